From an optimization exercise on the open Yosys and OpenROAD flow, aimed at small area; shortcuts taken in it are not production practice.
At most, simulation tests tie the RTL to the original design; equivalence was not proved.
Runs are listed by start time; runs that overlapped did not see each other's results, and the first one shown may already differ from the original design.
Some runs may be left out. An edit can pass the tests and still lose a function that they never use.
Only the layout flow was run in run 3; the RTL was not checked for function there.
No driver is modelled on the clock port, so clocking that relies on it looks cheaper here than on a real chip.
Power is estimated from default activity; no workload was simulated.

File: run.sh
#!/bin/bash
# synth_recipe.tcl (not shown) runs the flow's synth.tcl, then flattens the netlist and writes it again
# the make line also repeats each setting of config.mk as NAME=value (left out here)
make -C /OpenROAD-flow-scripts/flow DESIGN_CONFIG=/design/flow/config.mk WORK_HOME=/design/flow/orfs CLKGATE_MAP_FILE= SYNTH_SCRIPT=/design/flow/synth_recipe.tcl finish
File: config.mk
export PLATFORM = sky130hd
export DESIGN_NAME = miner_nonce_dispatch
export DESIGN_NICKNAME = miner_nonce_dispatch
export VERILOG_FILES = /design/flow/design.v
export SDC_FILE = /design/flow/constraint.sdc
export NUM_CORES = 4
export LEC_CHECK = 0
export CAP_MARGIN = 20
export CORE_AREA = 10 10 690 690
export DIE_AREA = 0 0 700 700
export SLEW_MARGIN = 20
File: constraint.sdc
create_clock -name core_clock -period 10.0 [get_ports {clk}]
set_input_delay 2.0000 -clock core_clock [delete_from_list [all_inputs] [get_ports {clk}]]
set_output_delay 2.0000 -clock core_clock [all_outputs]
set_load 0.01 [all_outputs]
File: design.v
package miner_pkg;
    localparam int DEF_NONCE_W  = 32;
    localparam int DEF_HEADER_W = 608;
    localparam int DEF_TARGET_W = 256;
    localparam logic [11:0] PAD_BITS = 12'h800;
    typedef enum logic [1:0] {
        IDLE  = 2'd0,
        RUN   = 2'd1,
        DRAIN = 2'd2
    } state_t;
endpackage
module miner_found_fifo #(
    parameter int WIDTH = 32,
    parameter int DEPTH = 4
) (
    input  logic             clk,
    input  logic             rst_n,
    input  logic             push,
    input  logic [WIDTH-1:0] push_data,
    input  logic             pop,
    output logic [WIDTH-1:0] head_data,
    output logic             full,
    output logic             empty
);
    localparam int AW = $clog2(DEPTH);
    logic [WIDTH-1:0] mem [DEPTH];
    logic [AW-1:0]    wr_ptr;
    logic [AW-1:0]    rd_ptr;
    logic [AW:0]      count;
    logic             do_push;
    logic             do_pop;
    assign empty     = (count == '0);
    assign full      = (count == (AW+1)'(DEPTH));
    assign do_pop    = pop && !empty;
    assign do_push   = push && (!full || do_pop);
    assign head_data = empty ? '0 : mem[rd_ptr];
    always_ff @(posedge clk) begin
        if (!rst_n) begin
            wr_ptr <= '0;
            rd_ptr <= '0;
            count  <= '0;
        end else begin
            if (do_push) wr_ptr <= wr_ptr + AW'(1);
            if (do_pop)  rd_ptr <= rd_ptr + AW'(1);
            if (do_push && !do_pop)      count <= count + (AW+1)'(1);
            else if (!do_push && do_pop) count <= count - (AW+1)'(1);
        end
    end
    always_ff @(posedge clk) begin
        if (do_push) mem[wr_ptr] <= push_data;
    end
endmodule
module miner_nonce_dispatch #(
    parameter int NUM_CORES  = 4,
    parameter int NONCE_W    = miner_pkg::DEF_NONCE_W,
    parameter int HEADER_W   = miner_pkg::DEF_HEADER_W,
    parameter int TARGET_W   = miner_pkg::DEF_TARGET_W,
    parameter int FIFO_DEPTH = 4,
    parameter int PAD_W      = NONCE_W + 12
) (
    input  logic                 clk,
    input  logic                 rst_n,
    input  logic                 job_valid,
    output logic                 job_ready,
    input  logic [HEADER_W-1:0]  job_header,
    input  logic [TARGET_W-1:0]  job_target,
    input  logic [NONCE_W-1:0]   job_nonce_lo,
    input  logic [NONCE_W-1:0]   job_nonce_hi,
    input  logic                 job_stop_first,
    input  logic                 abort,
    output logic [HEADER_W-1:0]  hdr_out,
    input  logic [NUM_CORES-1:0] core_ready,
    output logic [NUM_CORES-1:0] core_issue,
    output logic [NONCE_W-1:0]   core_nonce,
    input  logic                 res_valid,
    input  logic [NONCE_W-1:0]   res_nonce,
    input  logic [TARGET_W-1:0]  res_digest,
    output logic                 found_valid,
    input  logic                 found_ready,
    output logic [NONCE_W-1:0]   found_nonce,
    output logic [PAD_W-1:0]     found_padded,
    output logic                 job_done,
    output logic                 overflow,
    output logic                 busy
);
    localparam int IDX_W = (NUM_CORES > 1) ? $clog2(NUM_CORES) : 1;
    localparam int CNT_W = $clog2(NUM_CORES * 4) + 1;
    miner_pkg::state_t               state;
    miner_pkg::state_t               state_nxt;
    logic [HEADER_W-1:0]  header_q;
    logic [TARGET_W-1:0]  target_q;
    logic [NONCE_W-1:0]   hi_q;
    logic [NONCE_W-1:0]   next_nonce;
    logic [NONCE_W-1:0]   hit_nonce_q;
    logic                 stop_first_q;
    logic                 hit_q;
    logic [IDX_W-1:0]     last_grant;
    logic [IDX_W-1:0]     grant_idx;
    logic [IDX_W-1:0]     cand;
    logic                 grant_any;
    logic                 grant;
    logic                 res_live;
    logic                 hit_now;
    logic                 last_issue;
    logic [CNT_W-1:0]     outstanding;
    logic                 fifo_full;
    logic                 fifo_empty;
    logic                 pop;
    always_comb begin
        grant_any = 1'b0;
        grant_idx = last_grant;
        cand      = last_grant;
        for (int i = 1; i <= NUM_CORES; i++) begin
            cand = IDX_W'((int'(last_grant) + i) % NUM_CORES);
            if (!grant_any && core_ready[cand]) begin
                grant_any = 1'b1;
                grant_idx = cand;
            end
        end
    end
    assign res_live   = res_valid && (state != miner_pkg::IDLE) && !abort;
    assign hit_now    = res_live && (res_digest <= target_q);
    assign grant      = (state == miner_pkg::RUN) && !abort && grant_any && !(stop_first_q && hit_now);
    assign last_issue = grant && (next_nonce == hi_q);
    assign core_issue = grant ? (NUM_CORES'(1) << grant_idx) : '0;
    assign core_nonce = grant ? next_nonce : '0;
    assign hdr_out    = header_q;
    assign job_ready  = (state == miner_pkg::IDLE);
    assign busy       = (state != miner_pkg::IDLE);
    always_ff @(posedge clk) begin
        if (!rst_n) state <= miner_pkg::IDLE;
        else        state <= state_nxt;
    end
    always_comb begin
        state_nxt = state;
        job_done  = 1'b0;
        if (abort && state != miner_pkg::IDLE) begin
            state_nxt = miner_pkg::IDLE;
        end else begin
            case (state)
                miner_pkg::IDLE:  if (job_valid) state_nxt = (job_nonce_lo > job_nonce_hi) ? miner_pkg::DRAIN : miner_pkg::RUN;
                miner_pkg::RUN:   if (last_issue || (stop_first_q && hit_now)) state_nxt = miner_pkg::DRAIN;
                miner_pkg::DRAIN: if (outstanding == '0) begin
                           job_done  = 1'b1;
                           state_nxt = miner_pkg::IDLE;
                       end
                default: state_nxt = miner_pkg::IDLE;
            endcase
        end
    end
    always_ff @(posedge clk) begin
        if (!rst_n) begin
            header_q     <= '0;
            target_q     <= '0;
            hi_q         <= '0;
            next_nonce   <= '0;
            stop_first_q <= 1'b0;
            last_grant   <= IDX_W'(NUM_CORES - 1);
            hit_q        <= 1'b0;
            hit_nonce_q  <= '0;
        end else begin
            hit_q       <= hit_now;
            hit_nonce_q <= res_nonce;
            if (state == miner_pkg::IDLE && job_valid) begin
                header_q     <= job_header;
                target_q     <= job_target;
                hi_q         <= job_nonce_hi;
                next_nonce   <= job_nonce_lo;
                stop_first_q <= job_stop_first;
                last_grant   <= IDX_W'(NUM_CORES - 1);
            end else if (grant) begin
                last_grant <= grant_idx;
                if (!last_issue) next_nonce <= next_nonce + NONCE_W'(1);
            end
        end
    end
    always_ff @(posedge clk) begin
        if (!rst_n) begin
            outstanding <= '0;
        end else if (abort) begin
            outstanding <= '0;
        end else if (grant && !res_live) begin
            outstanding <= outstanding + CNT_W'(1);
        end else if (!grant && res_live && outstanding != '0) begin
            outstanding <= outstanding - CNT_W'(1);
        end
    end
    assign pop = found_ready && found_valid;
    always_ff @(posedge clk) begin
        if (!rst_n)                              overflow <= 1'b0;
        else if (hit_q && fifo_full && !pop)     overflow <= 1'b1;
    end
    miner_found_fifo #(
        .WIDTH (NONCE_W),
        .DEPTH (FIFO_DEPTH)
    ) u_found_fifo (
        .clk       (clk),
        .rst_n     (rst_n),
        .push      (hit_q),
        .push_data (hit_nonce_q),
        .pop       (pop),
        .head_data (found_nonce),
        .full      (fifo_full),
        .empty     (fifo_empty)
    );
    assign found_valid  = !fifo_empty;
    assign found_padded = found_valid ? PAD_W'({found_nonce, miner_pkg::PAD_BITS}) : '0;
endmodule
==> metrics.md, run 1 <==
| Metric | Value |
|---|---|
| XOR/XNOR Fraction of Synth Area | 0.7261% |
| Drt drc | 0 |
| Fin crit period | 9251 ps |
| Final Slew Violations | 0 |
| Commonest non-fill, non-tap cell in the layout | clkdlybuf4s50_1 |
| EDFF count, synth | 128 |
| Crit path required time | 8000 ps |
| Placed Cells incl. Taps | 13470 |
| TritonCTS clock tree | done |
| Main combinational cell family by area after synthesis | simple AND/OR/NAND/NOR gates |
| Area added between synthesis and finish | 64.43% |
| Synth Register Bits | 1109 |
| Via density | 3.622 |
| Via count | 50444 |
| GP Congestion | 0.9895 |
| CTS Buf Count | 157 |
| Critical Path AT | 7250 ps |
| Num ports | 1952 |
| Worst vdd ir | 0.1111 mV |
| Static leakage | 28.59 nW |
| Post-synth top flop | dfxtp_1 |
| Routed length per instance | 32.51 um |
| Starting Density | 10.74% |
| Multiplexer area fraction after synthesis | 1.579% |
| Clock Sinks | 1109 |
| F_max | 108.1 MHz |
| Pwr Total | 14.43 mW |
| Initial drt markers | 4272 |
| CP Class | primary input to output pin |
| Post-CTS Setup Bufs | 0 |
| Avg Synthesized Cell Area | 8.673 um^2 |
| Cell count after synthesis | 5702 |
| Most frequent cells in the layout | 1930 x clkdlybuf4s50_1, 1868 x nand2_1, 980 x dfxtp_1 |
| Sequential area share after synthesis | 47.48% |
| Max-Cap Viols | 0 |
| CP startpoint kind | primary input |
| Clock Pin Slew Worst Setup and Hold Paths | 50 ps |
| Vias in the first global route | 47135 |
| Post-CTS sizing | 0 |
| DP HPWL | 390.7 mm |
| Die X | 700 um |
| Rows | 249 |
| Clock tree buffer depth | 4 |
| All-Layer GR Usage | 17.56% |
| Initial antenna violation count | 484 |
| Overflow after GRT | 0 |
| Clock latency (worst-skew pair) | 890 ps |
| FFs w/ async S/R, synth | 0% |
| Crit end category | output pin |
| Hold Fails Final Rpt | 0 |
| Antenna Nets Post-Route | 0 |
| IO Port Bufs | 1940 |
| Skew final | 70.34 ps |
| Worst-path maximum fanout | 19 |
| Status | complete, no violations |
| Finished Layout Cells | 13926 |
| Pre-CTS worst setup slack | 806.3 ps |
| Die Height | 700 um |
| Final setup fails | 0 |
| Period utilization | 92.51% |
| Fraction of the mapped netlist area in adder cells | 7.595% |
| WHS | 462.2 ps |
| Mapped Area | 49460 um^2 |
| Drt total wl | 452.8 mm |
| Synth cell types | 65 |
| Largest net degree at the start of global routing | 226 |
| Post-route setup slack | 748.5 ps |
| Setup Total Neg Slack | 0 ps |
| Core area | 460500 um^2 |
| Compound-cell area share of the yosys netlist | 17.97% |
| First-pass GRT wire length | 556.1 mm |
| PwrDens | 177.4 nW/um^2 |
| Simple-gate area share of the yosys netlist | 19.05% |
| Cts hold-fix bufs | 0 |
| # nets final | 9006 |
| Clock root cell | clkbuf_16 |
| Worst Hold Class | flip-flop to flip-flop |
| Full die area | 490000 um^2 |
| DRT Pass-1 Iters | 6 |
| Worst-Margin Slew | 1212 ps |
| Fraction of layout cells with a size suffix above 1 | 4.617% |
| Synth warn | 2 |
| H-tree depth | 4 |
| RSZ-0062 raised after global routing | false |
| Rel. slew slack | 19.17% |
-- kinds of logic (layout without fill, tap and decap cells) --
family	count (synthesis)	count (layout)
xor gates and xnor gates	41	41
other	1	186
adders and majority gates	299	299
muxes	38	38
AOI/OAI and AO/OA	1251	1251
and+or+nand+nor	2273	2273
buffers and inverters	690	2580
DFF	1109	1109
-- state kept, by name (all words and copies together) (netlist names), 3 cells and up, named ones only --
name	cells
header_q	608
target_q	256
u_found_fifo.mem	128
hi_q	32
hit_nonce_q	32
next_nonce	32
outstanding	5
u_found_fifo.count	3
-- per-layer routing --
layer  vias up  routed length [um]  share of wire (%)  track usage [%]
li1      22714                   -                  -                -
met1     23836              171100                 38            19.72
met2      2733              192700                 43            26.85
met3       973               67830                 15            11.18
met4       188               19910                4.4            6.193
met5         -                1219               0.27                0
-- path summary, 6_finish.rpt --
path | startpoint | end | slack (ps) | cells past startpoint
max reg2reg | target_q[171] | last_grant[0] | 4860 | 16
min reg2reg | header_q[329] | header_q[329] | 460 | 2
max | res_digest[170] | core_nonce[27] | 750 | 15
min | header_q[329] | header_q[329] | 460 | 2
-- layout make-up --
type,instances,area [um^2]
fillers,51717,379200
flip-flops and latches,1109,23480
multi-input cells,3913,23290
repair buffers,1989,19920
well taps,6149,7694
clock buffers,220,4501
inverters,310,1164
clock inverters,61,825.8
diodes,175,437.9
-- where the power goes --
| part | switching (mW) | internal [mW] | total, mW |
|---|---|---|---|
| Sequential | 0.217 | 4.81 | 5.03 |
| Combinational | 1.94 | 1.51 | 3.45 |
| Clock | 2.42 | 3.52 | 5.95 |
-- per-stage QoR --
step                      utilization (%)  area (um^2)
final                               17.66        81320
after global routing                17.61        81080
after floorplan                         -        49490
after global placement              16.41        75560
after CTS                           17.57        80880
after detailed placement            16.41        75560
-- cell usage after synthesis, drive strengths merged, types with 3 or more instances --
cell     instances  share of area [%]
nand2         1869                 14
a211oi           7               0.11
nor2b            9               0.11
nor3b            4              0.061
and3            11               0.14
ha             297                7.5
a21oi          122                1.2
nand3b           3              0.046
a221oi           9               0.16
nand4           73               0.92
nand3           48               0.49
nor2            44               0.33
buf             57               0.79
a21o            41               0.62
dfxtp          981                 40
nand2b           8               0.10
a31oi           33               0.42
xnor2            6               0.11
a221o            6               0.12
o31ai            5              0.076
o211ai           5               0.13
and4             6               0.11
mux2i            6               0.12
or4             10               0.16
xor2            35               0.62
o21a             3              0.061
nor4b            3              0.066
nor3            22               0.22
or3             33               0.42
and2           101                1.3
o2111ai          3              0.053
a21boi         900                 14
clkbuf         323                2.5
inv            310                2.4
mux4            32                1.5
nor4            25               0.35
o21ai          101                1.0
edfxtp         128                7.8
-- critical path, cell delays in order --
cell and delay (ps):
clkdlybuf4s50_1 540, ha_1 360, nand4_1 160, nor4_1 620
buf_4 250, nand2_1 50, nor4_1 390, nand4_1 650
or4_1 800, o21ai_1 130, buf_4 170, a31oi_4 110
buf_4 260, and2_1 220, clkdlybuf4s50_1 490
==> inputs of run 2 (changes only) <==
--- a/design.v
+++ b/design.v
@@ -35,3 +35,3 @@
     assign do_push   = push && (!full || do_pop);
-    assign head_data = empty ? '0 : mem[rd_ptr];
+    assign head_data = mem[rd_ptr];
     always_ff @(posedge clk) begin
@@ -51,2 +51,37 @@
     end
+endmodule
+module miner_cmp_gt #(
+    parameter int W = 32
+) (
+    input  logic [W-1:0] a,
+    input  logic [W-1:0] b,
+    output logic         gt
+);
+    localparam int LV = (W > 1) ? $clog2(W) : 1;
+    localparam int N  = 1 << LV;
+    logic [N-1:0] g [LV+1];
+    logic [N-1:0] p [LV+1];
+    always_comb begin
+        for (int i = 0; i < N; i++) begin
+            if (i < W) begin
+                g[0][i] = a[i] & ~b[i];
+                p[0][i] = a[i] | ~b[i];
+            end else begin
+                g[0][i] = 1'b0;
+                p[0][i] = 1'b1;
+            end
+        end
+        for (int l = 1; l <= LV; l++) begin
+            for (int i = 0; i < N; i++) begin
+                if (i < (N >> l)) begin
+                    g[l][i] = g[l-1][2*i+1] | (p[l-1][2*i+1] & g[l-1][2*i]);
+                    p[l][i] = p[l-1][2*i+1] & p[l-1][2*i];
+                end else begin
+                    g[l][i] = 1'b0;
+                    p[l][i] = 1'b1;
+                end
+            end
+        end
+    end
+    assign gt = g[LV][0];
 endmodule
@@ -87,4 +122,4 @@
     localparam int CNT_W = $clog2(NUM_CORES * 4) + 1;
-    miner_pkg::state_t               state;
-    miner_pkg::state_t               state_nxt;
+    miner_pkg::state_t    state;
+    miner_pkg::state_t    state_nxt;
     logic [HEADER_W-1:0]  header_q;
@@ -101,4 +136,7 @@
     logic                 grant;
+    logic                 idle;
     logic                 res_live;
+    logic                 miss_now;
     logic                 hit_now;
+    logic                 lo_gt_hi;
     logic                 last_issue;
@@ -120,4 +158,15 @@
     end
-    assign res_live   = res_valid && (state != miner_pkg::IDLE) && !abort;
-    assign hit_now    = res_live && (res_digest <= target_q);
+    miner_cmp_gt #(.W(TARGET_W)) u_cmp_digest (
+        .a  (res_digest),
+        .b  (target_q),
+        .gt (miss_now)
+    );
+    miner_cmp_gt #(.W(NONCE_W)) u_cmp_range (
+        .a  (job_nonce_lo),
+        .b  (job_nonce_hi),
+        .gt (lo_gt_hi)
+    );
+    assign idle       = (state == miner_pkg::IDLE);
+    assign res_live   = res_valid && !idle && !abort;
+    assign hit_now    = res_live && !miss_now;
     assign grant      = (state == miner_pkg::RUN) && !abort && grant_any && !(stop_first_q && hit_now);
@@ -125,6 +174,6 @@
     assign core_issue = grant ? (NUM_CORES'(1) << grant_idx) : '0;
-    assign core_nonce = grant ? next_nonce : '0;
+    assign core_nonce = next_nonce;
     assign hdr_out    = header_q;
-    assign job_ready  = (state == miner_pkg::IDLE);
-    assign busy       = (state != miner_pkg::IDLE);
+    assign job_ready  = idle;
+    assign busy       = !idle;
     always_ff @(posedge clk) begin
@@ -140,3 +189,3 @@
             case (state)
-                miner_pkg::IDLE:  if (job_valid) state_nxt = (job_nonce_lo > job_nonce_hi) ? miner_pkg::DRAIN : miner_pkg::RUN;
+                miner_pkg::IDLE:  if (job_valid) state_nxt = lo_gt_hi ? miner_pkg::DRAIN : miner_pkg::RUN;
                 miner_pkg::RUN:   if (last_issue || (stop_first_q && hit_now)) state_nxt = miner_pkg::DRAIN;
@@ -151,26 +200,26 @@
     always_ff @(posedge clk) begin
-        if (!rst_n) begin
-            header_q     <= '0;
-            target_q     <= '0;
-            hi_q         <= '0;
-            next_nonce   <= '0;
-            stop_first_q <= 1'b0;
-            last_grant   <= IDX_W'(NUM_CORES - 1);
-            hit_q        <= 1'b0;
-            hit_nonce_q  <= '0;
-        end else begin
-            hit_q       <= hit_now;
-            hit_nonce_q <= res_nonce;
-            if (state == miner_pkg::IDLE && job_valid) begin
-                header_q     <= job_header;
-                target_q     <= job_target;
-                hi_q         <= job_nonce_hi;
-                next_nonce   <= job_nonce_lo;
-                stop_first_q <= job_stop_first;
-                last_grant   <= IDX_W'(NUM_CORES - 1);
-            end else if (grant) begin
-                last_grant <= grant_idx;
-                if (!last_issue) next_nonce <= next_nonce + NONCE_W'(1);
-            end
-        end
+        if (idle && job_valid) header_q <= job_header;
+    end
+    always_ff @(posedge clk) begin
+        if (idle) begin
+            target_q     <= job_target;
+            hi_q         <= job_nonce_hi;
+            stop_first_q <= job_stop_first;
+        end
+    end
+    always_ff @(posedge clk) begin
+        if (idle) begin
+            next_nonce <= job_nonce_lo;
+            last_grant <= IDX_W'(NUM_CORES - 1);
+        end else if (grant) begin
+            next_nonce <= next_nonce + NONCE_W'(1);
+            last_grant <= grant_idx;
+        end
+    end
+    always_ff @(posedge clk) begin
+        hit_nonce_q <= res_nonce;
+    end
+    always_ff @(posedge clk) begin
+        if (!rst_n) hit_q <= 1'b0;
+        else        hit_q <= hit_now;
     end
@@ -206,3 +255,3 @@
     assign found_valid  = !fifo_empty;
-    assign found_padded = found_valid ? PAD_W'({found_nonce, miner_pkg::PAD_BITS}) : '0;
+    assign found_padded = PAD_W'({found_nonce, miner_pkg::PAD_BITS});
 endmodule
==> run 2 against run 1 <==
Against the previous run:
- die area stayed put
- sequential share of layout area is 15 points higher
- synthesized cell count is 58% lower
- sequential power is 21% higher
- wire length is 3.9% higher
==> metrics.md, run 2 <==
| Metric | Value |
|---|---|
| Setup Total Neg Slack | 0 ps (unchanged) |
| Final setup fails | 0 (unchanged) |
| Post-CTS sizing | 0 (unchanged) |
| H-tree depth | 4 (unchanged) |
| Worst-path maximum fanout | 8 (-11) |
| Clock network power share | 39.9% (-1.3 points) |
| Skew final | 63.24 ps (-7.099 ps) |
| Largest net degree at the start of global routing | 121 (-46%) |
| Most frequent CP cell | buf_4 |
| Area of the multi-input gates | 7431 um^2 (-68%) |
| Die Height | 700 um (unchanged) |
| Critical path's slowest cell | nor4_2 |
| Mapped Area | 41430 um^2 (-16%) |
| Cell area after layout | 74100 um^2 (-8.9%) |
| IO Port Bufs | 1939 (-0.052%) |
| WHS | 473.9 ps (+11.66 ps) |
| Commonest non-fill, non-tap cell in the layout | clkdlybuf4s50_1 |
| Antenna Nets Post-Route | 0 (unchanged) |
| Num ports | 1952 (unchanged) |
| Critical Path AT | 7190 ps (-60 ps) |
| FFs w/ async S/R, synth | 0% (unchanged) |
| Vias in the first global route | 32388 (-31%) |
| Max-Cap Viols | 0 (unchanged) |
| Worst vdd ir | 0.1258 mV (+13%) |
| Largest register FFs | 608 (unchanged) |
| Worst-Margin Slew | 1094 ps (-118.6 ps) |
| Drt drc | 0 (unchanged) |
| Core area | 460500 um^2 (unchanged) |
| Area added between synthesis and finish | 78.87% |
| Synth top area cells | edfxtp_1 77%, dfxtp_1 2.5%, inv_1 2.2% |
| F_max | 108.8 MHz (+0.69%) |
| Initial drt markers | 3432 (-20%) |
| Storage cell area | 32780 um^2 (+40%) |
| Die X | 700 um (unchanged) |
| Clock Sinks | 1109 (unchanged) |
| RSZ-0062 raised after global routing | false |
| CTS Buf Count | 157 (unchanged) |
| Most common cell in the netlist | edfxtp_1 |
| DP HPWL | 425.1 mm (+8.8%) |
| CP Cell Sequence | clkdlybuf4s50_1 -> nand2b_1 -> o2111ai_2 -> buf_4 -> nor4_2 -> buf_4 -> nand4_1 -> nor4_2 -> buf_4 -> and3_1 -> o211ai_1 -> nand4_1 -> o21a_1 -> and3_1 -> clkdlybuf4s50_1 |
| Synth Register Bits | 1109 (unchanged) |
| Largest area contributor in the synthesized netlist | edfxtp_1 |
| Hold Fails Final Rpt | 0 (unchanged) |
| WP buf/inv | 5 (unchanged) |
| Post-synth top cells | 1057 x edfxtp_1, 247 x inv_1, 105 x nand2b_1 |
| Pre-CTS worst setup slack | 712.5 ps (-93.74 ps) |
| Rel. slew slack | 27.08% (+7.9 points) |
| Placed Cells incl. Taps | 10486 (-22%) |
| Avg Synthesized Cell Area | 17.13 um^2 (+97%) |
| Worst path top cell family by delay | simple AND/OR/NAND/NOR gates |
| # fillers | 50843 (-1.7%) |
| Switching Power | 4.362 mW (-4.7%) |
| Most frequent cells in the layout | 1939 x clkdlybuf4s50_1, 1057 x edfxtp_1, 247 x inv_1 |
| Biggest register | header_q |
| Post-synth top flop | edfxtp_1 |
| First-pass GRT wire length | 541.5 mm (-2.6%) |
| Clock Pin Slew Worst Setup and Hold Paths | 60 ps (about the same) |
| Finished Layout Cells | 10937 (-21%) |
| Via density | 3.144 (-13%) |
| All-Layer GR Usage | 18.36% (+0.80 points) |
| # nets final | 5734 (-36%) |
| Internal power | 10.27 mW (+4.2%) |
| CP startpoint kind | primary input |
| EDFF count, synth | 1057 (+730%) |
| Fraction of layout cells with a size suffix above 1 | 7.389% (+2.8 points) |
| Routed length per instance | 43.01 um (+32%) |
| PwrDens | 197.4 nW/um^2 (+11%) |
| Sequential share of power | 41.7% (+6.8 points) |
| Drt total wl | 470.4 mm (+3.9%) |
| Clock tree buffer depth | 4 (unchanged) |
| Crit end category | output pin |
| Final Slew Violations | 0 (unchanged) |
| Overflow after GRT | 0 (unchanged) |
| Synth cell types | 77 (+18%) |
| Via count | 34391 (-32%) |
| Period utilization | 91.88% (-0.64 points) |
| Top flop regs | header_q (608), target_q (256), u_found_fifo.mem (128) |
| Fin crit period | 9188 ps (-63.80 ps) |
| Post-CTS Setup Bufs | 0 (unchanged) |
| Full die area | 490000 um^2 (unchanged) |
| TritonCTS clock tree | done |
| GP Congestion | 0.9829 (-0.67%) |
| Starting Density | 8.997% (-1.7 points) |
| CP Class | primary input to output pin |
| Net Sw Frac | 29.82% (-1.9 points) |
| Crit path required time | 8000 ps (about the same) |
| Post-route setup slack | 812.3 ps (+63.81 ps) |
| Synth warn | 8 (+6) |
| Worst Hold Class | flip-flop to flip-flop |
| Clock root cell | clkbuf_16 |
| Initial antenna violation count | 696 (+44%) |
| DRT Pass-1 Iters | 5 (-1) |
| Part of the power in combinational logic | 18.4% (-5.5 points) |
| Placed Area | 68530 um^2 (-9.3%) |
| Clock latency (worst-skew pair) | 880 ps (about the same) |
| Cell count after synthesis | 2419 (-58%) |
| Status | complete, no violations |
| Cts hold-fix bufs | 0 (unchanged) |
| Worst path max stage delay | 610 ps (-190 ps) |
| Static leakage | 24.57 nW (-14%) |
| Rows | 249 (unchanged) |
| Sequential area share after synthesis | 79.13% (+32 points) |
| Yosys top cell area share | 76.62% (+37 points) |
[run 2: cell types whose count changed after synthesis, sizes merged, moves of 57 or more]
| cell | delta |
|---|---|
| edfxtp | +929 |
| a21boi | -896 |
| dfxtp | -929 |
| nand2 | -1775 |
| nor2b | +76 |
| a21oi | -79 |
| nand4 | -57 |
| clkbuf | -309 |
| and2 | -90 |
| maj3 | +75 |
| ha | -288 |
| inv | -63 |
| nand2b | +97 |
[run 2: area by class of cell]
cell class / count / share of cell area (%)
antenna: 173 / 0.5842
inverter: 248 / 1.266
tap: 6149 / 10.38
clock buffer: 187 / 5.537
clock inverter: 91 / 1.401
multi-input combinational: 1008 / 10.03
timing repair buffer: 1972 / 26.56
sequential: 1109 / 44.24
[run 2: power groups by stage]
stage,combinational [mW],sequential (mW),clock (mW)
after CTS,2.77,6.12,6.08
after floorplan,0.692,6.23,0
final,2.68,6.11,5.84
after global routing,2.86,6.15,6.21
after detailed placement,2.75,6.20,0
after global placement,2.76,6.20,0
[run 2: layer usage]
layer	track usage (%)	up-vias	part of all wire (%)
met4	4.827	274	4.0
li1	-	13603	-
met2	31.48	2960	47
met1	17.61	16219	32
met3	13.18	1335	16
met5	0	-	0.39
[run 2: worst register-to-register path, delay by kind of cell, from the launching register on]
kind | cells | cell delay, ps
fa+ha+maj | 1 | 320
flops | 1 | 360
compound gates | 6 | 1520
xor+xnor | 1 | 100
simple gates | 7 | 2640
buf+inv | 3 | 1070
[run 2: logic make-up after synthesis]
family / synth area share [%]
XOR/XNOR: 1.459
multiplexers: 1.999
adder cells (fa/ha/maj): 2.187
AO/OA/AOI/OAI: 5.787
AND/OR/NAND/NOR: 6.185
other: 0.01813
flip-flops: 79.13
buffers and inverters: 3.235
[run 2: final timing paths]
kind / startpoint / end / slack, ps / depth (start not counted)
setup / recovery: res_digest[246] / core_issue[2] / 810 / 15
hold / removal: hit_nonce_q[23] / u_found_fifo.mem[2][23] / 470 / 0
setup reg to reg: target_q[238] / outstanding[3] / 3900 / 18
hold reg to reg: hit_nonce_q[23] / u_found_fifo.mem[2][23] / 470 / 0
[run 2: stage by stage]
step / power (mW) / utilization [%]
2_1_floorplan: 6.917 / -
3_3_place_gp: 8.955 / 14.88
3_5_place_dp: 8.952 / 14.88
4_1_cts: 14.97 / 16.00
5_1_grt: 15.22 / 16.03
6_report: 14.63 / 16.09
==> inputs of run 3 (changes only) <==
--- a/design.v
+++ b/design.v
@@ -26,4 +26,4 @@
     logic [WIDTH-1:0] mem [DEPTH];
-    logic [AW-1:0]    wr_ptr;
-    logic [AW-1:0]    rd_ptr;
+    logic [DEPTH-1:0] wr_oh;
+    logic [DEPTH-1:0] rd_oh;
     logic [AW:0]      count;
@@ -35,11 +35,15 @@
     assign do_push   = push && (!full || do_pop);
-    assign head_data = mem[rd_ptr];
+    always_comb begin
+        head_data = '0;
+        for (int i = 0; i < DEPTH; i++)
+            if (rd_oh[i]) head_data = head_data | mem[i];
+    end
     always_ff @(posedge clk) begin
         if (!rst_n) begin
-            wr_ptr <= '0;
-            rd_ptr <= '0;
-            count  <= '0;
+            wr_oh <= DEPTH'(1);
+            rd_oh <= DEPTH'(1);
+            count <= '0;
         end else begin
-            if (do_push) wr_ptr <= wr_ptr + AW'(1);
-            if (do_pop)  rd_ptr <= rd_ptr + AW'(1);
+            if (do_push) wr_oh <= {wr_oh[DEPTH-2:0], wr_oh[DEPTH-1]};
+            if (do_pop)  rd_oh <= {rd_oh[DEPTH-2:0], rd_oh[DEPTH-1]};
             if (do_push && !do_pop)      count <= count + (AW+1)'(1);
@@ -49,3 +53,4 @@
     always_ff @(posedge clk) begin
-        if (do_push) mem[wr_ptr] <= push_data;
+        for (int i = 0; i < DEPTH; i++)
+            if (do_push && wr_oh[i]) mem[i] <= push_data;
     end
==> flow/run.sh (new file) <==
#!/bin/bash
# The standard layout, with the port buffers made of the smallest buffer cell
# and the pins allowed on every routing track, so a small die holds all ports.
set -uo pipefail
export BUFFER_PORTS_ARGS="-buffer_cell sky130_fd_sc_hd__buf_1"
export PLACE_PINS_ARGS="-min_distance 1 -min_distance_in_tracks"
bash standard.sh > standard.log 2>&1
==> standard.sh (new file) <==
#!/bin/bash
# synth_recipe.tcl (not shown) runs the flow's synth.tcl, then flattens the netlist and writes it again
# the make line also repeats each setting of config.mk as NAME=value (left out here)
make -C /OpenROAD-flow-scripts/flow DESIGN_CONFIG=/design/flow/config.mk WORK_HOME=/design/flow/orfs CLKGATE_MAP_FILE= SYNTH_SCRIPT=/design/flow/synth_recipe.tcl "${@:-finish}"
--- a/config.mk
+++ b/config.mk
@@ -8,4 +8,4 @@
 export CAP_MARGIN = 20
-export CORE_AREA = 10 10 690 690
-export DIE_AREA = 0 0 700 700
+export CORE_AREA = 5 5 315 315
+export DIE_AREA = 0 0 320 320
 export SLEW_MARGIN = 20
removed: run.sh
==> run 3 against run 2 <==
Against the previous run:
- the flow now stops in global routing (5_1_grt)
- area after synthesis decreased by 0.39%
- synthesized cell count increased by 3.4%
==> metrics.md, run 3 <==
| Metric | Value |
|---|---|
| Status | did not finish |
| Stopped at | global routing (5_1_grt) |
| First Err | [ERROR GRT-0116] Global routing finished with congestion. Check the congestion regions in the DRC Viewer. |
| Cts hold-fix bufs | 0 (unchanged) |
| Placed Area | 49870 um^2 (-27%) |
| Clock tree buffer depth | 3 (-1) |
| First-pass GRT wire length | 287.5 mm |
| Post-CTS sizing | 0 (unchanged) |
| GP Congestion | 1.242 (+26%) |
| DP HPWL | 185.3 mm (-56%) |
| Synth warn | 9 (+1) |
| Synth Register Bits | 1111 (+0.18%) |
| FFs w/ async S/R, synth | 0% (unchanged) |
| Rows | 113 (-55%) |
| Sequential area share after synthesis | 79.54% (+0.41 points) |
| Synth top area cells | edfxtp_1 77%, dfxtp_1 2.6%, inv_1 2.4% |
| Pre-CTS worst setup slack | 2540 ps (+1828 ps) |
| Overflow after GRT | 6 |
| IO Port Bufs | 1939 (unchanged) |
| Post-synth top cells | 1057 x edfxtp_1, 268 x inv_1, 139 x nand2_1 |
| Clock Sinks | 1111 (+0.18%) |
| Largest area contributor in the synthesized netlist | edfxtp_1 |
| Vias in the first global route | 33658 |
| Num ports | 1952 (unchanged) |
| H-tree depth | 3 (-1) |
| Starting Density | 43.37% (+34 points) |
| Post-CTS Setup Bufs | 0 (unchanged) |
| Mapped Area | 41270 um^2 (-0.39%) |
| Most common cell in the netlist | edfxtp_1 |
| All-Layer GR Usage | 42.42% |
| CTS Buf Count | 113 (-28%) |
| Clock root cell | clkbuf_16 |
| Yosys top cell area share | 76.92% (+0.30 points) |
| Post-synth top flop | edfxtp_1 |
| Cell count after synthesis | 2502 (+3.4%) |
| Die Height | 320 um (-54%) |
| Largest net degree at the start of global routing | 156 |
| Die X | 320 um (-54%) |
| Avg Synthesized Cell Area | 16.49 um^2 (-3.7%) |
| Placed Cells incl. Taps | 5658 (-46%) |
| Synth cell types | 74 (-3.9%) |
| EDFF count, synth | 1057 (unchanged) |
==> run 3: worst min path at each step <==
stage                              end  depth (start not counted)  slack [ps]
3_3_place_gp     u_found_fifo.wr_oh[0]                          2         450
4_1_cts          u_found_fifo.wr_oh[0]                          2         470
2_1_floorplan    u_found_fifo.wr_oh[0]                          2         430
3_5_place_dp   u_found_fifo.mem[2][30]                          0         460
==> run 3: metrics by stage <==
stage,total power [mW],utilization [%]
2_1_floorplan,8.207,-
3_3_place_gp,9.338,52.41
3_5_place_dp,9.366,52.41
4_1_cts,13.87,56.60
==> run 3: cells by family after synthesis <==
family / Yosys count / share of synthesized area (%)
compound gates: 412 / 7.392
xor+xnor: 66 / 1.401
fa+ha+maj: 76 / 1.928
buf+inv: 345 / 3.547
flops: 1111 / 79.54
mux: 10 / 0.2426
other cells: 2 / 0.01820
simple gates: 480 / 5.934
==> run 3: per-layer routing <==
metal	GRT overflow	track usage [%]
met2	3	61.32
met5	0	2.593
met1	0	38.99
met3	0	25.38
met4	3	46.19
==> run 3: power groups by stage <==
stage | sequential, mW | clock, mW | combinational (mW)
after floorplan | 7.06 | 0 | 1.15
after CTS | 6.66 | 4.59 | 2.63
after detailed placement | 6.75 | 0 | 2.62
after global placement | 6.73 | 0 | 2.61
==> inputs of run 4 (changes only) <==
--- a/design.v
+++ b/design.v
@@ -64,15 +64,15 @@
 );
-    localparam int LV = (W > 1) ? $clog2(W) : 1;
+    localparam int NG = (W + 1) / 2;
+    localparam int LV = (NG > 1) ? $clog2(NG) : 0;
     localparam int N  = 1 << LV;
-    logic [N-1:0] g [LV+1];
-    logic [N-1:0] p [LV+1];
+    logic [2*N-1:0] ax;
+    logic [2*N-1:0] bx;
+    logic [N-1:0]   g [LV+1];
+    logic [N-1:0]   p [LV+1];
+    assign ax = (2*N)'(a);
+    assign bx = (2*N)'(b);
     always_comb begin
         for (int i = 0; i < N; i++) begin
-            if (i < W) begin
-                g[0][i] = a[i] & ~b[i];
-                p[0][i] = a[i] | ~b[i];
-            end else begin
-                g[0][i] = 1'b0;
-                p[0][i] = 1'b1;
-            end
+            g[0][i] = (ax[2*i+1] & ~bx[2*i+1]) | ((ax[2*i+1] | ~bx[2*i+1]) & ax[2*i] & ~bx[2*i]);
+            p[0][i] = (ax[2*i+1] | ~bx[2*i+1]) & (ax[2*i] | ~bx[2*i]);
         end
==> flow/run.sh (replaced) <==
#!/bin/bash
# The standard layout, with the port buffers made of the smallest buffer cell,
# the pins allowed on every routing track (so a small die holds all ports, the
# clock pin kept apart from them), and a clock tree of small buffers without
# dummy loads.
set -uo pipefail
export BUFFER_PORTS_ARGS="-buffer_cell sky130_fd_sc_hd__buf_1"
export PRE_IO_PLACEMENT_TCL="$PWD/flow/io.tcl"
export PLACE_PINS_ARGS="-min_distance 1 -min_distance_in_tracks -exclude left:160-180"
export CTS_ARGS="-sink_clustering_enable -repair_clock_nets -dont_use_dummy_load -buf_list {sky130_fd_sc_hd__clkbuf_4 sky130_fd_sc_hd__clkbuf_8} -sink_clustering_size 16 -sink_clustering_max_diameter 60"
bash standard.sh > standard.log 2>&1
==> flow/io.tcl (new file) <==
# Keep the clock pin clear of the dense signal pins: fixed mid left edge,
# with the stretch around it excluded from place_pins.
place_pin -pin_name clk -layer met3 -location {0 170} -pin_size {0.8 0.3} -force_to_die_boundary
--- a/config.mk
+++ b/config.mk
@@ -8,4 +8,4 @@
 export CAP_MARGIN = 20
-export CORE_AREA = 5 5 315 315
-export DIE_AREA = 0 0 320 320
+export CORE_AREA = 5 5 335 335
+export DIE_AREA = 0 0 340 340
 export SLEW_MARGIN = 20
==> run 4 against run 3 <==
Against the previous run:
- the run again fails in global routing (5_1_grt)
- area after synthesis decreased by 0.31%
- synthesized cell count is 1.3% lower
==> metrics.md, run 4 <==
| Metric | Value |
|---|---|
| Synth Register Bits | 1111 (unchanged) |
| IO Port Bufs | 1939 (unchanged) |
| EDFF count, synth | 1057 (unchanged) |
| Mapped Area | 41140 um^2 (-0.31%) |
| GP Congestion | 1.212 (-2.4%) |
| Pre-CTS worst setup slack | 2488 ps (-52.82 ps) |
| Post-synth top cells | 1057 x edfxtp_1, 267 x inv_1, 137 x nand2_1 |
| FFs w/ async S/R, synth | 0% (unchanged) |
| Die Height | 340 um (+6.3%) |
| Post-CTS sizing | 0 (unchanged) |
| Placed Cells incl. Taps | 5775 (+2.1%) |
| Synth top area cells | edfxtp_1 77%, dfxtp_1 2.6%, inv_1 2.4% |
| Rows | 121 (+7.1%) |
| Die X | 340 um (+6.3%) |
| Placed Area | 49960 um^2 (+0.17%) |
| Clock root cell | clkbuf_8 |
| Synth cell types | 79 (+6.8%) |
| First-pass GRT wire length | 294.0 mm |
| CTS Buf Count | 109 (-3.5%) |
| DP HPWL | 197.3 mm (+6.5%) |
| All-Layer GR Usage | 38.74% |
| Clock tree buffer depth | 3 (unchanged) |
| H-tree depth | 3 (unchanged) |
| Yosys top cell area share | 77.16% (+0.24 points) |
| Clock Sinks | 1111 (unchanged) |
| Sequential area share after synthesis | 79.78% (+0.25 points) |
| Vias in the first global route | 33462 |
| Most common cell in the netlist | edfxtp_1 |
| Post-synth top flop | edfxtp_1 |
| Largest area contributor in the synthesized netlist | edfxtp_1 |
| Post-CTS Setup Bufs | 0 (unchanged) |
| Cts hold-fix bufs | 0 (unchanged) |
| Largest net degree at the start of global routing | 185 |
| Overflow after GRT | 4 |
| Status | did not finish |
| First Err | [ERROR GRT-0116] Global routing finished with congestion. Check the congestion regions in the DRC Viewer. |
| Cell count after synthesis | 2469 (-1.3%) |
| Stopped at | global routing (5_1_grt) |
| Synth warn | 9 (unchanged) |
| Avg Synthesized Cell Area | 16.66 um^2 (+1.0%) |
| Starting Density | 37.90% (-5.5 points) |
| Num ports | 1952 (unchanged) |
-- run 4: cell types whose count changed after synthesis, moves of 11 or more --
cell / before / now
a21oi_1: 32 / 43
nor2_1: 67 / 49
xnor2_1: 12 / 39
a222oi_1: 16 / 31
xor2_1: 54 / 27
-- run 4: power by group through the flow --
| stage | Clock (mW) | Sequential [mW] | Combinational [mW] |
|---|---|---|---|
| after floorplan | 0 | 6.37 | 0.790 |
| after global placement | 0 | 6.21 | 1.89 |
| after detailed placement | 0 | 6.23 | 1.91 |
| after CTS | 2.53 | 6.12 | 1.92 |
-- run 4: metrics by stage --
step / utilization [%] / power [mW]
after floorplan: - / 7.165
after global placement: 46.02 / 8.108
after detailed placement: 46.02 / 8.141
after CTS: 47.41 / 10.57
-- run 4: how the worst min path moves through the flow --
| stage | startpoint | end | slack, ps |
|---|---|---|---|
| after floorplan | u_found_fifo.wr_oh[0] | u_found_fifo.wr_oh[0] | 430 |
| after CTS | hit_nonce_q[0] | u_found_fifo.mem[0][0] | 430 |
| after detailed placement | u_found_fifo.wr_oh[0] | u_found_fifo.wr_oh[0] | 460 |
| after global placement | hit_nonce_q[16] | u_found_fifo.mem[1][16] | 440 |
-- run 4: metal layers --
| metal | overflow | GRT usage, % |
|---|---|---|
| met1 | 0 | 35.90 |
| met2 | 3 | 58.54 |
| met3 | 0 | 17.49 |
| met4 | 1 | 45.46 |
| met5 | 0 | 1.708 |
-- run 4: cells by family after synthesis --
group	after synthesis	synth area share, %
xor gates and xnor gates	66	1.405
adders and majority gates	71	1.816
AOI/OAI and AO/OA	401	7.178
DFF	1111	79.78
other	2	0.01826
and+or+nand+nor	473	6.171
muxes	5	0.1217
buffers and inverters	340	3.507
==> inputs of run 5 (changes only) <==
--- a/flow/run.sh
+++ b/flow/run.sh
@@ -8,3 +8,3 @@
 export PRE_IO_PLACEMENT_TCL="$PWD/flow/io.tcl"
-export PLACE_PINS_ARGS="-min_distance 1 -min_distance_in_tracks -exclude left:160-180"
+export PLACE_PINS_ARGS="-min_distance 1 -min_distance_in_tracks -exclude left:190-210"
 export CTS_ARGS="-sink_clustering_enable -repair_clock_nets -dont_use_dummy_load -buf_list {sky130_fd_sc_hd__clkbuf_4 sky130_fd_sc_hd__clkbuf_8} -sink_clustering_size 16 -sink_clustering_max_diameter 60"
==> flow/io.tcl (replaced) <==
# Keep the clock pin clear of the dense signal pins: fixed mid left edge,
# with the stretch around it excluded from place_pins.
place_pin -pin_name clk -layer met3 -location {0 200} -pin_size {0.8 0.3} -force_to_die_boundary
--- a/config.mk
+++ b/config.mk
@@ -8,4 +8,4 @@
 export CAP_MARGIN = 20
-export CORE_AREA = 5 5 335 335
-export DIE_AREA = 0 0 340 340
+export CORE_AREA = 5 5 395 395
+export DIE_AREA = 0 0 400 400
 export SLEW_MARGIN = 20
==> run 5 against run 4 <==
Against the previous run:
- the flow again stops in global routing (5_1_grt)
- area after synthesis is the same
- synthesized cell count is the same
==> metrics.md, run 5 <==
| Metric | Value |
|---|---|
| Status | did not finish |
| Stopped at | global routing (5_1_grt) |
| First Err | [ERROR GRT-0116] Global routing finished with congestion. Check the congestion regions in the DRC Viewer. |
| Pre-CTS worst setup slack | 2209 ps (-278.9 ps) |
| Synth Register Bits | 1111 (unchanged) |
| Rows | 143 (+18%) |
| Cell count after synthesis | 2469 (unchanged) |
| Die X | 400 um (+18%) |
| Placed Cells incl. Taps | 6390 (+11%) |
| Post-CTS Setup Bufs | 0 (unchanged) |
| IO Port Bufs | 1939 (unchanged) |
| FFs w/ async S/R, synth | 0% (unchanged) |
| Mapped Area | 41140 um^2 (unchanged) |
| All-Layer GR Usage | 23.36% |
| DP HPWL | 168.0 mm (-15%) |
| Largest area contributor in the synthesized netlist | edfxtp_1 |
| First-pass GRT wire length | 254.4 mm |
| Most common cell in the netlist | edfxtp_1 |
| Yosys top cell area share | 77.16% (unchanged) |
| Largest net degree at the start of global routing | 192 |
| GP Congestion | 1.066 (-12%) |
| Avg Synthesized Cell Area | 16.66 um^2 (unchanged) |
| Synth top area cells | edfxtp_1 77%, dfxtp_1 2.6%, inv_1 2.4% |
| H-tree depth | 3 (unchanged) |
| EDFF count, synth | 1057 (unchanged) |
| Clock Sinks | 1111 (unchanged) |
| Overflow after GRT | 3 |
| Die Height | 400 um (+18%) |
| CTS Buf Count | 112 (+2.8%) |
| Synth warn | 9 (unchanged) |
| Clock root cell | clkbuf_8 |
| Synth cell types | 79 (unchanged) |
| Post-synth top flop | edfxtp_1 |
| Vias in the first global route | 32890 |
| Cts hold-fix bufs | 0 (unchanged) |
| Clock tree buffer depth | 3 (unchanged) |
| Post-CTS sizing | 0 (unchanged) |
| Starting Density | 27.15% (-11 points) |
| Sequential area share after synthesis | 79.78% (unchanged) |
| Post-synth top cells | 1057 x edfxtp_1, 267 x inv_1, 137 x nand2_1 |
| Num ports | 1952 (unchanged) |
[run 5: worst max-delay path by stage]
stage | depth (start not counted) | slack (ps) | startpoint | to
after CTS | 12 | 2200 | res_digest[87] | core_issue[3]
after detailed placement | 12 | 2210 | res_digest[87] | core_issue[3]
after global placement | 12 | 2290 | res_digest[87] | core_issue[3]
after floorplan | 3 | -60 | job_valid | state[0]
[run 5: metrics by stage]
step / cell area, um^2 / total power [mW] / utilization, % / hold WS (ps) / setup TNS (ps)
floorplan: 41180 / 7.165 / - / 432.7 / -55.03
global placement: 50720 / 7.996 / 33.47 / 448.0 / 0
detailed placement: 50720 / 8.017 / 33.47 / 456.2 / 0
CTS: 52260 / 10.54 / 34.49 / 448.9 / 0
[run 5: metal layers]
| metal | GRT overflow | GRT usage [%] |
|---|---|---|
| met2 | 2 | 38.31 |
| met1 | 0 | 20.51 |
| met3 | 0 | 11.17 |
| met5 | 0 | 0.7389 |
| met4 | 1 | 23.17 |
[run 5: power by group through the flow]
stage          Clock [mW]  Combinational (mW)  Sequential [mW]
2_1_floorplan           0               0.790             6.37
4_1_cts              2.62                1.75             6.17
3_3_place_gp            0                1.74             6.26
3_5_place_dp            0                1.75             6.27
[run 5: cells by family after synthesis]
group / count (synthesis) / synth area share, %
DFF: 1111 / 79.78
muxes: 5 / 0.1217
buffers and inverters: 340 / 3.507
AOI/OAI and AO/OA: 401 / 7.178
other: 2 / 0.01826
and+or+nand+nor: 473 / 6.171
adders and majority gates: 71 / 1.816
xor gates and xnor gates: 66 / 1.405
==> inputs of run 6 (changes only) <==
--- a/flow/run.sh
+++ b/flow/run.sh
@@ -8,4 +8,5 @@
 export PRE_IO_PLACEMENT_TCL="$PWD/flow/io.tcl"
-export PLACE_PINS_ARGS="-min_distance 1 -min_distance_in_tracks -exclude left:190-210"
+export PLACE_PINS_ARGS="-min_distance 1 -min_distance_in_tracks -exclude left:170-190"
 export CTS_ARGS="-sink_clustering_enable -repair_clock_nets -dont_use_dummy_load -buf_list {sky130_fd_sc_hd__clkbuf_4 sky130_fd_sc_hd__clkbuf_8} -sink_clustering_size 16 -sink_clustering_max_diameter 60"
+export FASTROUTE_TCL="$PWD/flow/fastroute.tcl"
 bash standard.sh > standard.log 2>&1
==> flow/fastroute.tcl (new file) <==
# Global routing with a lighter reserve on every layer than the platform's 0.2.
set_global_routing_layer_adjustment $::env(MIN_ROUTING_LAYER)-$::env(MAX_ROUTING_LAYER) 0.1
==> flow/io.tcl (replaced) <==
# Keep the clock pin clear of the dense signal pins: fixed mid left edge,
# with the stretch around it excluded from place_pins.
place_pin -pin_name clk -layer met3 -location {0 180} -pin_size {0.8 0.3} -force_to_die_boundary
--- a/config.mk
+++ b/config.mk
@@ -8,4 +8,4 @@
 export CAP_MARGIN = 20
-export CORE_AREA = 5 5 395 395
-export DIE_AREA = 0 0 400 400
+export CORE_AREA = 5 5 355 355
+export DIE_AREA = 0 0 360 360
 export SLEW_MARGIN = 20
==> run 6 against run 5 <==
Against the previous run:
- area after synthesis is the same
- synthesized cell count is the same
- now clean on timing, DRC and antenna
==> metrics.md, run 6 <==
| Metric | Value |
|---|---|
| Post-route setup slack | 2521 ps |
| Worst Hold Class | flip-flop to flip-flop |
| Clock latency (worst-skew pair) | 800 ps |
| Clock Pin Slew Worst Setup and Hold Paths | 90 ps |
| EDFF count, synth | 1057 (unchanged) |
| Status | complete, no violations |
| Post-synth top flop | edfxtp_1 |
| Drt drc | 0 |
| Starting Density | 33.80% (+6.7 points) |
| Final Slew Violations | 0 |
| Clock root cell | clkbuf_8 |
| DR WL met2 | 92.36 mm |
| Synth Register Bits | 1111 (unchanged) |
| Initial antenna violation count | 218 |
| PwrDens | 199.1 nW/um^2 |
| Via density | 5.131 |
| RSZ-0062 raised after global routing | false |
| Placed Cells incl. Taps | 5989 (-6.3%) |
| F_max | 133.7 MHz |
| Overflow after GRT | 0 |
| Most frequent cells in the layout | 1939 x buf_1, 1057 x edfxtp_1, 267 x inv_1 |
| Vias in the first global route | 30479 |
| Num ports | 1952 (unchanged) |
| Post-CTS Setup Bufs | 0 (unchanged) |
| Crit end category | output pin |
| Fraction of layout cells with a size suffix above 1 | 3.511% |
| GP Congestion | 1.123 (+5.4%) |
| Clock tree buffer depth | 3 (unchanged) |
| Post-synth top cells | 1057 x edfxtp_1, 267 x inv_1, 137 x nand2_1 |
| Die Height | 360 um (-10%) |
| CTS Buf Count | 108 (-3.6%) |
| DP HPWL | 164.4 mm (-2.2%) |
| Most common cell in the netlist | edfxtp_1 |
| WHS | 461.3 ps |
| Largest area contributor in the synthesized netlist | edfxtp_1 |
| CP Class | primary input to output pin |
| Synth top area cells | edfxtp_1 77%, dfxtp_1 2.6%, inv_1 2.4% |
| Worst vdd ir | 0.1294 mV |
| # nets final | 5708 |
| Full die area | 129600 um^2 |
| Worst-Margin Slew | 1108 ps |
| H-tree depth | 3 (unchanged) |
| Period utilization | 74.79% |
| Antenna Nets Post-Route | 0 |
| All-Layer GR Usage | 25.55% |
| Routed length per instance | 31.43 um |
| Rel. slew slack | 25.93% |
| Mapped Area | 41140 um^2 (unchanged) |
| Setup Total Neg Slack | 0 ps |
| Worst Hold Depth | 0 |
| Met3 Wirelength | 23.55 mm |
| Worst r2r path cells | 11 |
| Commonest non-fill, non-tap cell in the layout | buf_1 |
| Fin crit period | 7479 ps |
| Top flop regs | header_q (608), target_q (256), u_found_fifo.mem (128) |
| Top layer in use | met5 |
| Static leakage | 17.40 nW |
| Skew final | 100.1 ps |
| Synth cell types | 79 (unchanged) |
| Cts hold-fix bufs | 0 (unchanged) |
| Clock Sinks | 1111 (unchanged) |
| Die X | 360 um (-10%) |
| Avg Synthesized Cell Area | 16.66 um^2 (unchanged) |
| Biggest register | header_q |
| Crit path required time | 8000 ps |
| Final setup fails | 0 |
| CP startpoint kind | primary input |
| Sequential area share after synthesis | 79.78% (unchanged) |
| Hold Fails Final Rpt | 0 |
| Yosys top cell area share | 77.16% (unchanged) |
| First-pass GRT wire length | 253.7 mm |
| Largest net degree at the start of global routing | 174 |
| TritonCTS clock tree | done |
| Via count | 31996 |
| Drt total wl | 196.0 mm |
| Max-Cap Viols | 0 |
| IO Port Bufs | 1939 (unchanged) |
| Critical Path AT | 5480 ps |
| Initial drt markers | 4010 |
| Area added between synthesis and finish | 26.56% |
| DRT Pass-1 Iters | 8 |
| Cell count after synthesis | 2469 (unchanged) |
| Finished Layout Cells | 6236 |
| Met1 WL | 61.27 mm |
| Rows | 128 (-10%) |
| Worst-path maximum fanout | 8 |
| Pre-CTS worst setup slack | 2429 ps (+220.8 ps) |
| FFs w/ async S/R, synth | 0% (unchanged) |
| Post-CTS sizing | 0 (unchanged) |
| Synth warn | 9 (unchanged) |
| Core area | 121700 um^2 |
| Largest register FFs | 608 |
==> run 6: cell counts after synthesis <==
No cell type changed its count.
==> run 6: kinds of logic (layout without fill, tap and decap cells) <==
kind of cell | after synthesis | count (layout) | synth area share (%)
AOI/OAI and AO/OA | 401 | 401 | 7.178
xor gates and xnor gates | 66 | 66 | 1.405
adders and majority gates | 71 | 71 | 1.816
buffers and inverters | 340 | 2333 | 3.507
DFF | 1111 | 1111 | 79.78
muxes | 5 | 5 | 0.1217
other | 2 | 151 | 0.01826
and+or+nand+nor | 473 | 473 | 6.171
==> run 6: cell type report <==
| type | count | area [um^2] |
|---|---|---|
| clock buffers | 108 | 1486 |
| repair buffers | 1957 | 7438 |
| flip-flops and latches | 1111 | 32820 |
| multi-input cells | 1028 | 6925 |
| fillers | 11660 | 69650 |
| diodes | 139 | 347.8 |
| inverters | 268 | 1013 |
| well taps | 1625 | 2033 |
==> run 6: worst paths after layout <==
kind | from | to | slack (ps)
hold reg to reg | hit_nonce_q[19] | u_found_fifo.mem[1][19] | 460
hold / removal | hit_nonce_q[19] | u_found_fifo.mem[1][19] | 460
setup / recovery | res_digest[235] | core_issue[2] | 2520
setup reg to reg | target_q[63] | next_nonce[30] | 5540
==> run 6: stage by stage <==
stage          power [mW]  utilization (%)  cell area, um^2
2_1_floorplan       7.165                -            41180
3_3_place_gp        7.997            41.26            50230
3_5_place_dp        8.015            41.27            50230
4_1_cts             10.44            42.49            51720
5_1_grt             10.76            42.68            51950
6_report            10.37            42.78            52070
==> run 6: routing by layer <==
metal | GRT usage [%] | vias up
li1 | - | 13387
met3 | 10.66 | 826
met5 | 0 | -
met2 | 43.16 | 2561
met1 | 25.14 | 15146
met4 | 19.13 | 76
==> run 6: power breakdown <==
| group | switching (mW) | total [mW] | internal [mW] |
|---|---|---|---|
| logic | 1.30 | 1.84 | 0.544 |
| clock network | 1.47 | 2.43 | 0.955 |
| registers | 0.313 | 6.10 | 5.79 |
| total | 3.08 | 10.4 | 7.29 |
==> run 6: critical path, cell delays in order <==
cell,delay [ps]
buf_1,110
inv_1,50
a222oi_1,570
nand4_1,370
nor4_4,360
nand3_2,270
a2111oi_2,740
nor4_1,140
nand2_1,190
o21ai_2,190
nor3b_1,280
buf_1,190
==> inputs of run 7 (changes only) <==
==> flow/run.sh (replaced) <==
#!/bin/bash
# The standard layout (bash standard.sh), with these changes:
# - the port buffers are the smallest buffer cell, and after global placement
#   each input port's buffer is moved next to its pin (the pin-to-buffer net
#   then stays short and needs no antenna diodes);
# - pins may sit on every routing track, so a small die holds all ports; the
#   clock pin is fixed mid left edge, clear of the signal pins;
# - global routing keeps a 10% reserve per layer instead of 20%;
# - the clock tree uses clkbuf_8 in clusters of up to 16 sinks, no dummy loads.
set -uo pipefail
export BUFFER_PORTS_ARGS="-buffer_cell sky130_fd_sc_hd__buf_1"
export POST_GLOBAL_PLACE_TCL="$PWD/flow/move_inbuf.tcl"
export PRE_IO_PLACEMENT_TCL="$PWD/flow/io.tcl"
export PLACE_PINS_ARGS="-min_distance 1 -min_distance_in_tracks -exclude left:170-190"
export CTS_ARGS="-sink_clustering_enable -repair_clock_nets -dont_use_dummy_load -buf_list {sky130_fd_sc_hd__clkbuf_8} -sink_clustering_size 16 -sink_clustering_max_diameter 100"
export FASTROUTE_TCL="$PWD/flow/fastroute.tcl"
bash standard.sh > standard.log 2>&1
==> flow/move_inbuf.tcl (new file) <==
# Move each input port's buffer next to its pin, so the unbuffered net from
# the pin (which has no diffusion to protect the buffer's gate) stays short.
set block [ord::get_db_block]
set core [$block getCoreArea]
set moved 0
foreach bt [$block getBTerms] {
  if {[$bt getIoType] != "INPUT"} { continue }
  set net [$bt getNet]
  if {$net == "NULL"} { continue }
  set its [$net getITerms]
  if {[llength $its] != 1} { continue }
  set inst [[lindex $its 0] getInst]
  if {[$inst isFixed]} { continue }
  set bp [lindex [$bt getBPins] 0]
  set box [$bp getBBox]
  set m [$inst getMaster]
  set x [expr {([$box xMin] + [$box xMax]) / 2 - [$m getWidth] / 2}]
  set y [expr {([$box yMin] + [$box yMax]) / 2 - [$m getHeight] / 2}]
  set x [expr {max([$core xMin], min($x, [$core xMax] - [$m getWidth]))}]
  set y [expr {max([$core yMin], min($y, [$core yMax] - [$m getHeight]))}]
  $inst setLocation $x $y
  incr moved
}
puts "moved $moved input buffers next to their pins"
==> run 7 against run 6 <==
Against the previous run:
- still clean on timing, DRC and antenna
- critical path depth is the same
- design area shrank 1.3%
- synthesized cell count did not move
- cell count is 2.3% lower
- setup slack worse by 240 ps
- core utilization shrank 0.55 points
- via count up 2.2%
- sequential power is essentially flat
- register-to-register slack got worse by 70 ps
==> metrics.md, run 7 <==
| Metric | Value |
|---|---|
| Die Height | 360 um (unchanged) |
| Largest register FFs | 608 (unchanged) |
| Worst Hold Depth | 0 (unchanged) |
| Post-synth top flop | edfxtp_1 |
| Compound-cell area share of the yosys netlist | 7.178% (unchanged) |
| Max-Cap Viols | 0 (unchanged) |
| Rel. slew slack | 22.80% (-3.1 points) |
| Worst-path maximum fanout | 8 (unchanged) |
| Routed length per instance | 32.19 um (+2.4%) |
| Crit end category | output pin |
| Fraction of the mapped netlist area in adder cells | 1.816% (unchanged) |
| Post-CTS Setup Bufs | 0 (unchanged) |
| EDFF count, synth | 1057 (unchanged) |
| Skew final | 99.18 ps (-0.9251 ps) |
| Rows | 128 (unchanged) |
| Yosys top cell area share | 77.16% (unchanged) |
| First-pass GRT wire length | 250.7 mm (-1.2%) |
| # nets final | 5681 (-0.47%) |
| Crit path required time | 8000 ps (about the same) |
| Cell count after synthesis | 2469 (unchanged) |
| WHS | 454.7 ps (-6.641 ps) |
| Worst-Margin Slew | 1155 ps (+46.88 ps) |
| Final setup fails | 0 (unchanged) |
| Drt drc | 0 (unchanged) |
| Via density | 5.367 (+4.6%) |
| Worst Hold Class | flip-flop to flip-flop |
| Via count | 32686 (+2.2%) |
| DR WL met2 | 91.68 mm (-0.74%) |
| Hold Fails Final Rpt | 0 (unchanged) |
| All-Layer GR Usage | 25.25% (-0.29 points) |
| Area added between synthesis and finish | 24.94% |
| Clock Pin Slew Worst Setup and Hold Paths | 90 ps (about the same) |
| F_max | 129.5 MHz (-3.1%) |
| Final Slew Violations | 0 (unchanged) |
| DP HPWL | 163.9 mm (-0.29%) |
| Largest net degree at the start of global routing | 174 (unchanged) |
| Fin crit period | 7720 ps (+241.0 ps) |
| Largest area contributor in the synthesized netlist | edfxtp_1 |
| Fraction of layout cells with a size suffix above 1 | 2.947% (-0.56 points) |
| Clock latency (worst-skew pair) | 770 ps (-30 ps) |
| Antenna Nets Post-Route | 0 (unchanged) |
| Clock root cell | clkbuf_8 |
| CP Class | primary input to output pin |
| Drt total wl | 196.1 mm (about the same) |
| Cts hold-fix bufs | 0 (unchanged) |
| Full die area | 129600 um^2 (unchanged) |
| Synth cell types | 79 (unchanged) |
| Worst vdd ir | 0.1409 mV (+8.9%) |
| Met3 Wirelength | 20.76 mm (-12%) |
| CP startpoint kind | primary input |
| IO Port Bufs | 1939 (unchanged) |
| Die X | 360 um (unchanged) |
| XOR/XNOR Fraction of Synth Area | 1.405% (unchanged) |
| Clock Sinks | 1111 (unchanged) |
| CTS Buf Count | 81 (-25%) |
| Synth top area cells | edfxtp_1 77%, dfxtp_1 2.6%, inv_1 2.4% |
| Synth warn | 9 (unchanged) |
| Initial drt markers | 4662 (+16%) |
| Period utilization | 77.20% (+2.4 points) |
| Finished Layout Cells | 6090 (-2.3%) |
| Top flop regs | header_q (608), target_q (256), u_found_fifo.mem (128) |
| Overflow after GRT | 0 (unchanged) |
| Initial antenna violation count | 33 (-85%) |
| Met1 WL | 64.14 mm (+4.7%) |
| Storage cell area | 32820 um^2 (unchanged) |
| Main combinational cell family by area after synthesis | compound AO/OA/AOI/OAI gates |
| TritonCTS clock tree | done |
| Post-CTS sizing | 0 (unchanged) |
| # fillers | 11125 (-4.6%) |
| FFs w/ async S/R, synth | 0% (unchanged) |
| PwrDens | 199.1 nW/um^2 (about the same) |
| Most common cell in the netlist | edfxtp_1 |
| Worst r2r path cells | 10 (-1) |
| Avg Synthesized Cell Area | 16.66 um^2 (unchanged) |
| Area of the multi-input gates | 6925 um^2 (unchanged) |
| Mapped Area | 41140 um^2 (unchanged) |
| Num ports | 1952 (unchanged) |
| H-tree depth | 3 (unchanged) |
| Placed Cells incl. Taps | 5989 (unchanged) |
| Clock tree buffer depth | 3 (unchanged) |
| Top layer in use | met5 |
| Multiplexer area fraction after synthesis | 0.1217% (unchanged) |
| Starting Density | 33.80% (unchanged) |
| Post-synth top cells | 1057 x edfxtp_1, 267 x inv_1, 137 x nand2_1 |
| DRT Pass-1 Iters | 9 (+1) |
| Sequential area share after synthesis | 79.78% (unchanged) |
| Most frequent cells in the layout | 1938 x buf_1, 1057 x edfxtp_1, 267 x inv_1 |
| Critical Path AT | 5720 ps (+240 ps) |
| Status | complete, no violations |
| RSZ-0062 raised after global routing | false |
| Synth Register Bits | 1111 (unchanged) |
| Static leakage | 17.21 nW (-1.1%) |
| Biggest register | header_q |
| Simple-gate area share of the yosys netlist | 6.171% (unchanged) |
| Vias in the first global route | 30706 (+0.74%) |
| Core area | 121700 um^2 (unchanged) |
| Commonest non-fill, non-tap cell in the layout | buf_1 |
-- run 7: cell counts after synthesis --
Identical to the previous run, type by type.
-- run 7: layer usage --
layer | global-route usage (%) | vias to the layer above
li1 | - | 13187
met1 | 27.35 | 15475
met3 | 7.104 | 914
met4 | 18.06 | 8
met5 | 0 | -
met2 | 42.84 | 3102
-- run 7: metrics by stage --
| step | area (um^2) | power [mW] | worst slack (ps) | utilization [%] | setup TNS (ps) |
|---|---|---|---|---|---|
| 6_report | 51400 | 10.23 | 2280 | 42.23 | 0 |
| 5_1_grt | 51350 | 10.59 | 2098 | 42.19 | 0 |
| 4_1_cts | 51350 | 10.30 | 2165 | 42.19 | 0 |
| 3_5_place_dp | 50230 | 8.160 | 2190 | 41.27 | 0 |
| 3_3_place_gp | 50230 | 7.997 | 1705 | 41.26 | 0 |
| 2_1_floorplan | 41180 | 7.165 | -55.03 | - | -55.03 |
-- run 7: critical path, cell delays in order --
cell,delay (ps)
buf_1,390
inv_1,90
a222oi_1,490
nand4_1,330
nor4_4,400
nand3_2,270
a2111oi_2,720
nor4_1,150
nand2_1,190
o21ai_2,190
nor3b_1,290
buf_1,180
-- run 7: worst paths after layout --
check	startpoint	end	slack (ps)
worst min-delay path	hit_nonce_q[24]	u_found_fifo.mem[0][24]	450
worst max-delay path	res_digest[255]	core_issue[2]	2280
worst min register to register	hit_nonce_q[24]	u_found_fifo.mem[0][24]	450
worst max register to register	target_q[63]	next_nonce[23]	5470
-- run 7: where the power goes --
group / switching (mW) / internal [mW] / total, mW
logic: 1.45 / 0.544 / 1.99
registers: 0.313 / 5.78 / 6.10
clock network: 1.42 / 0.729 / 2.14
-- run 7: cell type report --
type | count | area share (%)
diodes | 20 | 0.09737
clock buffers | 81 | 2.169
inverters | 268 | 1.972
multi-input cells | 1028 | 13.47
flip-flops and latches | 1111 | 63.86
well taps | 1625 | 3.956
repair buffers | 1957 | 14.47
-- run 7: logic make-up (layout without fill, tap and decap cells) --
kind of cell | Yosys count | count (layout)
AOI/OAI and AO/OA | 401 | 401
xor gates and xnor gates | 66 | 66
adders and majority gates | 71 | 71
buffers and inverters | 340 | 2306
DFF | 1111 | 1111
muxes | 5 | 5
other | 2 | 32
and+or+nand+nor | 473 | 473
==> inputs of run 8 (changes only) <==
--- a/flow/run.sh
+++ b/flow/run.sh
@@ -8,3 +8,4 @@
 # - global routing keeps a 10% reserve per layer instead of 20%;
-# - the clock tree uses clkbuf_8 in clusters of up to 16 sinks, no dummy loads.
+# - the clock tree uses clkbuf_8 in clusters of up to 16 sinks, no dummy loads;
+#   after it, cells on paths with slack to spare are sized down.
 set -uo pipefail
@@ -15,2 +16,3 @@
 export CTS_ARGS="-sink_clustering_enable -repair_clock_nets -dont_use_dummy_load -buf_list {sky130_fd_sc_hd__clkbuf_8} -sink_clustering_size 16 -sink_clustering_max_diameter 100"
+export POST_CTS_TCL="$PWD/flow/recover.tcl"
 export FASTROUTE_TCL="$PWD/flow/fastroute.tcl"
==> flow/recover.tcl (new file) <==
# After the clock tree and its timing repair: size down cells on paths with
# timing slack to spare, then legalize the placement again.
repair_timing -recover_power 100
detailed_placement
check_placement -verbose
==> run 8 against run 7 <==
Against the previous run:
- largest cell class unchanged
- power rose by 0.25%
- critical path depth unchanged
- combinational power increased by 2%
- critical endpoint unchanged
- area after synthesis stayed put
- core utilization rose by 0.24 points
==> metrics.md, run 8 <==
| Metric | Value |
|---|---|
| Skew final | 82.69 ps (-16.49 ps) |
| Synth warn | 9 (unchanged) |
| R2R Setup Slk | 5420 ps (-50 ps) |
| IO Port Bufs | 1939 (unchanged) |
| CP Class | primary input to output pin |
| Status | complete, no violations |
| Static leakage | 17.33 nW (+0.72%) |
| Largest net degree at the start of global routing | 174 (unchanged) |
| Yosys top cell area share | 77.16% (unchanged) |
| DRT Pass-1 Iters | 9 (unchanged) |
| Crit path required time | 8000 ps (about the same) |
| Mapped Area | 41140 um^2 (unchanged) |
| F_max | 127.4 MHz (-1.7%) |
| Drt total wl | 196.0 mm (about the same) |
| Main combinational cell family by area after synthesis | compound AO/OA/AOI/OAI gates |
| All-Layer GR Usage | 25.28% (about the same) |
| XOR/XNOR Fraction of Synth Area | 1.405% (unchanged) |
| FFs w/ async S/R, synth | 0% (unchanged) |
| Synth Register Bits | 1111 (unchanged) |
| WHS | 452.9 ps (-1.750 ps) |
| Num ports | 1952 (unchanged) |
| Rows | 128 (unchanged) |
| Worst vdd ir | 0.1417 mV (+0.53%) |
| Biggest register | header_q |
| Post-route setup slack | 2150 ps (-130.6 ps) |
| Die Height | 360 um (unchanged) |
| Starting Density | 33.80% (unchanged) |
| Final Slew Violations | 0 (unchanged) |
| # nets final | 5694 (+0.23%) |
| Most common cell in the netlist | edfxtp_1 |
| Top flop regs | header_q (608), target_q (256), u_found_fifo.mem (128) |
| Full die area | 129600 um^2 (unchanged) |
| Overflow after GRT | 0 (unchanged) |
| Sequential area share after synthesis | 79.78% (unchanged) |
| Drt drc | 0 (unchanged) |
| Via count | 32729 (+0.13%) |
| Vias in the first global route | 30718 (+0.039%) |
| Worst Hold Class | flip-flop to flip-flop |
| Antenna Nets Post-Route | 0 (unchanged) |
| Max-Cap Viols | 0 (unchanged) |
| Worst-Margin Slew | 1169 ps (+14.10 ps) |
| Crit end category | output pin |
| Die X | 360 um (unchanged) |
| Hold Fails Final Rpt | 0 (unchanged) |
| Area added between synthesis and finish | 25.64% |
| Compound-cell area share of the yosys netlist | 7.178% (unchanged) |
| EDFF count, synth | 1057 (unchanged) |
| Critical Path AT | 5850 ps (+130 ps) |
| Largest area contributor in the synthesized netlist | edfxtp_1 |
| Most frequent cells in the layout | 1737 x buf_1, 1057 x edfxtp_1, 267 x inv_1 |
| Fraction of the mapped netlist area in adder cells | 1.816% (unchanged) |
| Clock Pin Slew Worst Setup and Hold Paths | 90 ps (about the same) |
| Finished Layout Cells | 6107 (+0.28%) |
| Placed Area | 50230 um^2 (unchanged) |
| Pre-CTS worst setup slack | 2190 ps (unchanged) |
| Worst-path maximum fanout | 8 (unchanged) |
| Setup Total Neg Slack | 0 ps (unchanged) |
| Commonest non-fill, non-tap cell in the layout | buf_1 |
| Cell area after layout | 51680 um^2 (+0.56%) |
| Period utilization | 78.50% (+1.3 points) |
| Cell count after synthesis | 2469 (unchanged) |
| Final setup fails | 0 (unchanged) |
| PwrDens | 198.5 nW/um^2 (-0.30%) |
| Via density | 5.359 (-0.15%) |
| First-pass GRT wire length | 251.3 mm (+0.24%) |
| Core area | 121700 um^2 (unchanged) |
| RSZ-0062 raised after global routing | false |
| Post-synth top flop | edfxtp_1 |
| Largest register FFs | 608 (unchanged) |
| Fraction of layout cells with a size suffix above 1 | 3.118% (+0.17 points) |
| CP startpoint kind | primary input |
| Initial drt markers | 4703 (+0.88%) |
| DP HPWL | 163.9 mm (unchanged) |
| Clock latency (worst-skew pair) | 750 ps (-20 ps) |
| Routed length per instance | 32.09 um (-0.32%) |
| Placed Cells incl. Taps | 5989 (unchanged) |
| Simple-gate area share of the yosys netlist | 6.171% (unchanged) |
| Synth top area cells | edfxtp_1 77%, dfxtp_1 2.6%, inv_1 2.4% |
| Rel. slew slack | 21.86% (-0.94 points) |
| Synth cell types | 79 (unchanged) |
| Avg Synthesized Cell Area | 16.66 um^2 (unchanged) |
| Final core utilization | 42.46% (+0.24 points) |
| Initial antenna violation count | 36 (+9.1%) |
| Pwr Total | 10.26 mW (+0.25%) |
| Post-synth top cells | 1057 x edfxtp_1, 267 x inv_1, 137 x nand2_1 |
| Multiplexer area fraction after synthesis | 0.1217% (unchanged) |
| Clock Sinks | 1111 (unchanged) |
| TritonCTS clock tree | done |
| Fin crit period | 7850 ps (+130.6 ps) |
## run 8: layout make-up
class	instances	area (um^2)
fillers	11116	70030
flip-flops and latches	1111	32820
repair buffers	1970	7747
multi-input cells	1028	6894
well taps	1625	2033
clock buffers	81	1115
inverters	268	1013
diodes	24	60.06
## run 8: power breakdown
group	total, mW	internal (mW)	switching [mW]
logic	2.03	0.576	1.45
registers	6.09	5.77	0.312
clock network	2.14	0.729	1.41
total	10.3	7.08	3.18
## run 8: cells by family after synthesis
kind of cell	Yosys count
AO/OA/AOI/OAI	401
XOR/XNOR	66
adder cells (fa/ha/maj)	71
buffers and inverters	340
flip-flops	1111
multiplexers	5
other	2
AND/OR/NAND/NOR	473
## run 8: metal layers
metal,global-route usage [%],share of wire [%]
met1,27.96,33
met2,43.17,47
met3,6.311,10
met4,17.37,9.5
met5,0,0.092
## run 8: path summary, 6_finish.rpt
kind / start / to / cells past startpoint
hold reg to reg: hit_nonce_q[24] / u_found_fifo.mem[0][24] / 0
setup / recovery: res_digest[255] / core_issue[2] / 12
hold / removal: hit_nonce_q[24] / u_found_fifo.mem[0][24] / 0
setup reg to reg: target_q[247] / next_nonce[23] / 12
## run 8: worst max-delay path: stages
cell and delay (ps):
clkbuf_1 340, inv_1 90, a222oi_1 490, nand4_1 280, nor4_1 480, nand3_1 420, a2111oi_2 760, nor4_1 150
nand2_1 180, o21ai_2 180, nor3b_1 280, buf_1 180
==> inputs of run 9 (changes only) <==
--- a/design.v
+++ b/design.v
@@ -62,3 +62,4 @@
     input  logic [W-1:0] b,
-    output logic         gt
+    output logic         gt,
+    output logic         ge
 );
@@ -91,2 +92,3 @@
     assign gt = g[LV][0];
+    assign ge = p[LV][0];
 endmodule
@@ -145,3 +147,6 @@
     logic                 hit_now;
-    logic                 lo_gt_hi;
+    logic                 past_hi;
+    logic                 at_hi;
+    logic                 running;
+    logic                 draining;
     logic                 last_issue;
@@ -166,8 +171,10 @@
         .b  (target_q),
-        .gt (miss_now)
+        .gt (miss_now),
+        .ge ()
     );
     miner_cmp_gt #(.W(NONCE_W)) u_cmp_range (
-        .a  (job_nonce_lo),
-        .b  (job_nonce_hi),
-        .gt (lo_gt_hi)
+        .a  (next_nonce),
+        .b  (hi_q),
+        .gt (past_hi),
+        .ge (at_hi)
     );
@@ -176,4 +183,6 @@
     assign hit_now    = res_live && !miss_now;
-    assign grant      = (state == miner_pkg::RUN) && !abort && grant_any && !(stop_first_q && hit_now);
-    assign last_issue = grant && (next_nonce == hi_q);
+    assign running    = (state == miner_pkg::RUN) && !past_hi;
+    assign draining   = (state == miner_pkg::DRAIN) || ((state == miner_pkg::RUN) && past_hi);
+    assign grant      = running && !abort && grant_any && !(stop_first_q && hit_now);
+    assign last_issue = grant && at_hi;
     assign core_issue = grant ? (NUM_CORES'(1) << grant_idx) : '0;
@@ -193,11 +202,14 @@
         end else begin
-            case (state)
-                miner_pkg::IDLE:  if (job_valid) state_nxt = lo_gt_hi ? miner_pkg::DRAIN : miner_pkg::RUN;
-                miner_pkg::RUN:   if (last_issue || (stop_first_q && hit_now)) state_nxt = miner_pkg::DRAIN;
-                miner_pkg::DRAIN: if (outstanding == '0) begin
-                           job_done  = 1'b1;
-                           state_nxt = miner_pkg::IDLE;
-                       end
-                default: state_nxt = miner_pkg::IDLE;
-            endcase
+            if (draining) begin
+                if (outstanding == '0) begin
+                    job_done  = 1'b1;
+                    state_nxt = miner_pkg::IDLE;
+                end
+            end else begin
+                case (state)
+                    miner_pkg::IDLE: if (job_valid) state_nxt = miner_pkg::RUN;
+                    miner_pkg::RUN:  if (last_issue || (stop_first_q && hit_now)) state_nxt = miner_pkg::DRAIN;
+                    default:         state_nxt = miner_pkg::IDLE;
+                endcase
+            end
         end
--- a/flow/run.sh
+++ b/flow/run.sh
@@ -8,4 +8,3 @@
 # - global routing keeps a 10% reserve per layer instead of 20%;
-# - the clock tree uses clkbuf_8 in clusters of up to 16 sinks, no dummy loads;
-#   after it, cells on paths with slack to spare are sized down.
+# - the clock tree uses clkbuf_8 in clusters of up to 16 sinks, no dummy loads.
 set -uo pipefail
@@ -16,3 +15,2 @@
 export CTS_ARGS="-sink_clustering_enable -repair_clock_nets -dont_use_dummy_load -buf_list {sky130_fd_sc_hd__clkbuf_8} -sink_clustering_size 16 -sink_clustering_max_diameter 100"
-export POST_CTS_TCL="$PWD/flow/recover.tcl"
 export FASTROUTE_TCL="$PWD/flow/fastroute.tcl"
removed: flow/recover.tcl
==> run 9 against run 8 <==
Against the previous run:
- still clean
- setup slack better by 170 ps
- non-clock buffer count decreased by 14
- core utilization is 0.34 points lower
- hold slack got worse by 29 ps
- wire length increased by 3.1%
- register-to-register slack worse by 110 ps
- count of clock-buffer cells in the layout is the same
- via count is 1.9% higher
- first-iteration DRC count fell by 0.85%
- sequential cell count unchanged
- critical path type unchanged
==> metrics.md, run 9 <==
| Metric | Value |
|---|---|
| Full die area | 129600 um^2 (unchanged) |
| Clock Sinks | 1111 (unchanged) |
| Area added between synthesis and finish | 25.12% |
| Crit path required time | 8000 ps (about the same) |
| RR Startpoint | state[0] |
| Vias in the first global route | 31195 (+1.6%) |
| Setup Total Neg Slack | 0 ps (unchanged) |
| Worst Hold Class | flip-flop to flip-flop |
| DRT Pass-1 Iters | 22 (+13) |
| PwrDens | 178.8 nW/um^2 (-9.9%) |
| Sequential area share after synthesis | 80.10% (+0.31 points) |
| Final Slew Violations | 0 (unchanged) |
| CTS Buf Count | 81 |
| Static leakage | 17.19 nW (-0.80%) |
| Area of the multi-input gates | 6847 um^2 (-0.69%) |
| R2R Setup Slk | 5310 ps (-110 ps) |
| Mapped Area | 40980 um^2 (-0.39%) |
| Drt total wl | 202.0 mm (+3.1%) |
| Post-synth top cells | 1057 x edfxtp_1, 240 x inv_1, 130 x nand2_1 |
| Final setup fails | 0 (unchanged) |
| Pre-CTS worst setup slack | 2336 ps (+145.8 ps) |
| Top flop regs | header_q (608), target_q (256), u_found_fifo.mem (128) |
| Antenna Nets Post-Route | 0 (unchanged) |
| Fin crit period | 7678 ps (-172.5 ps) |
| Worst Hold Path EP | u_found_fifo.mem[3][20] |
| Rel. slew slack | 24.87% (+3.0 points) |
| Period utilization | 76.78% (-1.7 points) |
| Worst r2r path cells | 9 (-3) |
| Synth cell types | 75 (-5.1%) |
| R2r endpoint | next_nonce[28] |
| Post-CTS Setup Bufs | 0 |
| Core area | 121700 um^2 (unchanged) |
| Worst-Margin Slew | 1127 ps (-42.23 ps) |
| Routed length per instance | 33.23 um (+3.5%) |
| CP startpoint kind | primary input |
| Skew final | 106.1 ps (+23.45 ps) |
| Worst vdd ir | 0.1286 mV (-9.2%) |
| H-tree depth | 3 |
| Initial drt markers | 4663 (-0.85%) |
| Storage cell area | 32820 um^2 (unchanged) |
| Final core utilization | 42.12% (-0.34 points) |
| # nets final | 5656 (-0.67%) |
| Synth Register Bits | 1111 (unchanged) |
| Max-Cap Viols | 0 (unchanged) |
| Largest register FFs | 608 (unchanged) |
| Clock tree buffer depth | 3 |
| Synth warn | 9 (unchanged) |
| Die X | 360 um (unchanged) |
| Num ports | 1952 (unchanged) |
| Worst Hold Depth | 0 (unchanged) |
| Cell count after synthesis | 2445 (-0.97%) |
| Via count | 33344 (+1.9%) |
| Drt drc | 0 (unchanged) |
| CP Class | primary input to output pin |
| Initial antenna violation count | 43 (+19%) |
| Crit end category | output pin |
| All-Layer GR Usage | 25.95% (+0.68 points) |
| DP HPWL | 170.2 mm (+3.8%) |
| Most frequent cells in the layout | 1939 x buf_1, 1057 x edfxtp_1, 240 x inv_1 |
| # fillers | 11166 (+0.45%) |
| First-pass GRT wire length | 255.6 mm (+1.7%) |
| FFs w/ async S/R, synth | 0% (unchanged) |
| Avg Synthesized Cell Area | 16.76 um^2 (+0.59%) |
| Commonest non-fill, non-tap cell in the layout | buf_1 |
| Largest net degree at the start of global routing | 213 (+22%) |
| Clock Pin Slew Worst Setup and Hold Paths | 90 ps (about the same) |
| Yosys top cell area share | 77.46% (+0.30 points) |
| Status | complete, no violations |
| Synth top area cells | edfxtp_1 77%, dfxtp_1 2.6%, inv_1 2.2% |
| Rows | 128 (unchanged) |
| Post-CTS sizing | 0 |
| F_max | 130.2 MHz (+2.2%) |
| Post-route setup slack | 2322 ps (+172.5 ps) |
| Most common cell in the netlist | edfxtp_1 |
| Worst-path maximum fanout | 9 (+1) |
| Biggest register | header_q |
| IO Port Bufs | 1939 (unchanged) |
| RSZ-0062 raised after global routing | false |
| Clock root cell | clkbuf_8 |
| Cts hold-fix bufs | 0 |
| Post-synth top flop | edfxtp_1 |
| Starting Density | 33.67% (-0.13 points) |
| Die Height | 360 um (unchanged) |
| Critical Path AT | 5680 ps (-170 ps) |
| TritonCTS clock tree | done |
| Hold Fails Final Rpt | 0 (unchanged) |
| Fraction of layout cells with a size suffix above 1 | 2.828% (-0.29 points) |
| Via density | 5.484 (+2.3%) |
| Overflow after GRT | 0 (unchanged) |
| Clock latency (worst-skew pair) | 760 ps (about the same) |
| Hold path startpoint | hit_nonce_q[20] |
| EDFF count, synth | 1057 (unchanged) |
| Largest area contributor in the synthesized netlist | edfxtp_1 |
-- run 9: cell types whose count changed after synthesis, sizes merged, moves of 10 or more --
cell,change
inv,-27
nor3,+13
nand2b,+29
o2bb2ai,-10
nor2b,+20
xnor2,-16
a222oi,-11
nand4,-10
xor2,-15
-- run 9: layout make-up --
cell class,instances,area share (%)
inverter,244,1.801
tap,1625,3.966
sequential,1111,64.02
antenna,35,0.1708
multi-input combinational,1028,13.35
clock buffer,81,2.174
timing repair buffer,1956,14.52
-- run 9: worst max path at each step --
stage | start | end | cells past startpoint
after floorplan | job_valid | header_q[0] | 1
after global placement | res_digest[0] | core_issue[1] | 12
after detailed placement | res_digest[171] | core_issue[2] | 12
after CTS | res_digest[171] | core_issue[2] | 12
after global routing | res_digest[62] | core_issue[2] | 12
final | res_digest[171] | core_issue[2] | 12
-- run 9: per-layer routing --
metal,GRT usage [%],wire [um],vias up,share of wire [%]
li1,-,-,13146,-
met3,6.806,19440,1169,9.6
met1,25.25,60850,15768,30
met2,44.22,94260,3235,47
met4,25.66,27030,26,13
met5,0.3994,455,-,0.23
-- run 9: stage by stage --
stage | total power, mW | cells | area [um^2] | hold WS [ps]
finish | 9.167 | 6080 | 51270 | 424.4
floorplan | 6.331 | 2455 | 41020 | 438.3
global placement | 6.947 | 5964 | 50070 | 452.5
detailed placement | 7.120 | 5964 | 50070 | 460.8
global route | 9.445 | 6046 | 51190 | 458.9
CTS | 9.214 | 6045 | 51180 | 422.5
-- run 9: critical path, stage by stage --
cell and delay (ps):
buf_1 240, inv_1 100, a222oi_1 660, nand4_1 370, nor3_1 360, nand4_2 160, or3_4 470, nor4_4 320
a2111o_1 260, nand2b_1 290, nor3_1 240, buf_1 200
-- run 9: report_power, final --
group	internal, mW	switching [mW]
clock	0.729	1.39
sequential	5.42	0.181
combinational	0.402	1.04
-- run 9: logic make-up (layout without fill, tap and decap cells) --
| group | Yosys count | count (layout) | synth area share (%) |
|---|---|---|---|
| adder cells (fa/ha/maj) | 69 | 69 | 1.765 |
| buffers and inverters | 316 | 2281 | 3.316 |
| multiplexers | 9 | 9 | 0.2199 |
| AND/OR/NAND/NOR | 503 | 503 | 6.611 |
| flip-flops | 1111 | 1111 | 80.10 |
| AO/OA/AOI/OAI | 400 | 400 | 7.224 |
| other | 2 | 47 | 0.01833 |
| XOR/XNOR | 35 | 35 | 0.7481 |
==> inputs of run 10 (changes only) <==
--- a/flow/run.sh
+++ b/flow/run.sh
@@ -3,3 +3,3 @@
 # - the port buffers are the smallest buffer cell, and after global placement
-#   each input port's buffer is moved next to its pin (the pin-to-buffer net
+#   each input port's buffer far from its pin is pulled to within 30 um of it (the pin-to-buffer net
 #   then stays short and needs no antenna diodes);
==> flow/move_inbuf.tcl (replaced) <==
# Pull each input port's buffer to within 30 um of its pin, so the unbuffered
# net from the pin (no diffusion there to protect the buffer's gate) stays
# short; buffers already that close stay where they are.
set block [ord::get_db_block]
set core [$block getCoreArea]
set reach [expr {30 * [$block getDbUnitsPerMicron]}]
set moved 0
foreach bt [$block getBTerms] {
  if {[$bt getIoType] != "INPUT"} { continue }
  set net [$bt getNet]
  if {$net == "NULL"} { continue }
  set its [$net getITerms]
  if {[llength $its] != 1} { continue }
  set inst [[lindex $its 0] getInst]
  if {[$inst isFixed]} { continue }
  set box [[lindex [$bt getBPins] 0] getBBox]
  set px [expr {([$box xMin] + [$box xMax]) / 2.0}]
  set py [expr {([$box yMin] + [$box yMax]) / 2.0}]
  set m [$inst getMaster]
  set loc [$inst getLocation]
  set cx [expr {[lindex $loc 0] + [$m getWidth] / 2.0}]
  set cy [expr {[lindex $loc 1] + [$m getHeight] / 2.0}]
  set d [expr {abs($cx - $px) + abs($cy - $py)}]
  if {$d <= $reach} { continue }
  set f [expr {$reach / $d}]
  set nx [expr {int($px + ($cx - $px) * $f - [$m getWidth] / 2.0)}]
  set ny [expr {int($py + ($cy - $py) * $f - [$m getHeight] / 2.0)}]
  set nx [expr {max([$core xMin], min($nx, [$core xMax] - [$m getWidth]))}]
  set ny [expr {max([$core yMin], min($ny, [$core yMax] - [$m getHeight]))}]
  $inst setLocation $nx $ny
  incr moved
}
puts "moved $moved input buffers toward their pins"
==> run 10 against run 9 <==
Against the previous run:
- still clean
- setup slack better by 43 ps
- design area down 0.11%
- critical path depth unchanged
- cell count down 0.38%
- clock power about the same
- combinational power down 3%
- via count down 1.5%
- sequential share of layout area up 0.072 points
- register-to-register slack worse by 70 ps
- clock skew down 12 ps
==> metrics.md, run 10 <==
| Metric | Value |
|---|---|
| Status | complete, no violations |
| Core area | 121700 um^2 (unchanged) |
| Clock Pin Slew Worst Setup and Hold Paths | 100 ps (about the same) |
| Switching Power | 2.585 mW (-1.2%) |
| Starting Density | 33.67% (unchanged) |
| Most common cell in the netlist | edfxtp_1 |
| Pwr Total | 9.136 mW (-0.34%) |
| All-Layer GR Usage | 25.94% (about the same) |
| Cell count after synthesis | 2445 (unchanged) |
| TritonCTS clock tree | done |
| Clock root cell | clkbuf_8 |
| Area added between synthesis and finish | 24.98% |
| Mapped Area | 40980 um^2 (unchanged) |
| WHS | 437.5 ps (+13.06 ps) |
| Post-CTS sizing | 0 (unchanged) |
| Critical Path AT | 5630 ps (-50 ps) |
| Top flop regs | header_q (608), target_q (256), u_found_fifo.mem (128) |
| Finished Layout Cells | 6057 (-0.38%) |
| Worst vdd ir | 0.1239 mV (-3.7%) |
| DRT Pass-1 Iters | 9 (-59%) |
| Crit end category | output pin |
| Avg Synthesized Cell Area | 16.76 um^2 (unchanged) |
| Clock latency (worst-skew pair) | 780 ps (+20 ps) |
| Cts hold-fix bufs | 0 (unchanged) |
| Sequential area share after synthesis | 80.10% (unchanged) |
| Initial drt markers | 4701 (+0.81%) |
| Largest net degree at the start of global routing | 213 (unchanged) |
| Part of the power in combinational logic | 15.3% (-0.5 points) |
| Clock network power share | 23.4% (+0.3 points) |
| Full die area | 129600 um^2 (unchanged) |
| Placed Area | 50070 um^2 (unchanged) |
| Setup Total Neg Slack | 0 ps (unchanged) |
| Largest register FFs | 608 (unchanged) |
| Fin crit period | 7634 ps (-43.26 ps) |
| Vias in the first global route | 31986 (+2.5%) |
| Crit path required time | 8000 ps (about the same) |
| CP startpoint kind | primary input |
| H-tree depth | 3 (unchanged) |
| Synth warn | 9 (unchanged) |
| Commonest non-fill, non-tap cell in the layout | buf_1 |
| Placed Cells incl. Taps | 5964 (unchanged) |
| RSZ-0062 raised after global routing | false |
| Internal power | 6.551 mW (about the same) |
| Rel. slew slack | 21.97% (-2.9 points) |
| Die X | 360 um (unchanged) |
| PwrDens | 178.4 nW/um^2 (-0.23%) |
| Via density | 5.421 (-1.2%) |
| Max-Cap Viols | 0 (unchanged) |
| # fillers | 11386 (+2.0%) |
| Yosys top cell area share | 77.46% (unchanged) |
| Antenna Nets Post-Route | 0 (unchanged) |
| First-pass GRT wire length | 258.2 mm (+1.0%) |
| Static leakage | 17.19 nW (about the same) |
| EDFF count, synth | 1057 (unchanged) |
| Worst-Margin Slew | 1170 ps (+43.44 ps) |
| Skew final | 93.89 ps (-12.25 ps) |
| Die Height | 360 um (unchanged) |
| Clock Sinks | 1111 (unchanged) |
| Post-CTS Setup Bufs | 0 (unchanged) |
| IO Port Bufs | 1939 (unchanged) |
| Rows | 128 (unchanged) |
| DP HPWL | 168.9 mm (-0.74%) |
| Sequential share of power | 61.3% (+0.2 points) |
| Worst Hold Class | flip-flop to flip-flop |
| Drt drc | 0 (unchanged) |
| Overflow after GRT | 0 (unchanged) |
| Biggest register | header_q |
| Final setup fails | 0 (unchanged) |
| Initial antenna violation count | 24 (-44%) |
| Synth cell types | 75 (unchanged) |
| Post-synth top cells | 1057 x edfxtp_1, 240 x inv_1, 130 x nand2_1 |
| Cell area after layout | 51210 um^2 (-0.11%) |
| Most frequent cells in the layout | 1939 x buf_1, 1057 x edfxtp_1, 240 x inv_1 |
| Period utilization | 76.34% (-0.43 points) |
| Final Slew Violations | 0 (unchanged) |
| Storage cell area | 32820 um^2 (unchanged) |
| CTS Buf Count | 81 (unchanged) |
| Drt total wl | 200.2 mm (-0.89%) |
| F_max | 131.0 MHz (+0.57%) |
| CP Class | primary input to output pin |
| Area of the multi-input gates | 6847 um^2 (unchanged) |
| Largest area contributor in the synthesized netlist | edfxtp_1 |
| Clock tree buffer depth | 3 (unchanged) |
| Num ports | 1952 (unchanged) |
| Routed length per instance | 33.06 um (-0.51%) |
| FFs w/ async S/R, synth | 0% (unchanged) |
| Synth Register Bits | 1111 (unchanged) |
| Hold Fails Final Rpt | 0 (unchanged) |
| Worst-path maximum fanout | 9 (unchanged) |
| Synth top area cells | edfxtp_1 77%, dfxtp_1 2.6%, inv_1 2.2% |
| Fraction of layout cells with a size suffix above 1 | 2.828% (unchanged) |
| Via count | 32833 (-1.5%) |
| Net Sw Frac | 28.29% (-0.24 points) |
| # nets final | 5656 (unchanged) |
| Post-synth top flop | edfxtp_1 |
## run 10: cell counts after synthesis
Identical to the previous run, type by type.
## run 10: metal layers
metal / share of wire [%] / GRT usage [%] / vias up
li1: - / - / 13111
met5: 0.0070 / 0 / -
met4: 11 / 20.86 / 2
met3: 9.6 / 6.828 / 1054
met2: 49 / 46.57 / 3007
met1: 31 / 25.26 / 15659
## run 10: per-stage QoR
stage / worst slack [ps] / util [%]
6_report: 2366 / 42.08
5_1_grt: 2275 / 42.05
4_1_cts: 2344 / 42.05
3_5_place_dp: 2362 / 41.13
3_3_place_gp: 2604 / 41.13
2_1_floorplan: 166.7 / -
## run 10: final cells by class
| cell class | instances | area share [%] |
|---|---|---|
| Tap cell | 1625 | 3.970 |
| Clock buffer | 81 | 2.177 |
| Multi-Input combinational cell | 1028 | 13.37 |
| Sequential cell | 1111 | 64.09 |
| Timing Repair Buffer | 1956 | 14.53 |
| Inverter | 244 | 1.803 |
| Antenna cell | 12 | 0.05864 |
## run 10: logic make-up (layout without fill, tap and decap cells)
| kind of cell | Yosys count | count (layout) | synth area share [%] |
|---|---|---|---|
| DFF | 1111 | 1111 | 80.10 |
| adders and majority gates | 69 | 69 | 1.765 |
| other | 2 | 24 | 0.01833 |
| muxes | 9 | 9 | 0.2199 |
| xor gates and xnor gates | 35 | 35 | 0.7481 |
| AOI/OAI and AO/OA | 400 | 400 | 7.224 |
| buffers and inverters | 316 | 2281 | 3.316 |
| and+or+nand+nor | 503 | 503 | 6.611 |
## run 10: power by group through the flow
stage	logic (mW)	clock network, mW	registers (mW)
4_1_cts	1.38	2.22	5.60
6_report	1.39	2.14	5.60
3_5_place_dp	1.37	0	5.70
2_1_floorplan	0.568	0	5.76
3_3_place_gp	1.25	0	5.69
5_1_grt	1.44	2.37	5.62
## run 10: worst paths after layout
check | start | endpoint | slack, ps | cells after the start
worst max-delay path | res_digest[171] | core_issue[2] | 2370 | 12
worst min-delay path | hit_nonce_q[1] | u_found_fifo.mem[0][1] | 440 | 0
worst max register to register | state[0] | next_nonce[25] | 5240 | 9
worst min register to register | hit_nonce_q[1] | u_found_fifo.mem[0][1] | 440 | 0
## run 10: worst max-delay path, cell delays in order
cell	delay (ps)
buf_1	190
inv_1	90
a222oi_1	720
nand4_1	360
nor3_1	340
nand4_2	160
or3_4	460
nor4_4	320
a2111o_1	250
nand2b_1	290
nor3_1	250
buf_1	190

-- what the ideal ports hide --
The results above use ideal ports. As a check the final layouts listed here were re-extracted and re-timed, cells and wires unchanged. Step 1 (the two cells are an assumption about what drives the block):
set clk [get_ports {clk}]
set_driving_cell -lib_cell sky130_fd_sc_hd__clkbuf_16 $clk
set_driving_cell -lib_cell sky130_fd_sc_hd__buf_2 [delete_from_list [all_inputs] $clk]
Step 2 also shifts input and output timing later by t, the mid clock arrival at the registers, as if the neighbouring blocks saw the same clock. Slacks: ideal ports / drivers / drivers and shift; pairs: ideal ports / drivers.
| run | t, ns | setup slack, ns | worst setup path after step 2 | latest minus earliest clock arrival (ns) | worst slew at a driven data input, ns |
|---|---|---|---|---|---|
| run 1 | 0.956 | 0.749 / 0.703 / 0.703 | input to output | 0.089 / 0.090 | 0.53 |
| run 2 | 0.936 | 0.812 / 0.741 / 0.741 | input to output | 0.069 / 0.068 | 0.67 |
| run 6 | 0.800 | 2.521 / 2.440 / 2.440 | input to output | 0.100 / 0.101 | 0.25 |
| run 7 | 0.750 | 2.280 / 2.250 / 2.250 | input to output | 0.120 / 0.121 | 0.06 |
| run 8 | 0.746 | 2.150 / 2.119 / 2.119 | input to output | 0.105 / 0.105 | 0.06 |
| run 9 | 0.745 | 2.322 / 2.274 / 2.274 | input to output | 0.124 / 0.124 | 0.07 |
| run 10 | 0.789 | 2.366 / 2.308 / 2.308 | input to output | 0.103 / 0.103 | 0.08 |
After both steps every run listed still meets setup and hold. For run 6, which loses most, drivers alone change the setup slack by -0.081 ns; drivers and shift together by -0.081 ns.
